Context: an optimization exercise on an open-source flow, tuned for small area, a short achievable clock period and few clock cycles. The choices shown serve that exercise and are no tape-out recipe. Only simulation tests tie the RTL to the original design; equivalence was not proved. Order is by start time. A run may have started before the one above it ended, and the first run may already hold edits. Some runs may be left out. An edit can pass the tests and still lose a function that they never use.

`flow/config.mk`:
```
export PLATFORM = sky130hd
export DESIGN_NAME = vec_mem_responder
export DESIGN_NICKNAME = vec_mem_responder
export VERILOG_FILES = /design/flow/design.v
export SDC_FILE = /design/flow/constraint.sdc
export NUM_CORES = 4
export LEC_CHECK = 0
export CAP_MARGIN = 20
export CORE_MARGIN = 2
export CORE_UTILIZATION = 40
export SLEW_MARGIN = 20
```
`flow/constraint.sdc`:
```
create_clock -name core_clock -period 6.0 [get_ports {clk}]
set_input_delay 1.2000 -clock core_clock [delete_from_list [all_inputs] [get_ports {clk}]]
set_output_delay 1.2000 -clock core_clock [all_outputs]
set_load 0.01 [all_outputs]
```
`flow/design.v`:
```
package vmem_pkg;
  localparam int defaultRegisterSize = 8;
  localparam int defaultVectorSize   = 4;
  typedef enum logic [1:0] {
    IDLE,
    XFER,
    RESP
  } state_t;
  typedef logic [defaultRegisterSize-1:0] lane_t;
  typedef lane_t [defaultVectorSize-1:0]  vec_t;
endpackage
module vmem_bank #(
  parameter int depth = 256,
  parameter int width = 8
) (
  input  logic                     clk,
  input  logic                     we,
  input  logic [$clog2(depth)-1:0] addr,
  input  logic [width-1:0]         wdata,
  output logic [width-1:0]         rdata
);
  logic [width-1:0] mem [depth];
  always_ff @(posedge clk) begin
    if (we) mem[addr] <= wdata;
  end
  assign rdata = mem[addr];
endmodule
module vec_mem_responder #(
  parameter int registerSize = 8,
  parameter int vectorSize   = 4,
  parameter int addrWidth    = 16,
  parameter int memDepth     = 256
) (
  input  logic                                    clk,
  input  logic                                    rst,
  input  logic                                    req_valid,
  output logic                                    req_ready,
  input  logic                                    req_write,
  input  logic                                    req_vec,
  input  logic [addrWidth-1:0]                    req_addr,
  input  logic [vectorSize-1:0][registerSize-1:0] req_wdata,
  output logic                                    resp_valid,
  input  logic                                    resp_ready,
  output logic [vectorSize-1:0][registerSize-1:0] resp_rdata,
  output logic                                    resp_err
);
  localparam int idxWidth  = $clog2(memDepth);
  localparam int laneWidth = (vectorSize > 1) ? $clog2(vectorSize) : 1;
  vmem_pkg::state_t                                 state, state_next;
  logic [laneWidth-1:0]                   lane;
  logic [laneWidth-1:0]                   lane_last;
  logic                                   lane_done;
  logic                                   lat_write;
  logic                                   lat_vec;
  logic                                   lat_err;
  logic [idxWidth-1:0]                    lat_index;
  logic [vectorSize-1:0][registerSize-1:0] lat_wdata;
  logic                                   req_err;
  logic                                   bank_we;
  logic [idxWidth-1:0]                    bank_addr;
  logic [registerSize-1:0]                bank_rdata;
  logic [addrWidth:0] last_addr;
  assign last_addr = {1'b0, req_addr} + (req_vec ? (addrWidth+1)'(vectorSize - 1) : '0);
  assign req_err   = last_addr >= (addrWidth+1)'(memDepth);
  assign resp_err  = (state == vmem_pkg::RESP) && lat_err;
  assign req_ready  = (state == vmem_pkg::IDLE);
  assign resp_valid = (state == vmem_pkg::RESP);
  assign lane_last  = lat_vec ? laneWidth'(vectorSize - 1) : '0;
  assign lane_done  = lat_err || (lane == lane_last);
  assign bank_we    = (state == vmem_pkg::XFER) && lat_write && !lat_err;
  assign bank_addr  = lat_index + idxWidth'(lane);
  vmem_bank #(
    .depth (memDepth),
    .width (registerSize)
  ) u_bank (
    .clk   (clk),
    .we    (bank_we),
    .addr  (bank_addr),
    .wdata (lat_wdata[lane]),
    .rdata (bank_rdata)
  );
  always_ff @(posedge clk or posedge rst) begin
    if (rst) begin
      state      <= vmem_pkg::IDLE;
      lane       <= '0;
      lat_write  <= 1'b0;
      lat_vec    <= 1'b0;
      lat_err    <= 1'b0;
      lat_index  <= '0;
      lat_wdata  <= '0;
      resp_rdata <= '0;
    end else begin
      state <= state_next;
      if (state == vmem_pkg::IDLE && req_valid) begin
        lat_write  <= req_write;
        lat_vec    <= req_vec;
        lat_err    <= req_err;
        lat_index  <= req_addr[idxWidth-1:0];
        lat_wdata  <= req_wdata;
        lane       <= '0;
        resp_rdata <= '0;
      end else if (state == vmem_pkg::XFER) begin
        if (!lat_write && !lat_err) resp_rdata[lane] <= bank_rdata;
        lane <= lane_done ? '0 : lane + 1'b1;
      end
    end
  end
  always_comb begin
    state_next = state;
    unique case (state)
      vmem_pkg::IDLE: if (req_valid) state_next = vmem_pkg::XFER;
      vmem_pkg::XFER: if (lane_done) state_next = vmem_pkg::RESP;
      vmem_pkg::RESP: if (resp_ready) state_next = vmem_pkg::IDLE;
      default: state_next = vmem_pkg::IDLE;
    endcase
  end
endmodule
```
`flow/run.sh`:
```
#!/bin/bash
# synth_recipe.tcl (not shown) runs the flow's synth.tcl, then flattens the netlist and writes it again
# the make line also repeats each setting of config.mk as NAME=value (left out here)
make -C /OpenROAD-flow-scripts/flow DESIGN_CONFIG=/design/flow/config.mk WORK_HOME=/design/flow/orfs CLKGATE_MAP_FILE= SYNTH_SCRIPT=/design/flow/synth_recipe.tcl finish
```
==> flow_summary.toml, run 1 <==
[clock_tree]
cts_setup_buffers = 0
cts-buffers-inserted = 211
cts.sinks = 2127
htree_num_levels = 4
clk_pin_slew_ns = 0.06
ctsResizeCount = 0
clockBufferDepth = 3
cts_tree = "done"
clkLatencyLatePin_ns = 0.86
cts_root_buffer = "clkbuf_16"
cts.hold.buffers_added = 0

[drt]
drtIter0Drc = 5598
vias_per_cell = 5.75
routedWlPerCell_um = 30.2
wirelength_mm = 228
vias = 43400
drt-pass1-iter-count = 7
drc = 0
ant_nets = 0

[finish]
nFillCells = 17500
finalNonFillerCells = 7539
drive_gt1_frac = 0.241
final_nets = 4616
fin_util = 0.460
n_antenna_cell = 0
areaGrowthSynthToFinish_pct = 14.5
multiInputGateArea_mm2 = 0.0191
seq_area_mm2 = 0.0635

[yosys]
yosys.cell_types.count = 81
synth_area_mm2 = 0.0840
synthArstFlopShare = 0.0371
ys_seq_elements = 2127
yosysTopAreaCellShare = 0.732
yosys_most_used_dff = "edfxtp_1"
yosysSeqAreaShare = 0.756
yosys_warnings = 2
synth_top_cell_by_area = "edfxtp_1"
synth_enable_flop_cells = 2048
syn_inst = 4225
avgSynthCellArea_um2 = 19.9
synth.area.top_cells = "edfxtp_1 73%, mux4_2 13%, dfrtp_1 2.4%"

[sta]
clock.fmax_mhz = 195
slew_violations = 0
setup_viol = 0
skew_ns = 0.0338
relSlewSlack = 0.235
tns_ns = 0
rsz0062_at_grt = "false"
worstMarginPinSlew_ns = 1.15
finalCriticalPeriod_ns = 5.12
period_share = 0.853
hold_violations = 0

[floorplanning]
ios = 89
core_mm2 = 0.209
dieArea_mm2 = 0.214
die_y_um = 462
die_w_um = 462
start_util = 0.402
rows = 168

[global_routing]
grt_max_degree = 185
antenna_found_initial = 3
grt_pass1_wl_mm = 324
grt_pass1_vias = 43100
grt_overflow = 0
grt.total_usage = 0.212

[setup_path]
regToRegEndpoint = "resp_rdata[2]"
r2r-start = "lane[0]"
ff2ff_setup_slack_ns = 0.88
critical_path_class = "reg2reg"
cp.arrival_ns = 5.90
worstSetupStartpoint = "lane[0]"
path_max_fanout = 26
r2r_cells = 11
setup.worst_path.start_class = "flip-flop"
crit_end = "resp_rdata[2]"
endpoint_kind = "flip-flop"
crit_required_ns = 6.79

[hold_path]
hp-class = "reg2reg"

[placed_design]
dp_cells = 7143
port_buffers = 88
finalWeightedCongestion = 0.906
dp_hpwl_mm = 141

[run]
maxCapViolCount = 0

[run_status]
status = "timing/DRC/antenna clean"
## cell usage after synthesis (all sizes together) (5+ instances only)
cell and count:
a2111oi 5, a311oi 13, a21oi 84, mux2 41, o2111ai 7, and2 6, mux2i 182, ha 8
nand4 22, o32ai 13, o21ai 36, a32o 9, mux4 476, nor3 29, a22o 12, inv 12
a22oi 51, a221oi 7, nand3 80, dfrtp 79, nor2b 6, a31oi 10, xnor2 6, buf 170
nor4 9, nor2 307, and3 24, or3 6, a41oi 5, or4 5, nand2b 7, o22ai 11
nand2 289, clkbuf 87, edfxtp 2048
## metal layers
metal / track usage / up-vias / share of wire / wire, µm
met2: 0.332 / 1953 / 0.47 / 106000
met5: 0 / - / 0.000088 / 20
met1: 0.295 / 23200 / 0.41 / 94300
met3: 0.0518 / 335 / 0.089 / 20200
li1: - / 17900 / - / -
met4: 0.0645 / 2 / 0.030 / 6740
## cells in the final DEF, fill, tap and decap left out, types with 9 or more instances in the layout
master,instances
a21oi_1,83
a22o_1,12
a22oi_1,51
a311oi_1,12
a31oi_1,10
a32o_1,9
and3_1,24
buf_12,29
buf_4,252
bufinv_16,13
clkbuf_1,57
clkbuf_16,215
clkdlybuf4s50_1,88
clkinv_1,40
clkinv_2,51
dfrtp_1,79
edfxtp_1,2048
inv_1,10
mux2_2,41
mux2i_1,182
mux4_2,468
nand2_1,284
nand3_1,76
nand4_1,22
nor2_1,301
nor3_1,29
o21ai_0,32
o22ai_1,11
o32ai_1,11
## per-stage QoR
stage / instance area [µm²] / hold slack (ns) / setup WS, ns
after CTS: 96200 / 0.491 / 0.846
after global placement: 89400 / 0.472 / 0.981
final: 96200 / 0.482 / 0.884
after global routing: 96200 / 0.518 / 0.728
after floorplan: 84000 / 0.475 / 2.13
after detailed placement: 89400 / 0.478 / 0.903
## worst max-delay path, stage by stage, from the launching register on
cell	delay (ns)
dfrtp_1	0.41
ha_4	0.20
fa_4	1.08
buf_4	0.28
buf_4	0.39
mux4_2	0.31
nor2_1	0.05
nor2_1	0.62
o32ai_1	0.31
a211o_1	0.35
nor3_1	0.70
a32o_1	0.28
## final cells by class
type / instances / area share
clock buffers: 274 / 0.0585
flip-flops and latches: 2127 / 0.660
inverters: 12 / 0.000494
repair buffers: 371 / 0.0350
well taps: 2805 / 0.0365
clock inverters: 121 / 0.0113
multi-input cells: 1829 / 0.198
## worst min path at each step
stage                     endpoint  slack (ns)            from  depth (start not counted)
floorplan            lat_wdata[10]        0.48   lat_wdata[10]                          1
global placement     resp_rdata[9]        0.47   resp_rdata[9]                          2
finish               resp_rdata[3]        0.48   resp_rdata[3]                          2
global route         lat_wdata[10]        0.52   lat_wdata[10]                          1
CTS                 resp_rdata[12]        0.49  resp_rdata[12]                          2
detailed placement  resp_rdata[12]        0.48  resp_rdata[12]                          2
## sequential cells by signal, indices dropped and copies added, names as in the netlist
name,cells
lane,2
state,2
lat_vec,1
lat_err,1
u_bank.mem,2048
lat_write,1
resp_rdata,32
lat_wdata,32
lat_index,8
## kinds of logic after synthesis
family	share of synthesized area
AOI/OAI and AO/OA	0.0257
xor gates and xnor gates	0.000819
adders and majority gates	0.00167
buffers and inverters	0.0197
DFF	0.756
muxes	0.155
and+or+nand+nor	0.0415
Testbench counts, summed over its fixed seeds: cycles 37,365.
Power of run 1 is not shown: the default activity estimate is doubtful for this run.
==> run 2, diff against run 1 <==
==> flow/design.v (replaced) <==
package vmem_pkg;
  localparam int defaultRegisterSize = 8;
  localparam int defaultVectorSize   = 4;
  localparam int numBanks            = 4;    
  localparam int bankRows            = 64;
  typedef logic [defaultRegisterSize-1:0] lane_t;
  typedef lane_t [defaultVectorSize-1:0]  vec_t;
endpackage
module vmem_bank #(
  parameter int rows  = 64,
  parameter int width = 8
) (
  input  logic             clk,
  input  logic             we,
  input  logic [rows-1:0]  sel,
  input  logic [width-1:0] wdata,
  output logic [width-1:0] rdata
);
  logic [rows-1:0][width-1:0] mem;
  always_ff @(posedge clk) begin
    for (int j = 0; j < rows; j++)
      if (we && sel[j]) mem[j] <= wdata;
  end
  always_comb begin
    rdata = '0;
    for (int j = 0; j < rows; j++)
      rdata = rdata | (mem[j] & {width{sel[j]}});
  end
endmodule
module vec_mem_responder #(
  parameter int registerSize = 8,
  parameter int vectorSize   = 4,
  parameter int addrWidth    = 16,
  parameter int memDepth     = 256
) (
  input  logic                                    clk,
  input  logic                                    rst,
  input  logic                                    req_valid,
  output logic                                    req_ready,
  input  logic                                    req_write,
  input  logic                                    req_vec,
  input  logic [addrWidth-1:0]                    req_addr,
  input  logic [vectorSize-1:0][registerSize-1:0] req_wdata,
  output logic                                    resp_valid,
  input  logic                                    resp_ready,
  output logic [vectorSize-1:0][registerSize-1:0] resp_rdata,
  output logic                                    resp_err
);
  localparam int NB   = vmem_pkg::numBanks;
  localparam int ROWS = vmem_pkg::bankRows;
  localparam int W    = registerSize;
  logic                    req_err;
  logic [1:0]              a0;
  logic [5:0]              r, r1;
  logic [NB-1:0][5:0]      d_row;
  logic [NB-1:0]           d_we;
  logic [NB-1:0]           d_len;
  logic [NB-1:0][W-1:0]    d_wdata;
  assign req_err = (|req_addr[addrWidth-1:8]) ||
                   (req_vec && (req_addr[7:0] > 8'(memDepth - vectorSize)));
  assign a0 = req_addr[1:0];
  assign r  = req_addr[7:2];
  assign r1 = r + 6'd1;
  always_comb begin
    for (int b = 0; b < NB; b++) begin
      d_row[b]   = (2'(b) < a0) ? r1 : r;
      d_we[b]    = req_write && !req_err && (req_vec || (a0 == 2'(b)));
      d_wdata[b] = req_wdata[2'(2'(b) - a0)];
      d_len[b]   = !req_write && !req_err && (req_vec || b == 0);
    end
  end
  logic                    rdy;
  logic                    acc;
  logic                    s1_v;
  logic                    s1_err;
  logic [1:0]              s1_a0;
  logic [NB-1:0]           s1_we;
  logic [NB-1:0]           s1_len;
  logic [NB-1:0][5:0]      s1_row;
  logic [NB-1:0][W-1:0]    s1_wdata;
  assign acc       = req_valid && rdy;
  assign req_ready = rdy;
  logic [NB-1:0][W-1:0]    bank_rdata;
  logic [NB-1:0][ROWS-1:0] sel;
  for (genvar b = 0; b < NB; b++) begin : g_bank
    always_comb begin
      for (int j = 0; j < ROWS; j++) sel[b][j] = (s1_row[b] == 6'(j));
    end
    vmem_bank #(.rows(ROWS), .width(W)) u_bank (
      .clk   (clk),
      .we    (s1_we[b]),
      .sel   (sel[b]),
      .wdata (s1_wdata[b]),
      .rdata (bank_rdata[b])
    );
  end
  logic [vectorSize-1:0][W-1:0] x_rdata;
  always_comb begin
    for (int i = 0; i < vectorSize; i++)
      x_rdata[i] = s1_len[i] ? bank_rdata[2'(s1_a0 + 2'(i))] : '0;
  end
  logic                          m_v, k_v;
  logic                          k_err;
  logic [vectorSize-1:0][W-1:0]  k_rdata;
  logic                          pop, ex;
  logic                          m_v_n, k_v_n, s1_v_n;
  assign pop  = m_v && resp_ready;
  assign ex   = s1_v && !(k_v && !pop);
  assign resp_valid = m_v;
  always_comb begin
    m_v_n  = m_v;
    k_v_n  = k_v;
    if (pop) begin
      m_v_n = k_v;
      k_v_n = 1'b0;
    end
    if (ex) begin
      if (!m_v_n) m_v_n = 1'b1;
      else        k_v_n = 1'b1;
    end
    s1_v_n = acc || (s1_v && !ex);
  end
  always_ff @(posedge clk or posedge rst) begin
    if (rst) begin
      rdy    <= 1'b1;
      s1_v   <= 1'b0;
      s1_we  <= '0;
      m_v    <= 1'b0;
      k_v    <= 1'b0;
    end else begin
      m_v    <= m_v_n;
      k_v    <= k_v_n;
      s1_v   <= s1_v_n;
      rdy    <= !s1_v_n || !(m_v_n && k_v_n);
      if (acc)     s1_we <= d_we;
      else if (ex) s1_we <= '0;
    end
  end
  always_ff @(posedge clk) begin
    if (acc) begin
      s1_err   <= req_err;
      s1_a0    <= a0;
      s1_len   <= d_len;
      s1_row   <= d_row;
      s1_wdata <= d_wdata;
    end
    if (pop && k_v) begin
      resp_rdata <= k_rdata;
      resp_err   <= k_err;
    end else if (ex && (!m_v || pop)) begin
      resp_rdata <= x_rdata;
      resp_err   <= s1_err;
    end
    if (ex && m_v_n && !(!m_v || (pop && !k_v))) begin
      k_rdata <= x_rdata;
      k_err   <= s1_err;
    end
  end
endmodule
==> run 2 against run 1 <==
Effect of this change:
- cell area rose by 5.3%
- critical path type unchanged
- still clean on timing, DRC and antenna
- core utilization fell by 0.30 points
- largest cell class unchanged
- register-to-register slack improved by 0.18 ns
- count of clock-buffer cells in the layout rose by 1
- final cell count rose by 24%
- wire length rose by 41%
- via count rose by 39%
==> flow_summary.toml, run 2 <==
[setup_path]
regToRegEndpoint = "resp_rdata[9]"
crit_end = "resp_rdata[9]"
critical_path_class = "reg2reg"
worstSetupStartpoint = "s1_row[21]"
cp.arrival_ns = 5.53
ff2ff_setup_slack_ns = 1.06
r2r_cells = 8
path_max_fanout = 25
endpoint_kind = "flip-flop"
setup.worst_path.start_class = "flip-flop"
crit_required_ns = 6.60
r2r-start = "s1_row[21]"

[hold_path]
hp-class = "reg2reg"

[clock_tree]
cts_tree = "done"
cts-buffers-inserted = 220
cts.sinks = 2183
clkLatencyLatePin_ns = 0.87
cts_setup_buffers = 0
cts.hold.buffers_added = 0
cts_root_buffer = "clkbuf_16"
ctsResizeCount = 0
clk_pin_slew_ns = 0.06
clockBufferDepth = 3
htree_num_levels = 4

[global_routing]
antenna_found_initial = 7
grt_pass1_wl_mm = 446
grt_overflow = 0
grt_max_degree = 105
grt_pass1_vias = 56700
grt.total_usage = 0.278

[yosys]
yosysTopAreaCellShare = 0.735
yosys_most_used_dff = "edfxtp_1"
synth_enable_flop_cells = 2175
yosysMostFrequentCell = "edfxtp_1"
synth_compound_area_frac = 0.0276
ys_seq_elements = 2183
synth.area.top_cells = "edfxtp_1 73%, nand3_1 8.4%, nand4_1 2.7%"
syn_inst = 6066
synth_top_cell_by_area = "edfxtp_1"
yosys.cell_types.count = 82
avgSynthCellArea_um2 = 14.7
synthSimpleGateAreaFrac = 0.167
yosys-top-cells-count = "2,175 x edfxtp_1, 1,498 x nand3_1, 388 x nand4_1"
synth_area_mm2 = 0.0889
synthXorXnorAreaFrac = 0.00148
yosys_warnings = 2
synthArstFlopShare = 0.00366
synth_comb_area_leader = "simple AND/OR/NAND/NOR gates"
synth_adder_area_share = 0.000704
synth_mux_area_frac = 0.0396
yosysSeqAreaShare = 0.737

[drt]
routedWlPerCell_um = 34.2
vias_per_cell = 6.44
drt-pass1-iter-count = 7
vias = 60200
drc = 0
drtIter0Drc = 10300
wirelength_mm = 320
ant_nets = 0

[finish]
areaGrowthSynthToFinish_pct = 13.9
largest_reg_flops = 2048
top_register = "g_bank.u_bank.mem"
final_nets = 6240
layout.cells.most_common = "edfxtp_1"
drive_gt1_frac = 0.155
layout_common_cells = "2,175 x edfxtp_1, 1,496 x nand3_1, 388 x nand4_1"

[sta]
tns_ns = 0
worstMarginPinSlew_ns = 1.28
relSlewSlack = 0.128
skew_ns = 0.0385
hold_violations = 0
setup_viol = 0
clock.fmax_mhz = 203
slew_violations = 0
period_share = 0.823
finalCriticalPeriod_ns = 4.94
rsz0062_at_grt = "false"

[placed_design]
port_buffers = 88
finalWeightedCongestion = 0.951
dp_hpwl_mm = 202

[floorplanning]
die_w_um = 475
start_util = 0.401
die_y_um = 475
dieArea_mm2 = 0.226
ios = 89
core_mm2 = 0.222
rows = 173

[run_status]
status = "timing/DRC/antenna clean"

[run]
maxCapViolCount = 0
[run 2: cell count changes after synthesis, moves of 88 or more]
| cell | change |
|---|---|
| nor4_1 | +88 |
| mux2i_1 | -118 |
| mux2_2 | +126 |
| edfxtp_1 | +127 |
| clkbuf_1 | +139 |
| nand4_1 | +366 |
| nand3_1 | +1418 |
| mux4_2 | -432 |
| buf_2 | +122 |
| nand2_1 | -199 |
[run 2: worst min-delay path by stage]
stage                     startpoint    end  slack, ns  depth (start not counted)
after floorplan               s1_err  k_err       0.43                          0
after global placement        s1_err  k_err       0.46                          0
after detailed placement      s1_err  k_err       0.45                          0
after CTS                     s1_err  k_err       0.47                          0
after global routing          s1_err  k_err       0.47                          0
final                         s1_err  k_err       0.47                          0
[run 2: critical path: stages (launching register included)]
cell,delay (ns)
edfxtp_1,1.02
buf_4,0.37
or4b_2,0.33
nor3_1,0.09
a2111o_1,0.41
nor4_1,1.03
nand4_1,0.78
o221ai_1,0.46
o211ai_1,0.13
[run 2: layer usage]
layer	GRT usage	share of wire
met5	0	0.00016
met4	0.148	0.063
met3	0.0663	0.12
met2	0.426	0.45
met1	0.367	0.37
[run 2: cells by family (layout without fill, tap and decap cells)]
logic type / count (synthesis) / after routing
other: 0 / 4
adders and majority gates: 5 / 5
AOI/OAI and AO/OA: 324 / 324
buffers and inverters: 521 / 827
xor gates and xnor gates: 15 / 15
muxes: 276 / 276
and+or+nand+nor: 2742 / 2742
DFF: 2183 / 2183
[run 2: final cells by class]
cell class	instances	area (µm²)
fillers	19500	120000
well taps	2975	3720
flip-flops and latches	2183	65500
repair buffers	391	3230
multi-input cells	3362	21800
clock inverters	138	1080
inverters	23	86.3
diodes	4	10.0
clock buffers	275	5840
[run 2: per-stage QoR]
| stage | worst slack, ns | hold WS, ns | util | cell area (µm²) | cells |
|---|---|---|---|---|---|
| after floorplan | 0.955 | 0.426 | - | 88900 | 6066 |
| after global placement | 1.35 | 0.464 | 0.424 | 94100 | 8927 |
| after detailed placement | 1.35 | 0.452 | 0.425 | 94200 | 8930 |
| after CTS | 1.34 | 0.466 | 0.456 | 101000 | 9343 |
| after global routing | 1.16 | 0.472 | 0.457 | 101000 | 9350 |
| final | 1.06 | 0.473 | 0.457 | 101000 | 9351 |
Testbench counts for the RTL of run 2, summed over its fixed seeds: cycles 8,016.
Power of run 2 is not shown: the default activity estimate is doubtful for this run.
==> run 3, diff against run 2 <==
--- a/flow/design.v
+++ b/flow/design.v
@@ -7,24 +7,31 @@
   typedef lane_t [defaultVectorSize-1:0]  vec_t;
 endpackage
+module vmem_aoi3 (
+  input  logic [2:0] s,
+  input  logic [2:0] d,
+  output logic       yn
+);
+  assign yn = ~((s[0] & d[0]) | (s[1] & d[1]) | (s[2] & d[2]));
+endmodule
 module vmem_bank #(
-  parameter int rows  = 64,
-  parameter int width = 8
+  parameter int rows = 64
 ) (
-  input  logic             clk,
-  input  logic             we,
-  input  logic [rows-1:0]  sel,
-  input  logic [width-1:0] wdata,
-  output logic [width-1:0] rdata
+  input  logic [rows-1:0] sel,
+  input  logic [rows-1:0] d,
+  output logic            y
 );
-  logic [rows-1:0][width-1:0] mem;
-  always_ff @(posedge clk) begin
-    for (int j = 0; j < rows; j++)
-      if (we && sel[j]) mem[j] <= wdata;
+  localparam int G = (rows + 2) / 3;
+  logic [3*G-1:0] s_pad, d_pad;
+  logic [G-1:0]   gn;
+  assign s_pad = (3*G)'(sel);
+  assign d_pad = (3*G)'(d);
+  for (genvar g = 0; g < G; g++) begin : g_grp
+    vmem_aoi3 u_aoi (
+      .s  (s_pad[3*g +: 3]),
+      .d  (d_pad[3*g +: 3]),
+      .yn (gn[g])
+    );
   end
-  always_comb begin
-    rdata = '0;
-    for (int j = 0; j < rows; j++)
-      rdata = rdata | (mem[j] & {width{sel[j]}});
-  end
+  assign y = ~&gn;
 endmodule
 module vec_mem_responder #(
@@ -83,15 +90,24 @@
   logic [NB-1:0][W-1:0]    bank_rdata;
   logic [NB-1:0][ROWS-1:0] sel;
+  logic [NB-1:0][ROWS-1:0][W-1:0] mem;
   for (genvar b = 0; b < NB; b++) begin : g_bank
     always_comb begin
       for (int j = 0; j < ROWS; j++) sel[b][j] = (s1_row[b] == 6'(j));
     end
-    vmem_bank #(.rows(ROWS), .width(W)) u_bank (
-      .clk   (clk),
-      .we    (s1_we[b]),
-      .sel   (sel[b]),
-      .wdata (s1_wdata[b]),
-      .rdata (bank_rdata[b])
-    );
+    always_ff @(posedge clk) begin
+      for (int j = 0; j < ROWS; j++)
+        if (s1_we[b] && sel[b][j]) mem[b][j] <= s1_wdata[b];
+    end
+    for (genvar k = 0; k < W; k++) begin : g_bit
+      logic [ROWS-1:0] col;
+      for (genvar j = 0; j < ROWS; j++) begin : g_row
+        assign col[j] = mem[b][j][k];
+      end
+      vmem_bank #(.rows(ROWS)) u_rd (
+        .sel (sel[b]),
+        .d   (col),
+        .y   (bank_rdata[b][k])
+      );
+    end
   end
   logic [vectorSize-1:0][W-1:0] x_rdata;
--- a/flow/config.mk
+++ b/flow/config.mk
@@ -8,4 +8,6 @@
 export CAP_MARGIN = 20
 export CORE_MARGIN = 2
-export CORE_UTILIZATION = 40
+export CORE_UTILIZATION = 55
+export SETUP_SLACK_MARGIN = 3.0
 export SLEW_MARGIN = 20
+export SYNTH_HIERARCHICAL = 1
==> run 3 against run 2 <==
Effect of this change:
- global-route usage rose by 0.30 points
- synthesized cell count fell by 33%
- worst hold slack got worse by 0.013 ns
- final cell count fell by 28%
- setup slack improved by 1.2 ns
- highest routed layer unchanged
- via count fell by 24%
- first-iteration DRC count fell by 17%
- wire length fell by 35%
- fmax rose by 32%
- register-to-register slack improved by 1.2 ns
- largest cell class unchanged
==> flow_summary.toml, run 3 <==
[finish]
final_nets = 4712
layout_common_cells = "2,175 x edfxtp_1, 704 x a222oi_1, 440 x nor2_1"
largest_reg_flops = 2048
layout.cells.most_common = "edfxtp_1"
drive_gt1_frac = 0.180
top_register = "mem"
areaGrowthSynthToFinish_pct = 17.5

[global_routing]
grt_overflow = 0
grt_pass1_wl_mm = 302
grt_pass1_vias = 44000
grt_max_degree = 65
antenna_found_initial = 12
grt.total_usage = 0.281

[setup_path]
cp.arrival_ns = 4.30
critical-path-slowest-cell = "a222oi_1"
path_max_fanout = 6
r2r_cells = 12
crit_required_ns = 6.57
slowest_delay_ns = 0.58
critical_path_class = "reg2reg"
regToRegEndpoint = "resp_rdata[12]"
setup.worst_path.start_class = "flip-flop"
r2r-start = "s1_row[22]"
endpoint_kind = "flip-flop"
ff2ff_setup_slack_ns = 2.26
crit_chain = "or2_4, buf_4, nor2_4, buf_6, a222oi_1, nand4_1, nor4_4, nand4_1, buf_6, mux2i_4, o22ai_2, mux2_4"

[run]
maxCapViolCount = 0

[yosys]
yosysMostFrequentCell = "edfxtp_1"
yosysTopAreaCellShare = 0.824
syn_inst = 4067
yosys-top-cells-count = "2,175 x edfxtp_1, 704 x a222oi_1, 526 x nor2_1"
avgSynthCellArea_um2 = 19.5
synth_enable_flop_cells = 2175
synthArstFlopShare = 0.00366
synthXorXnorAreaFrac = 0.00166
synth_adder_area_share = 0.000789
ys_seq_elements = 2183
yosys_warnings = 7
synth_top_cell_by_area = "edfxtp_1"
synth_area_mm2 = 0.0793
synth_mux_area_frac = 0.0182
synth_compound_area_frac = 0.0927
synth.area.top_cells = "edfxtp_1 82%, a222oi_1 8.9%, nor2_1 2.5%"
synthSimpleGateAreaFrac = 0.0532
yosys.cell_types.count = 41
yosysSeqAreaShare = 0.826
synth_comb_area_leader = "compound AO/OA/AOI/OAI gates"
yosys_most_used_dff = "edfxtp_1"

[placed_design]
port_buffers = 88
finalWeightedCongestion = 0.900
dp_hpwl_mm = 129

[hold_path]
hold_depth = 0
min-delay-start = "s1_err"
hp-class = "reg2reg"
holdPathEnd = "k_err"

[clock_tree]
cts.sinks = 2183
htree_num_levels = 4
clockBufferDepth = 3
cts_root_buffer = "clkbuf_16"
clkLatencyLatePin_ns = 0.84
cts_tree = "done"
clk_pin_slew_ns = 0.06
cts.hold.buffers_added = 0
cts-buffers-inserted = 210

[sta]
rsz0062_at_grt = "true"
finalCriticalPeriod_ns = 3.74
tns_ns = 0
period_share = 0.623
slew_violations = 0
hold_violations = 0
skew_ns = 0.0263
worstMarginPinSlew_ns = 1.15
relSlewSlack = 0.235
clock.fmax_mhz = 267
setup_viol = 0

[floorplanning]
die_y_um = 384
dieArea_mm2 = 0.147
rows = 139
die_w_um = 384
ios = 89
start_util = 0.553
core_mm2 = 0.143

[drt]
vias_per_cell = 6.77
wirelength_mm = 209
ant_nets = 0
drt-pass1-iter-count = 12
drtIter0Drc = 8527
routedWlPerCell_um = 31.1
vias = 45600
drc = 0

[run_status]
status = "timing/DRC/antenna clean"
run 3: through the flow:
step | utilization | hold slack [ns] | instance area [µm²] | instances | worst slack [ns]
global route | 0.650 | 0.474 | 93200 | 6734 | 2.22
detailed placement | 0.579 | 0.448 | 83000 | 6139 | 1.19
finish | 0.650 | 0.460 | 93200 | 6737 | 2.26
floorplan | - | 0.422 | 79700 | 4163 | 3.01
global placement | 0.579 | 0.431 | 83000 | 6139 | 1.21
CTS | 0.647 | 0.462 | 92700 | 6710 | 2.34
run 3: worst max path at each step:
stage	end	slack (ns)	cells past startpoint	from
after CTS	resp_rdata[21]	2.34	11	s1_row[8]
final	resp_rdata[12]	2.26	12	s1_row[22]
after floorplan	s1_wdata[16]	3.01	7	req_addr[1]
after global routing	resp_rdata[12]	2.22	11	s1_row[3]
after detailed placement	resp_rdata[12]	1.19	10	s1_row[19]
after global placement	resp_rdata[12]	1.21	10	s1_row[19]
run 3: logic make-up (layout without fill, tap and decap cells):
logic type	count (synthesis)	after routing
buf+inv	84	751
simple gates	898	899
compound gates	750	750
fa+ha+maj	5	5
other cells	32	131
xor+xnor	15	15
mux	100	100
flops	2183	2183
run 3: final cells by class:
class | instances | area, µm²
Sequential cell | 2183 | 65500
Fill cell | 9754 | 50100
Multi-Input combinational cell | 1897 | 15300
Clock buffer | 259 | 5550
Timing Repair Buffer | 356 | 3070
Tap cell | 1903 | 2380
Clock inverter | 131 | 1300
Inverter | 5 | 18.8
Antenna cell | 3 | 7.51
run 3: critical path: cells and delay by family, from the launching register on:
kind	cells	cell delay [ns]
AND/OR/NAND/NOR	5	1.38
buffers and inverters	3	0.44
multiplexers	2	0.51
flip-flops	1	0.43
AO/OA/AOI/OAI	2	0.70
run 3: routing by layer:
metal | GRT usage | vias up | share of wire
met5 | 0 | - | 0.000062
li1 | - | 19300 | -
met2 | 0.431 | 2565 | 0.47
met3 | 0.0506 | 322 | 0.099
met4 | 0.0802 | 2 | 0.028
met1 | 0.419 | 23400 | 0.41
run 3: repair_timing:
| action | 4_1_cts | 5_1_grt |
|---|---|---|
| gates resized for setup | 372 | 57 |
| cloned | 1 | 0 |
| endpoints found under the setup margin | 100 | 64 |
| pin swaps | 192 | 111 |
| setup buffers | 180 | 24 |
run 3: per-module statistics from Yosys, one instance, submodules excluded, excerpt:
module | flops+latches | times used | cell area (µm²) | cells inside
vec_mem_responder | 2183 | 1 | 70600 | 3107
vmem_aoi3 | 0 | 704 | 10.0 | 1
Testbench counts for the RTL of run 3, summed over its fixed seeds: cycles 8,016.
Power of run 3 is not shown: the default activity estimate is doubtful for this run.
==> run 4, diff against run 3 <==
==> flow/design.v (replaced) <==
package vmem_pkg;
  localparam int defaultRegisterSize = 8;
  localparam int defaultVectorSize   = 4;
  localparam int numBanks            = 4;    
  localparam int bankRows            = 64;
  typedef logic [defaultRegisterSize-1:0] lane_t;
  typedef lane_t [defaultVectorSize-1:0]  vec_t;
endpackage
module vmem_p8 (
  input  logic [7:0] s,
  input  logic [7:0] d,
  output logic       y
);
  assign y = |(s & d);
endmodule
module vmem_p4 (
  input  logic [3:0] s,
  input  logic [3:0] d,
  output logic       y
);
  assign y = |(s & d);
endmodule
module vmem_or8 (
  input  logic [7:0] a,
  output logic       y
);
  assign y = |a;
endmodule
module vmem_ao22 (
  input  logic a, b, c, d,
  output logic y
);
  assign y = (a & b) | (c & d);
endmodule
module vmem_ao222 (
  input  logic a, b, c, d, e, f,
  output logic y
);
  assign y = (a & b) | (c & d) | (e & f);
endmodule
module vmem_bank #(
  parameter int rows = 64
) (
  input  logic [rows-1:0] sel,
  input  logic [rows-1:0] d,
  output logic            y
);
  logic [rows/8-1:0] p;
  for (genvar m = 0; m < rows/8; m++) begin : g_part
    vmem_p8 u_p (.s(sel[8*m +: 8]), .d(d[8*m +: 8]), .y(p[m]));
  end
  vmem_or8 u_or (.a(p), .y(y));
endmodule
module vec_mem_responder #(
  parameter int registerSize = 8,
  parameter int vectorSize   = 4,
  parameter int addrWidth    = 16,
  parameter int memDepth     = 256
) (
  input  logic                                    clk,
  input  logic                                    rst,
  input  logic                                    req_valid,
  output logic                                    req_ready,
  input  logic                                    req_write,
  input  logic                                    req_vec,
  input  logic [addrWidth-1:0]                    req_addr,
  input  logic [vectorSize-1:0][registerSize-1:0] req_wdata,
  output logic                                    resp_valid,
  input  logic                                    resp_ready,
  output logic [vectorSize-1:0][registerSize-1:0] resp_rdata,
  output logic                                    resp_err
);
  localparam int NB   = vmem_pkg::numBanks;
  localparam int ROWS = vmem_pkg::bankRows;
  localparam int W    = registerSize;
  logic                    req_err;
  logic [1:0]              a0;
  logic [5:0]              r, r1;
  logic [NB-1:0][5:0]      d_row;
  logic [NB-1:0]           d_ae;        
  logic [NB-1:0]           d_we;        
  logic [NB-1:0]           d_rot;       
  logic [NB-1:0][7:0]      d_hs_n;      
  logic [NB-1:0][7:0]      d_lo_n;      
  logic [NB-1:0][W-1:0]    d_wdata;
  assign req_err = (|req_addr[addrWidth-1:8]) ||
                   (req_vec && (req_addr[7:0] > 8'(memDepth - vectorSize)));
  assign a0 = req_addr[1:0];
  assign r  = req_addr[7:2];
  assign r1 = r + 6'd1;
  always_comb begin
    for (int b = 0; b < NB; b++) begin
      d_row[b]   = (2'(b) < a0) ? r1 : r;
      d_ae[b]    = !req_err && (req_vec || (a0 == 2'(b)));
      d_we[b]    = req_write && d_ae[b];
      d_rot[b]   = !req_write && !req_err && (a0 == 2'(b));
      d_wdata[b] = req_wdata[2'(2'(b) - a0)];
      for (int h = 0; h < 8; h++) begin
        d_hs_n[b][h] = !(d_ae[b] && (d_row[b][5:3] == 3'(h)));
        d_lo_n[b][h] = !(d_row[b][2:0] == 3'(h));
      end
    end
  end
  logic                    rdy;         
  logic                    busy;        
  logic                    acc;
  logic                    s1_v, s2_v, m_v, k_v;
  logic                    s1_err, s2_err, k_err;
  logic [NB-1:0]           s1_rot, s2_rot;
  logic [NB-1:0]           s1_we;
  logic [NB-1:0][7:0]      s1_hs_n;
  logic [NB-1:0][7:0]      s1_lo_n;
  logic [NB-1:0][W-1:0]    s1_wdata;
  logic [NB-1:0][W-1:0]    s2_bv;       
  logic [vectorSize-1:0][W-1:0] k_rdata;
  logic                    pop, tk, ex2, ex1, s2_en;
  logic                    m_v_n, k_v_n, s2_v_n, s1_v_n;
  assign acc        = req_valid && rdy;
  assign req_ready  = !busy;
  assign resp_valid = m_v;
  assign pop   = m_v && resp_ready;
  assign tk    = pop && k_v;            
  assign ex2   = s2_v && !k_v;
  assign s2_en = !s2_v || !k_v;         
  assign ex1   = s1_v && s2_en;         
  logic [NB-1:0][ROWS-1:0][W-1:0] mem;
  logic [NB-1:0][ROWS-1:0]        rsel, wsel;
  logic [NB-1:0][W-1:0]           bv;
  for (genvar b = 0; b < NB; b++) begin : g_bank
    always_comb begin
      for (int j = 0; j < ROWS; j++) begin
        rsel[b][j] = ~(s1_hs_n[b][j/8] | s1_lo_n[b][j%8]);
        wsel[b][j] = rsel[b][j] && s1_we[b];
      end
    end
    always_ff @(posedge clk) begin
      for (int j = 0; j < ROWS; j++)
        if (wsel[b][j]) mem[b][j] <= s1_wdata[b];
    end
    for (genvar k = 0; k < W; k++) begin : g_bit
      logic [ROWS-1:0] col;
      for (genvar j = 0; j < ROWS; j++) begin : g_row
        assign col[j] = mem[b][j][k];
      end
      vmem_bank #(.rows(ROWS)) u_rd (
        .sel (rsel[b]),
        .d   (col),
        .y   (bv[b][k])
      );
    end
  end
  logic                          m_e, m_h, k_e, k_h;
  assign m_e = ex2 && (!m_v || pop);
  assign m_h = !(tk || m_e);
  assign k_e = ex2 && m_v && !pop;
  assign k_h = !k_e;
  logic [vectorSize-1:0][W-1:0]  x, m_d, k_d;
  logic                          m_err_d, k_err_d;
  for (genvar i = 0; i < vectorSize; i++) begin : g_lane
    for (genvar k = 0; k < W; k++) begin : g_bit
      logic [NB-1:0] ts, td;
      for (genvar b = 0; b < NB; b++) begin : g_term
        assign ts[b] = s2_rot[(b + NB - i) % NB];
        assign td[b] = s2_bv[b][k];
      end
      vmem_p4 u_x (.s(ts), .d(td), .y(x[i][k]));
      vmem_ao222 u_m (.a(m_h), .b(resp_rdata[i][k]), .c(tk), .d(k_rdata[i][k]),
                      .e(m_e), .f(x[i][k]), .y(m_d[i][k]));
      vmem_ao22 u_k (.a(k_h), .b(k_rdata[i][k]), .c(k_e), .d(x[i][k]), .y(k_d[i][k]));
    end
  end
  vmem_ao222 u_merr (.a(m_h), .b(resp_err), .c(tk), .d(k_err), .e(m_e), .f(s2_err),
                     .y(m_err_d));
  vmem_ao22 u_kerr (.a(k_h), .b(k_err), .c(k_e), .d(s2_err), .y(k_err_d));
  always_comb begin
    m_v_n  = m_v;
    k_v_n  = k_v;
    if (pop) begin
      m_v_n = k_v;
      k_v_n = 1'b0;
    end
    if (ex2) begin
      if (!m_v_n) m_v_n = 1'b1;
      else        k_v_n = 1'b1;
    end
    s2_v_n = ex1 || (s2_v && !ex2);
    s1_v_n = acc || (s1_v && !ex1);
  end
  always_ff @(posedge clk or posedge rst) begin
    if (rst) begin
      rdy    <= 1'b1;
      busy   <= 1'b0;
      s1_v   <= 1'b0;
      s1_we  <= '0;
      s2_v   <= 1'b0;
      m_v    <= 1'b0;
      k_v    <= 1'b0;
    end else begin
      m_v    <= m_v_n;
      k_v    <= k_v_n;
      s2_v   <= s2_v_n;
      s1_v   <= s1_v_n;
      rdy    <= !(s1_v_n && s2_v_n && k_v_n);
      busy   <= s1_v_n && s2_v_n && k_v_n;
      if (acc)      s1_we <= d_we;
      else if (ex1) s1_we <= '0;
    end
  end
  always_ff @(posedge clk) begin
    if (rdy) begin
      s1_err   <= req_err;
      s1_rot   <= d_rot;
      s1_hs_n  <= d_hs_n;
      s1_lo_n  <= d_lo_n;
      s1_wdata <= d_wdata;
    end
    if (s2_en) begin
      s2_err   <= s1_err;
      s2_rot   <= s1_rot;
      s2_bv    <= bv;
    end
    resp_rdata <= m_d;
    resp_err   <= m_err_d;
    k_rdata    <= k_d;
    k_err      <= k_err_d;
  end
endmodule
--- a/flow/config.mk
+++ b/flow/config.mk
@@ -8,6 +8,8 @@
 export CAP_MARGIN = 20
 export CORE_MARGIN = 2
-export CORE_UTILIZATION = 55
-export SETUP_SLACK_MARGIN = 3.0
+export CORE_UTILIZATION = 65
+export CTS_CLUSTER_DIAMETER = 100
+export CTS_CLUSTER_SIZE = 25
+export SETUP_SLACK_MARGIN = 3.5
 export SLEW_MARGIN = 20
 export SYNTH_HIERARCHICAL = 1
==> run 4 against run 3 <==
Effect of this change:
- sequential cell count rose by 79
- core utilization rose by 6.0 points
- die area fell by 11%
- setup slack improved by 1.2 ns
- sequential share of layout area rose by 4.1 points
- register-to-register slack improved by 1.2 ns
- area after synthesis rose by 4.8%
- non-clock buffer count fell by 99
- wire length fell by 0.74%
- final cell count fell by 0.98%
- synthesized cell count rose by 17%
- largest cell class unchanged
==> flow_summary.toml, run 4 <==
[run_status]
status = "timing/DRC/antenna clean"

[setup_path]
cp.arrival_ns = 2.91
crit_chain = "buf_4, buf_4, nand2b_1, nor2_1"
crit_end = "mem[1876]"
setup.worst_path.start_class = "flip-flop"
critical_path_class = "reg2reg"
endpoint_kind = "flip-flop"
slowest_delay_ns = 0.81
ff2ff_setup_slack_ns = 3.46
crit_required_ns = 6.37
critPathBufInv = 2
regToRegEndpoint = "mem[1876]"
path_max_fanout = 8
r2r-start = "s1_lo_n[26]"
r2r_cells = 4
critPathTopFamily = "simple AND/OR/NAND/NOR gates"
cp.depth = 4
worstSetupStartpoint = "s1_lo_n[26]"
critPathMostFrequentCell = "buf_4"
critical-path-slowest-cell = "nor2_1"

[sta]
relSlewSlack = 0.235
layout_setup_ws_ns = 3.46
period_share = 0.423
skew_ns = 0.0322
slew_violations = 0
tns_ns = 0
hold_ws_ns = 0.433
hold_violations = 0
worstMarginPinSlew_ns = 1.15
rsz0062_at_grt = "true"
clock.fmax_mhz = 394
finalCriticalPeriod_ns = 2.54
setup_viol = 0

[finish]
largest_reg_flops = 2048
top_register = "mem"
seq_area_mm2 = 0.0673
drive_gt1_frac = 0.0891
multiInputGateArea_mm2 = 0.0154
layout_common_cells = "2,186 x edfxtp_1, 1,091 x a22oi_1, 538 x nor2_1"
layout.cells.most_common = "edfxtp_1"
final_nets = 5045
nFillCells = 8079
areaGrowthSynthToFinish_pct = 8.75

[global_routing]
grt_pass1_wl_mm = 299
grt_overflow = 0
grt_max_degree = 78
antenna_found_initial = 14
grt_pass1_vias = 44600
grt.total_usage = 0.316

[yosys]
syn_inst = 4770
synth_top_cell_by_area = "edfxtp_1"
yosysMostFrequentCell = "edfxtp_1"
synthArstFlopShare = 0.00442
yosysSeqAreaShare = 0.809
synth_area_mm2 = 0.0831
synth.area.top_cells = "edfxtp_1 79%, a22oi_1 9.9%, nor2_1 2.4%"
yosysTopAreaCellShare = 0.790
synth_enable_flop_cells = 2186
yosys_warnings = 7
yosys.cell_types.count = 50
yosys_most_used_dff = "edfxtp_1"
yosys-top-cells-count = "2,186 x edfxtp_1, 1,093 x a22oi_1, 542 x nor2_1"
ys_seq_elements = 2262
avgSynthCellArea_um2 = 17.4

[drt]
drt-pass1-iter-count = 8
vias_per_cell = 7.06
route.met3.wl_mm = 21.9
wl_met2_mm = 95.9
ant_nets = 0
vias = 47100
wirelength_mm = 208
routedWlPerCell_um = 31.2
drc = 0
top_layer = "met5"
wl_met1_mm = 84.3
drtIter0Drc = 8056

[run]
maxCapViolCount = 0

[floorplanning]
rows = 131
core_mm2 = 0.127
die_y_um = 362
dieArea_mm2 = 0.131
die_w_um = 362
ios = 89
start_util = 0.653

[clock_tree]
clk_pin_slew_ns = 0.10
cts.sinks = 2262
htree_num_levels = 3
clkLatencyLatePin_ns = 0.75
cts-buffers-inserted = 100
cts.hold.buffers_added = 0
cts_root_buffer = "clkbuf_16"
clockBufferDepth = 3
cts_tree = "done"

[placed_design]
place_ws_ns = 2.08
dp_hpwl_mm = 128
finalWeightedCongestion = 0.870
port_buffers = 88

[hold_path]
hp-class = "reg2reg"
run 4: cell count changes after synthesis, moves of 32 or more:
cell,previous run,this run
inv_1,5,49
clkbuf_1,33,130
nand2_1,57,113
and4_1,32,0
dfxtp_1,0,66
o22ai_1,34,0
a222oi_1,704,33
mux2_2,33,0
a22oi_1,0,1093
conb_1,32,0
nand4_1,166,260
run 4: timing repair:
item / 4_1_cts / 5_1_grt
gates cloned: 1 / 2
gates resized for setup: 242 / 26
setup endpoints to repair: 886 / 121
setup buffers: 103 / 13
pin swaps: 0 / 7
run 4: worst min path at each step:
stage          startpoint        end  slack [ns]  cells past startpoint
2_1_floorplan      s1_err     s2_err        0.40                      0
6_report        s1_rot[0]  s2_rot[0]        0.43                      0
4_1_cts         s1_rot[0]  s2_rot[0]        0.43                      0
5_1_grt         s1_rot[0]  s2_rot[0]        0.45                      0
3_3_place_gp    s1_rot[1]  s2_rot[1]        0.40                      0
3_5_place_dp    s1_rot[0]  s2_rot[0]        0.41                      0
run 4: cell families after synthesis:
group	Yosys count	synth area share
multiplexers	37	0.00928
adder cells (fa/ha/maj)	11	0.00166
AND/OR/NAND/NOR	1059	0.0608
flip-flops	2262	0.809
buffers and inverters	200	0.00941
AO/OA/AOI/OAI	1195	0.109
XOR/XNOR	6	0.000632
run 4: layout make-up:
type	instances	area share
antenna	5	0.000138
clock buffer	125	0.0299
clock inverter	1	0.000180
inverter	49	0.00213
multi-input combinational	2309	0.171
sequential	2262	0.744
tap	1662	0.0230
timing repair buffer	257	0.0295
timing repair inverter	1	0.0000831
run 4: routing by layer:
layer / up-vias / track usage
met5: - / 0
met4: 12 / 0.0855
met2: 2724 / 0.477
met1: 23900 / 0.487
met3: 311 / 0.0519
li1: 20100 / -
run 4: modules after synthesis, one instance, submodules excluded, a selection:
module,times used,flops+latches
vec_mem_responder,1,2262
vmem_p8,256,0
vmem_p4,32,0
vmem_or8,32,0
vmem_ao222,33,0
vmem_ao22,33,0
run 4: metrics by stage:
stage                     cell area [µm²]   util  std cells
after detailed placement            85900  0.675       6421
final                               90400  0.711       6671
after CTS                           90100  0.708       6651
after floorplan                     83200      -       4770
after global routing                90400  0.710       6667
after global placement              85900  0.675       6421
run 4: worst reg2reg max path, delay by kind of cell (launching register included):
family | cells | cell delay, ns
AND/OR/NAND/NOR | 2 | 1.32
buffers and inverters | 2 | 0.38
flip-flops | 1 | 0.48
Testbench counts for the RTL of run 4, summed over its fixed seeds: cycles 8,024.
Power of run 4 is not shown: the default activity estimate is doubtful for this run.
==> run 5, diff against run 4 <==
--- a/flow/design.v
+++ b/flow/design.v
@@ -124,6 +124,6 @@
   assign s2_en = !s2_v || !k_v;         
   assign ex1   = s1_v && s2_en;         
-  logic [NB-1:0][ROWS-1:0][W-1:0] mem;
-  logic [NB-1:0][ROWS-1:0]        rsel, wsel;
+  logic [NB-1:0][ROWS-1:0][W-1:0] mem, mem_d;
+  logic [NB-1:0][ROWS-1:0]        rsel, wsel, wsel_n;
   logic [NB-1:0][W-1:0]           bv;
   for (genvar b = 0; b < NB; b++) begin : g_bank
@@ -132,10 +132,14 @@
         rsel[b][j] = ~(s1_hs_n[b][j/8] | s1_lo_n[b][j%8]);
         wsel[b][j] = rsel[b][j] && s1_we[b];
-      end
-    end
-    always_ff @(posedge clk) begin
-      for (int j = 0; j < ROWS; j++)
-        if (wsel[b][j]) mem[b][j] <= s1_wdata[b];
-    end
+        wsel_n[b][j] = ~wsel[b][j];
+      end
+    end
+    for (genvar j = 0; j < ROWS; j++) begin : g_row
+      for (genvar k = 0; k < W; k++) begin : g_bit
+        vmem_ao22 u_wr (.a(wsel[b][j]), .b(s1_wdata[b][k]), .c(wsel_n[b][j]), .d(mem[b][j][k]),
+                        .y(mem_d[b][j][k]));
+      end
+    end
+    always_ff @(posedge clk) mem[b] <= mem_d[b];
     for (genvar k = 0; k < W; k++) begin : g_bit
       logic [ROWS-1:0] col;
==> run 5 against run 4 <==
Effect of this change:
- clock skew decreased by 0.0055 ns
- via count increased by 39%
- wire length increased by 20%
- core utilization increased by 0.47 points
- synthesized cell count increased by 47%
- worst hold slack improved by 0.041 ns
- setup slack got worse by 0.012 ns
- die area decreased by 1.5%
- count of clock-buffer cells in the layout increased by 1
- global-route usage increased by 5.2 points
- first-iteration DRC count increased by 24%
- cell area decreased by 0.87%
- largest cell class unchanged
==> flow_summary.toml, run 5 <==
[yosys]
yosys.cell_types.count = 47
yosysTopAreaCellShare = 0.517
avgSynthCellArea_um2 = 11.7
yosys_most_used_dff = "dfxtp_1"
yosys_warnings = 7
synth.area.top_cells = "dfxtp_1 52%, a22o_1 22%, a22oi_1 10%"
synth_top_cell_by_area = "dfxtp_1"
ys_seq_elements = 2262
syn_inst = 6996
synth_area_mm2 = 0.0819
yosys-top-cells-count = "2,114 x dfxtp_1, 2,081 x a22o_1, 1,105 x a22oi_1"
yosysMostFrequentCell = "dfxtp_1"
synth_enable_flop_cells = 138
yosysSeqAreaShare = 0.571
synthArstFlopShare = 0.00442

[finish]
layout_common_cells = "2,081 x a22o_1, 2,081 x dfxtp_1, 1,105 x a22oi_1"
seq_area_mm2 = 0.0468
drive_gt1_frac = 0.0642
top_register = "mem"
final_nets = 7357
areaGrowthSynthToFinish_pct = 9.44
largest_reg_flops = 2048
multiInputGateArea_mm2 = 0.0340
finalInstanceArea_mm2 = 0.0896
nFillCells = 8897

[global_routing]
grt_overflow = 0
grt_pass1_wl_mm = 374
antenna_found_initial = 11
grt_max_degree = 71
grt_pass1_vias = 59900
grt.total_usage = 0.368

[setup_path]
slowest_delay_ns = 0.64
crit_required_ns = 6.46
path_max_fanout = 9
cp.arrival_ns = 3.01
critical_path_class = "reg2reg"
crit_chain = "nor2_1, a22oi_1, nand4_1, nor4_1, nand2_1"
setup.worst_path.start_class = "flip-flop"
critical-path-slowest-cell = "edfxtp_1"
endpoint_kind = "flip-flop"

[clock_tree]
clk_pin_slew_ns = 0.10
cts-buffers-inserted = 100
clkLatencyLatePin_ns = 0.75
cts.hold.buffers_added = 0
cts_tree = "done"
cts.sinks = 2262
htree_num_levels = 3
clockBufferDepth = 3
cts_root_buffer = "clkbuf_16"

[drt]
drc = 0
routedWlPerCell_um = 27.8
drtIter0Drc = 9971
drt-pass1-iter-count = 10
vias = 65400
wirelength_mm = 250
ant_nets = 0
vias_per_cell = 7.29

[hold_path]
hp-class = "reg2reg"

[sta]
slew_violations = 0
relSlewSlack = 0.231
rsz0062_at_grt = "true"
tns_ns = 0
finalCriticalPeriod_ns = 2.55
worstMarginPinSlew_ns = 1.15
setup_viol = 0
hold_violations = 0
skew_ns = 0.0266
clock.fmax_mhz = 392
period_share = 0.425

[placed_design]
finalWeightedCongestion = 1.01
place_area_mm2 = 0.0851
port_buffers = 88
dp_hpwl_mm = 156

[floorplanning]
dieArea_mm2 = 0.129
ios = 89
rows = 130
core_mm2 = 0.125
die_w_um = 359
start_util = 0.654
die_y_um = 359

[run_status]
status = "timing/DRC/antenna clean"

[run]
maxCapViolCount = 0
## run 5: changes by cell type after synthesis, sizes merged, moves of 61 or more
| cell | change |
|---|---|
| a22o | +2048 |
| clkbuf | -61 |
| dfxtp | +2048 |
| edfxtp | -2048 |
| inv | +254 |
| nand2b | +226 |
| nor2 | -261 |
## run 5: layout make-up
type	count	share of cell area
antenna	4	0.000112
timing repair buffer	277	0.0320
multi-input combinational	4347	0.379
timing repair inverter	1	0.0000838
sequential	2262	0.522
tap	1650	0.0230
inverter	303	0.0129
clock buffer	126	0.0302
clock inverter	1	0.000182
## run 5: worst max-delay path, delay by kind of cell (launching register included)
family	cells	cell delay, ns
DFF	1	0.64
and+or+nand+nor	4	1.31
AOI/OAI and AO/OA	1	0.30
## run 5: cells by family after synthesis
logic type | share of synthesized area
buffers and inverters | 0.0181
xor gates and xnor gates | 0.000963
muxes | 0.00908
adders and majority gates | 0.00168
and+or+nand+nor | 0.0695
AOI/OAI and AO/OA | 0.330
DFF | 0.571
## run 5: worst paths after layout
path	from	endpoint	slack (ns)	cells past startpoint
worst max-delay path	s1_hs_n[17]	s2_bv[18]	3.45	5
worst min-delay path	k_rdata[3]	resp_rdata[3]	0.47	2
worst max register to register	s1_hs_n[17]	s2_bv[18]	3.45	5
worst min register to register	k_rdata[3]	resp_rdata[3]	0.47	2
max in group asynchronous	rst	m_v	4.72	2
min in group asynchronous	rst	s1_we[2]	0.84	2
## run 5: per-module statistics from Yosys, one instance, submodules excluded, excerpt
module,cell area (µm²),times used,cells inside,flops+latches
vec_mem_responder,52800,1,3377,2262
vmem_p8,36.3,256,5,0
vmem_p4,18.8,32,3,0
vmem_or8,16.3,32,3,0
vmem_ao222,13.8,33,2,0
vmem_ao22,8.76,2081,1,0
## run 5: metrics by stage
step	utilization	setup slack, ns	hold slack [ns]	std cells
detailed placement	0.679	2.28	0.447	8710
global placement	0.679	2.32	0.452	8709
floorplan	-	3.11	0.400	6996
CTS	0.711	3.31	0.462	8942
global route	0.715	3.40	0.487	8967
finish	0.715	3.45	0.474	8971
## run 5: layer usage
metal / vias to the layer above / track usage / share of wire
li1: 29000 / - / -
met1: 31900 / 0.532 / 0.42
met2: 3785 / 0.546 / 0.43
met3: 630 / 0.0712 / 0.11
met4: 10 / 0.143 / 0.044
met5: - / 0 / 0.00027
## run 5: repair_timing
action                     in CTS  in global routing
pin swaps                       3                  2
setup buffers                 104                 23
resized for setup             195                 39
gates cloned                    1                  1
setup endpoints to repair     669                840
Testbench counts for the RTL of run 5, summed over its fixed seeds: cycles 8,024.
Power of run 5 is not shown: the default activity estimate is doubtful for this run.
==> run 6, diff against run 5 <==
--- a/flow/design.v
+++ b/flow/design.v
@@ -76,10 +76,13 @@
   logic                    req_err;
   logic [1:0]              a0;
-  logic [5:0]              r, r1;
-  logic [NB-1:0][5:0]      d_row;
+  logic [5:0]              r;
+  logic [7:0]              hr, lr;      
+  logic [NB-1:0]           d_c;         
+  logic [NB-1:0][7:0]      d_hi, d_lo;  
   logic [NB-1:0]           d_ae;        
   logic [NB-1:0]           d_we;        
   logic [NB-1:0]           d_rot;       
   logic [NB-1:0][7:0]      d_hs_n;      
+  logic [NB-1:0][7:0]      d_hw_n;      
   logic [NB-1:0][7:0]      d_lo_n;      
   logic [NB-1:0][W-1:0]    d_wdata;
@@ -88,8 +91,15 @@
   assign a0 = req_addr[1:0];
   assign r  = req_addr[7:2];
-  assign r1 = r + 6'd1;
+  always_comb begin
+    for (int h = 0; h < 8; h++) begin
+      hr[h] = (r[5:3] == 3'(h));
+      lr[h] = (r[2:0] == 3'(h));
+    end
+  end
   always_comb begin
     for (int b = 0; b < NB; b++) begin
-      d_row[b]   = (2'(b) < a0) ? r1 : r;
+      d_c[b]     = (2'(b) < a0);
+      d_lo[b]    = d_c[b] ? {lr[6:0], lr[7]} : lr;
+      d_hi[b]    = (d_c[b] && lr[7]) ? {hr[6:0], hr[7]} : hr;
       d_ae[b]    = !req_err && (req_vec || (a0 == 2'(b)));
       d_we[b]    = req_write && d_ae[b];
@@ -97,6 +107,7 @@
       d_wdata[b] = req_wdata[2'(2'(b) - a0)];
       for (int h = 0; h < 8; h++) begin
-        d_hs_n[b][h] = !(d_ae[b] && (d_row[b][5:3] == 3'(h)));
-        d_lo_n[b][h] = !(d_row[b][2:0] == 3'(h));
+        d_hs_n[b][h] = !(d_ae[b] && d_hi[b][h]);
+        d_hw_n[b][h] = !(req_valid && d_we[b] && d_hi[b][h]);
+        d_lo_n[b][h] = !d_lo[b][h];
       end
     end
@@ -108,5 +119,5 @@
   logic                    s1_err, s2_err, k_err;
   logic [NB-1:0]           s1_rot, s2_rot;
-  logic [NB-1:0]           s1_we;
+  logic [NB-1:0][7:0]      s1_hw_n;
   logic [NB-1:0][7:0]      s1_hs_n;
   logic [NB-1:0][7:0]      s1_lo_n;
@@ -131,5 +142,5 @@
       for (int j = 0; j < ROWS; j++) begin
         rsel[b][j] = ~(s1_hs_n[b][j/8] | s1_lo_n[b][j%8]);
-        wsel[b][j] = rsel[b][j] && s1_we[b];
+        wsel[b][j] = ~(s1_hw_n[b][j/8] | s1_lo_n[b][j%8]);
         wsel_n[b][j] = ~wsel[b][j];
       end
@@ -196,5 +207,5 @@
       busy   <= 1'b0;
       s1_v   <= 1'b0;
-      s1_we  <= '0;
+      s1_hw_n <= '1;
       s2_v   <= 1'b0;
       m_v    <= 1'b0;
@@ -207,6 +218,5 @@
       rdy    <= !(s1_v_n && s2_v_n && k_v_n);
       busy   <= s1_v_n && s2_v_n && k_v_n;
-      if (acc)      s1_we <= d_we;
-      else if (ex1) s1_we <= '0;
+      if (rdy)      s1_hw_n <= d_hw_n;
     end
   end
==> run 6 against run 5 <==
Effect of this change:
- still clean
- via count grew 0.34%
- area after synthesis increased by 0.77%
- clock skew decreased by 0.0026 ns
- wire length decreased by 0.52%
- worst hold slack got worse by 0.0082 ns
- critical path depth is 3 lower
- register-to-register slack hardly changed
- cell area shrank 0.11%
- fmax down 0.14%
- largest cell class unchanged
==> flow_summary.toml, run 6 <==
[finish]
drive_gt1_frac = 0.0960
nFillCells = 9167
fin_util = 0.712
seq_area_mm2 = 0.0475
largest_reg_flops = 2048
layout_common_cells = "2,081 x a22o_1, 2,081 x dfxtp_1, 1,088 x a22oi_1"
multiInputGateArea_mm2 = 0.0339
areaGrowthSynthToFinish_pct = 8.48
top_register = "mem"
final_nets = 7337

[floorplanning]
start_util = 0.656
dieArea_mm2 = 0.130
die_y_um = 360
core_mm2 = 0.126
die_w_um = 360
ios = 89
rows = 130

[hold_path]
hold_depth = 2
hp-class = "reg2reg"

[yosys]
synthArstFlopShare = 0.0166
yosys_most_used_dff = "dfxtp_1"
synth_area_mm2 = 0.0825
yosysTopAreaCellShare = 0.513
ys_seq_elements = 2290
yosysMostFrequentCell = "dfxtp_1"
synth.area.top_cells = "dfxtp_1 51%, a22o_1 22%, a22oi_1 9.9%"
yosys_warnings = 7
yosys.cell_types.count = 48
synth_enable_flop_cells = 138
avgSynthCellArea_um2 = 11.7
yosys-top-cells-count = "2,114 x dfxtp_1, 2,081 x a22o_1, 1,088 x a22oi_1"
syn_inst = 7045
synth_top_cell_by_area = "dfxtp_1"
yosysSeqAreaShare = 0.575

[setup_path]
critPathTopFamily = "flip-flops"
setup.worst_path.start_class = "flip-flop"
crit_end = "req_ready"
r2r-start = "s1_lo_n[26]"
r2r_cells = 6
crit_required_ns = 4.80
cp.arrival_ns = 1.36
cp.depth = 2
critPathBufInv = 2
slowest_delay_ns = 0.42
path_max_fanout = 1
crit_chain = "inv_1, buf_6"
regToRegEndpoint = "s2_bv[27]"
critical_path_class = "reg2out"
ff2ff_setup_slack_ns = 3.45
worstSetupStartpoint = "busy"
endpoint_kind = "output pin"
critical-path-slowest-cell = "dfrtp_1"

[clock_tree]
cts.sinks = 2290
clk_pin_slew_ns = 0.10
cts_tree = "done"
clkLatencyLatePin_ns = 0.76
cts-buffers-inserted = 101
clockBufferDepth = 3
cts_root_buffer = "clkbuf_16"
htree_num_levels = 3

[drt]
drt-pass1-iter-count = 8
vias = 65600
ant_nets = 0
drtIter0Drc = 10300
vias_per_cell = 7.33
drc = 0
wirelength_mm = 248
routedWlPerCell_um = 27.7

[run_status]
status = "timing/DRC/antenna clean"

[global_routing]
use_met1 = 0.549
grt.met2_usage = 0.522
antenna_found_initial = 15
grt_overflow = 0
grt_pass1_wl_mm = 373
grt.total_usage = 0.365
gr-usage-met3 = 0.0674
top_usage_layer = "met1"
grt_pass1_vias = 59800
grt_max_degree = 77

[sta]
finalCriticalPeriod_ns = 2.56
relSlewSlack = 0.218
layout_setup_ws_ns = 3.44
tns_ns = 0
worstMarginPinSlew_ns = 1.17
hold_violations = 0
skew_ns = 0.0240
setup_viol = 0
period_share = 0.426
rsz0062_at_grt = "true"
clock.fmax_mhz = 391
slew_violations = 0

[placed_design]
port_buffers = 88
place_ws_ns = 1.89
dp_hpwl_mm = 156
finalWeightedCongestion = 0.959

[run]
maxCapViolCount = 0
## run 6: changes by cell type in the layout (fill, tap and decap cells not counted), sizes merged, moves of 11 or more
cell,delta
a21oi,+29
a22oi,-17
buf,-57
dfstp,+32
nand2,+13
nand2b,-256
nand3,-11
nor2,+28
nor2b,-35
or2,+256
## run 6: logic make-up after synthesis
logic type,after synthesis,share of synthesized area
buffers and inverters,398,0.0183
flip-flops,2290,0.575
AO/OA/AOI/OAI,3266,0.328
multiplexers,36,0.00925
adder cells (fa/ha/maj),5,0.000758
XOR/XNOR,6,0.000637
AND/OR/NAND/NOR,1044,0.0673
## run 6: how the worst min path moves through the flow
stage | from | to | slack (ns)
after floorplan | s1_err | s2_err | 0.40
after global placement | s1_rot[3] | s2_rot[3] | 0.45
after detailed placement | k_rdata[21] | resp_rdata[21] | 0.45
after CTS | k_rdata[16] | resp_rdata[16] | 0.46
after global routing | s1_rot[3] | s2_rot[3] | 0.48
final | k_rdata[16] | resp_rdata[16] | 0.47
## run 6: area by class of cell
class,count,share of cell area
repair inverters,1,0.0000839
multi-input cells,4358,0.379
repair buffers,222,0.0237
flip-flops and latches,2290,0.531
clock inverters,2,0.000224
diodes,6,0.000168
clock buffers,124,0.0297
well taps,1650,0.0231
inverters,304,0.0129
## run 6: per-module statistics from Yosys (local to each module, per instance), excerpt
| module | flip-flops and latches | cells |
|---|---|---|
| vmem_ao22 | 0 | 1 |
| vmem_or8 | 0 | 3 |
| vec_mem_responder | 2290 | 3426 |
| vmem_p8 | 0 | 5 |
| vmem_ao222 | 0 | 2 |
| vmem_p4 | 0 | 3 |
## run 6: metal layers
layer / vias up / wire, µm / share of wire
li1: 29000 / - / -
met1: 32000 / 107000 / 0.43
met2: 3996 / 103000 / 0.42
met3: 588 / 28300 / 0.11
met4: 12 / 10200 / 0.041
met5: - / 74 / 0.00030
## run 6: per-stage QoR
step / cells / instance area (µm²) / hold WS, ns
3_5_place_dp: 8751 / 85600 / 0.448
4_1_cts: 8935 / 89200 / 0.456
2_1_floorplan: 7045 / 82600 / 0.400
5_1_grt: 8951 / 89500 / 0.484
6_report: 8957 / 89500 / 0.466
3_3_place_gp: 8751 / 85600 / 0.447
## run 6: worst register-to-register path: stages (launching register included)
cell and delay, ns:
edfxtp_1 0.34, buf_4 0.36, nor2_1 0.24, a22oi_1 0.30
nand4_1 0.23, nor4_1 0.59, nand2_1 0.22
## run 6: what timing repair did
item	4_1_cts	5_1_grt
hold buffers	0	0
gates cloned	1	2
resized for setup	227	27
setup buffers	57	14
pin swaps	3	3
setup endpoints to repair	189	108
Testbench counts for the RTL of run 6, summed over its fixed seeds: cycles 8,024.
Power of run 6 is not shown: the default activity estimate is doubtful for this run.
==> run 7, diff against run 6 <==
--- a/flow/design.v
+++ b/flow/design.v
@@ -205,5 +205,4 @@
     if (rst) begin
       rdy    <= 1'b1;
-      busy   <= 1'b0;
       s1_v   <= 1'b0;
       s1_hw_n <= '1;
@@ -217,9 +216,9 @@
       s1_v   <= s1_v_n;
       rdy    <= !(s1_v_n && s2_v_n && k_v_n);
-      busy   <= s1_v_n && s2_v_n && k_v_n;
       if (rdy)      s1_hw_n <= d_hw_n;
     end
   end
   always_ff @(posedge clk) begin
+    busy <= !rst && s1_v_n && s2_v_n && k_v_n;
     if (rdy) begin
       s1_err   <= req_err;
==> run 7 against run 6 <==
Effect of this change:
- still clean
- non-clock buffer count up 3
- via count up 0.11%
- wire length down 0.58%
- critical path type is now reg2reg
==> flow_summary.toml, run 7 <==
[setup_path]
worstSetupStartpoint = "s1_lo_n[24]"
cp.arrival_ns = 3.05
crit_chain = "buf_4, nor2_1, a22oi_1, nand4_1, nor4_1, nand2_1"
critPathBufInv = 1
critical_path_class = "reg2reg"
slowest_delay_ns = 0.60
r2r-start = "s1_lo_n[24]"
cp.depth = 6
path_max_fanout = 16
setup.worst_path.start_class = "flip-flop"
crit_required_ns = 6.47
r2r_cells = 6
critPathTopFamily = "simple AND/OR/NAND/NOR gates"
critical-path-slowest-cell = "nor4_1"
endpoint_kind = "flip-flop"

[global_routing]
grt_pass1_vias = 60500
grt_pass1_wl_mm = 374
grt.total_usage = 0.364
top_usage_layer = "met1"
grt_max_degree = 90
antenna_found_initial = 10
gr-usage-met3 = 0.0553
grt.met2_usage = 0.533
use_met1 = 0.550
grt_overflow = 0

[floorplanning]
die_y_um = 360
die_w_um = 360
dieArea_mm2 = 0.130
start_util = 0.656
core_mm2 = 0.126
ios = 89
rows = 130

[finish]
layout.cells.most_common = "dfxtp_1"
drive_gt1_frac = 0.0994
areaGrowthSynthToFinish_pct = 8.77
layout_common_cells = "2,082 x dfxtp_1, 2,081 x a22o_1, 1,088 x a22oi_1"
nFillCells = 9017
final_nets = 7343
largest_reg_flops = 2048
top_register = "mem"
finalNonFillerCells = 8966

[drt]
ant_nets = 0
wirelength_mm = 247
routedWlPerCell_um = 27.5
drtIter0Drc = 8885
vias_per_cell = 7.33
vias = 65700
drc = 0
drt-pass1-iter-count = 9

[yosys]
synthSimpleGateAreaFrac = 0.0671
synth_compound_area_frac = 0.328
ys_seq_elements = 2290
synth_area_mm2 = 0.0825
synth_top_cell_by_area = "dfxtp_1"
synth_enable_flop_cells = 138
yosys_warnings = 7
yosys-top-cells-count = "2,115 x dfxtp_1, 2,081 x a22o_1, 1,088 x a22oi_1"
synth_comb_area_leader = "compound AO/OA/AOI/OAI gates"
synth_adder_area_share = 0.000759
syn_inst = 7048
yosysTopAreaCellShare = 0.513
synthArstFlopShare = 0.0162
yosysMostFrequentCell = "dfxtp_1"
yosys_most_used_dff = "dfxtp_1"
synth_mux_area_frac = 0.00954
yosysSeqAreaShare = 0.575
synth.area.top_cells = "dfxtp_1 51%, a22o_1 22%, a22oi_1 9.9%"
synthXorXnorAreaFrac = 0.000637
yosys.cell_types.count = 46
avgSynthCellArea_um2 = 11.7

[sta]
relSlewSlack = 0.228
worstMarginPinSlew_ns = 1.16
skew_ns = 0.0372
period_share = 0.430
slew_violations = 0
hold_violations = 0
setup_viol = 0
tns_ns = 0
rsz0062_at_grt = "true"
clock.fmax_mhz = 387
finalCriticalPeriod_ns = 2.58

[placed_design]
port_buffers = 88
finalWeightedCongestion = 0.934
dp_hpwl_mm = 155
dp_cells = 8754

[clock_tree]
cts-buffers-inserted = 101
clkLatencyLatePin_ns = 0.76
cts.sinks = 2290
cts_root_buffer = "clkbuf_16"
htree_num_levels = 3
clockBufferDepth = 3
cts_tree = "done"
clk_pin_slew_ns = 0.10

[hold_path]
hp-class = "reg2reg"
min-delay-start = "s1_err"
hold_depth = 0

[run]
maxCapViolCount = 0

[run_status]
status = "timing/DRC/antenna clean"
-- run 7: final timing paths --
path,end,slack (ns)
worst max-delay path,s2_bv[28],3.42
worst min-delay path,s2_err,0.45
worst max register to register,s2_bv[28],3.42
worst min register to register,s2_err,0.45
max in group asynchronous,m_v,4.42
min in group asynchronous,m_v,0.98
-- run 7: logic make-up after synthesis --
logic type,count (synthesis)
multiplexers,38
AO/OA/AOI/OAI,3265
AND/OR/NAND/NOR,1045
buffers and inverters,399
adder cells (fa/ha/maj),5
XOR/XNOR,6
flip-flops,2290
-- run 7: area by class of cell --
class,instances,area [µm²],area share
Clock inverter,2,20.0,0.000223
Sequential cell,2290,47500,0.530
Timing Repair inverter,1,7.51,0.0000837
Clock buffer,131,2680,0.0299
Multi-Input combinational cell,4360,34100,0.381
Timing Repair Buffer,225,2120,0.0236
Antenna cell,2,5.00,0.0000558
Inverter,305,1160,0.0129
Tap cell,1650,2060,0.0230
-- run 7: routing by layer --
layer,share of wire,up-vias
met5,0.00014,-
met4,0.036,6
met1,0.43,32200
met2,0.43,3916
met3,0.11,521
li1,-,29100
-- run 7: through the flow --
stage          hold WS, ns  area [µm²]  utilization  setup slack (ns)
3_3_place_gp         0.420       85700        0.682              2.10
5_1_grt              0.451       89700        0.713              3.46
6_report             0.448       89700        0.713              3.42
2_1_floorplan        0.400       82800            -              3.11
3_5_place_dp         0.418       85700        0.682              2.03
4_1_cts              0.444       89200        0.710              3.43
-- run 7: Yosys stat by module, one instance, submodules excluded, a selection --
| module | cells inside | times used | flops+latches |
|---|---|---|---|
| vec_mem_responder | 3429 | 1 | 2290 |
| vmem_ao22 | 1 | 2081 | 0 |
| vmem_ao222 | 2 | 33 | 0 |
| vmem_or8 | 3 | 32 | 0 |
| vmem_p4 | 3 | 32 | 0 |
| vmem_p8 | 5 | 256 | 0 |
-- run 7: repair_timing --
item                       in CTS  in global routing
pin swaps                       8                  9
setup endpoints to repair     178                142
cloned                          2                  1
setup buffers                  58                 16
resized for setup             220                 54
hold buffers                    0                  0
-- run 7: worst register-to-register path, cell delays in order, from the launching register on --
cell	delay, ns
edfxtp_1	0.41
buf_4	0.36
nor2_1	0.22
a22oi_1	0.30
nand4_1	0.22
nor4_1	0.60
nand2_1	0.20
Testbench counts for the RTL of run 7, summed over its fixed seeds: cycles 8,024.
Power of run 7 is not shown: the default activity estimate is doubtful for this run.
==> run 8, diff against run 7 <==
--- a/flow/design.v
+++ b/flow/design.v
@@ -21,9 +21,25 @@
   assign y = |(s & d);
 endmodule
+module vmem_nor2 (
+  input  logic [1:0] a,
+  output logic       y
+);
+  assign y = ~|a;
+endmodule
+module vmem_nand4 (
+  input  logic [3:0] a,
+  output logic       y
+);
+  assign y = ~&a;
+endmodule
 module vmem_or8 (
   input  logic [7:0] a,
   output logic       y
 );
-  assign y = |a;
+  logic [3:0] n;
+  for (genvar i = 0; i < 4; i++) begin : g_n
+    vmem_nor2 u_n (.a(a[2*i +: 2]), .y(n[i]));
+  end
+  vmem_nand4 u_y (.a(n), .y(y));
 endmodule
 module vmem_ao22 (
@@ -168,5 +184,5 @@
   assign m_e = ex2 && (!m_v || pop);
   assign m_h = !(tk || m_e);
-  assign k_e = ex2 && m_v && !pop;
+  assign k_e = ex2 && m_v;
   assign k_h = !k_e;
   logic [vectorSize-1:0][W-1:0]  x, m_d, k_d;
==> run 8 against run 7 <==
Effect of this change:
- still clean on timing, DRC and antenna
- die area increased by 0.26%
- non-clock buffer count decreased by 12
- sequential share of layout area increased by 0.25 points
- register-to-register slack improved by 0.09 ns
- largest cell class unchanged
- setup slack improved by 0.087 ns
==> flow_summary.toml, run 8 <==
[run_status]
status = "timing/DRC/antenna clean"

[yosys]
syn_inst = 7120
synth.area.top_cells = "dfxtp_1 51%, a22o_1 22%, a22oi_1 9.9%"
yosysSeqAreaShare = 0.574
yosys_most_used_dff = "dfxtp_1"
yosysTopAreaCellShare = 0.512
yosys_warnings = 7
synthArstFlopShare = 0.0162
synth_top_cell_by_area = "dfxtp_1"
synth_area_mm2 = 0.0827
avgSynthCellArea_um2 = 11.6
ys_seq_elements = 2290
yosys.cell_types.count = 48
yosys-top-cells-count = "2,115 x dfxtp_1, 2,081 x a22o_1, 1,088 x a22oi_1"
synth_enable_flop_cells = 138
yosysMostFrequentCell = "dfxtp_1"

[clock_tree]
clkLatencyLatePin_ns = 0.76
clk_pin_slew_ns = 0.10
htree_num_levels = 3
cts_root_buffer = "clkbuf_16"
cts.hold.buffers_added = 0
clockBufferDepth = 3
cts.sinks = 2290
cts_tree = "done"
cts-buffers-inserted = 101

[finish]
drive_gt1_frac = 0.0904
top_register = "mem"
areaGrowthSynthToFinish_pct = 7.96
multiInputGateArea_mm2 = 0.0339
nFillCells = 9131
layout_common_cells = "2,083 x dfxtp_1, 2,081 x a22o_1, 1,088 x a22oi_1"
seq_area_mm2 = 0.0475
final_nets = 7402
largest_reg_flops = 2048
layout.cells.most_common = "dfxtp_1"

[placed_design]
finalWeightedCongestion = 0.943
port_buffers = 88
dp_hpwl_mm = 155

[setup_path]
slowest_delay_ns = 0.78
worstSetupStartpoint = "s1_hs_n[13]"
path_max_fanout = 8
r2r_cells = 5
regToRegEndpoint = "s2_bv[12]"
crit_chain = "nor2_1, a22oi_1, nand4_1, nor2_1, nand4_1"
endpoint_kind = "flip-flop"
setup.worst_path.start_class = "flip-flop"
cp.arrival_ns = 2.92
critical_path_class = "reg2reg"
r2r-start = "s1_hs_n[13]"
ff2ff_setup_slack_ns = 3.50
crit_required_ns = 6.42
crit_end = "s2_bv[12]"
critical-path-slowest-cell = "edfxtp_1"

[sta]
relSlewSlack = 0.193
rsz0062_at_grt = "true"
tns_ns = 0
skew_ns = 0.0362
hold_violations = 0
worstMarginPinSlew_ns = 1.21
clock.fmax_mhz = 401
period_share = 0.416
slew_violations = 0
setup_viol = 0
finalCriticalPeriod_ns = 2.50

[drt]
vias_per_cell = 7.28
vias = 65700
ant_nets = 0
routedWlPerCell_um = 27.3
drtIter0Drc = 9310
drc = 0
wirelength_mm = 247
drt-pass1-iter-count = 9

[run]
maxCapViolCount = 0

[floorplanning]
rows = 130
start_util = 0.657
die_w_um = 361
core_mm2 = 0.126
die_y_um = 361
dieArea_mm2 = 0.130
ios = 89

[global_routing]
antenna_found_initial = 14
grt.total_usage = 0.360
grt_pass1_wl_mm = 371
grt_max_degree = 87
grt_pass1_vias = 60100
grt_overflow = 0

[hold_path]
hp-class = "reg2reg"
-- run 8: per-module statistics from Yosys (local to each module, per instance), excerpt --
| module | flip-flops and latches | times used | area, µm² |
|---|---|---|---|
| vec_mem_responder | 2290 | 1 | 53400 |
| vmem_ao22 | 0 | 2081 | 8.76 |
| vmem_ao222 | 0 | 33 | 13.8 |
| vmem_nand4 | 0 | 32 | 6.26 |
| vmem_nor2 | 0 | 128 | 3.75 |
| vmem_p4 | 0 | 32 | 18.8 |
| vmem_p8 | 0 | 256 | 36.3 |
-- run 8: worst min-delay path by stage --
stage	start	end	slack, ns	cells after the start
finish	k_rdata[24]	resp_rdata[24]	0.47	2
detailed placement	s1_v	s2_v	0.45	2
global route	mem[1189]	mem[1189]	0.49	1
CTS	s1_v	s2_v	0.47	2
floorplan	s1_err	s2_err	0.40	0
global placement	s1_v	s2_v	0.44	2
-- run 8: timing repair --
action / CTS / global route
endpoints found under the hold margin: 0 / 0
pin swaps: 9 / 7
gates resized for setup: 212 / 16
setup endpoints to repair: 187 / 110
setup buffers: 48 / 13
cloned: 2 / 1
-- run 8: critical path: cells and delay by family (launching register included) --
kind / cells / cell delay [ns]
AO/OA/AOI/OAI: 1 / 0.35
AND/OR/NAND/NOR: 4 / 1.02
flip-flops: 1 / 0.78
-- run 8: layout make-up --
class / instances / share of cell area
repair buffers: 213 / 0.0218
diodes: 8 / 0.000224
well taps: 1650 / 0.0231
repair inverters: 1 / 0.0000841
inverters: 306 / 0.0130
multi-input cells: 4430 / 0.380
clock buffers: 129 / 0.0300
clock inverters: 2 / 0.000224
flip-flops and latches: 2290 / 0.532
-- run 8: per-stage QoR --
stage               utilization  cells  setup slack, ns  hold WS, ns  cell area (µm²)
floorplan                     -   7120             2.95        0.400            82900
global placement          0.681   8826             1.94        0.443            85800
detailed placement        0.681   8826             1.82        0.449            85800
CTS                       0.707   9007             3.45        0.470            89100
global route              0.709   9023             3.48        0.488            89300
finish                    0.709   9029             3.50        0.472            89300
-- run 8: layer usage --
metal	track usage	vias up	routed length, µm
met3	0.0608	508	26300
met5	0	-	30
met2	0.527	3797	106000
met1	0.542	32200	106000
met4	0.116	6	8230
li1	-	29200	-
-- run 8: cells by family (layout without fill, tap and decap cells) --
logic type,Yosys count,in the layout,synth area share
DFF,2290,2290,0.574
and+or+nand+nor,1115,1115,0.0694
xor gates and xnor gates,6,6,0.000636
AOI/OAI and AO/OA,3266,3267,0.328
buffers and inverters,401,651,0.0184
adders and majority gates,5,5,0.000757
muxes,37,37,0.00937
other,0,8,0
Testbench counts for the RTL of run 8, summed over its fixed seeds: cycles 8,024.
Power of run 8 is not shown: the default activity estimate is doubtful for this run.
==> run 9, diff against run 8 <==
--- a/flow/design.v
+++ b/flow/design.v
@@ -133,4 +133,5 @@
   logic                    acc;
   logic                    s1_v, s2_v, m_v, k_v;
+  logic                    m_v_o;       
   logic                    s1_err, s2_err, k_err;
   logic [NB-1:0]           s1_rot, s2_rot;
@@ -145,5 +146,5 @@
   assign acc        = req_valid && rdy;
   assign req_ready  = !busy;
-  assign resp_valid = m_v;
+  assign resp_valid = m_v_o;
   assign pop   = m_v && resp_ready;
   assign tk    = pop && k_v;            
@@ -225,7 +226,9 @@
       s2_v   <= 1'b0;
       m_v    <= 1'b0;
+      m_v_o  <= 1'b0;
       k_v    <= 1'b0;
     end else begin
       m_v    <= m_v_n;
+      m_v_o  <= m_v_n;
       k_v    <= k_v_n;
       s2_v   <= s2_v_n;
--- a/flow/config.mk
+++ b/flow/config.mk
@@ -11,5 +11,5 @@
 export CTS_CLUSTER_DIAMETER = 100
 export CTS_CLUSTER_SIZE = 25
-export SETUP_SLACK_MARGIN = 3.5
+export SETUP_SLACK_MARGIN = 3.6
 export SLEW_MARGIN = 20
 export SYNTH_HIERARCHICAL = 1
==> run 9 against run 8 <==
Effect of this change:
- worst hold slack lost 0.0047 ns
- sequential share of layout area shrank 0.36 points
- synthesized cell count is the same
==> flow_summary.toml, run 9 <==
[run_status]
status = "timing/DRC/antenna clean"

[setup_path]
critical-path-slowest-cell = "nand4_1"
slowest_delay_ns = 0.49
critical_path_class = "reg2reg"
crit_required_ns = 6.31
crit_chain = "buf_4, nor2_1, a22oi_1, nand4_1, nor2_1, nand4_1"
path_max_fanout = 16
endpoint_kind = "flip-flop"
cp.arrival_ns = 2.85
setup.worst_path.start_class = "flip-flop"
r2r_cells = 6

[global_routing]
grt_pass1_wl_mm = 368
grt_max_degree = 70
grt_overflow = 0
grt_pass1_vias = 60100
antenna_found_initial = 8
grt.total_usage = 0.356

[yosys]
yosysTopAreaCellShare = 0.512
synthArstFlopShare = 0.0162
yosys_most_used_dff = "dfxtp_1"
yosys-top-cells-count = "2,115 x dfxtp_1, 2,081 x a22o_1, 1,088 x a22oi_1"
synth_adder_area_share = 0.000757
yosys.cell_types.count = 48
synth_mux_area_frac = 0.00937
yosys_warnings = 7
synth.area.top_cells = "dfxtp_1 51%, a22o_1 22%, a22oi_1 9.9%"
yosysMostFrequentCell = "dfxtp_1"
synth_compound_area_frac = 0.328
synthSimpleGateAreaFrac = 0.0694
synth_top_cell_by_area = "dfxtp_1"
yosysSeqAreaShare = 0.574
synthXorXnorAreaFrac = 0.000636
synth_comb_area_leader = "compound AO/OA/AOI/OAI gates"
ys_seq_elements = 2290
synth_enable_flop_cells = 138
syn_inst = 7120
avgSynthCellArea_um2 = 11.6
synth_area_mm2 = 0.0827

[finish]
areaGrowthSynthToFinish_pct = 8.70
largest_reg_flops = 2048
final_nets = 7425
drive_gt1_frac = 0.0947
layout_common_cells = "2,082 x dfxtp_1, 2,081 x a22o_1, 1,085 x a22oi_1"
layout.cells.most_common = "dfxtp_1"
top_register = "mem"

[sta]
period_share = 0.423
tns_ns = 0
slew_violations = 0
hold_violations = 0
setup_viol = 0
relSlewSlack = 0.221
worstMarginPinSlew_ns = 1.17
skew_ns = 0.0264
finalCriticalPeriod_ns = 2.54
clock.fmax_mhz = 394
rsz0062_at_grt = "true"
layout_setup_ws_ns = 3.46

[floorplanning]
rows = 130
ios = 89
start_util = 0.657
dieArea_mm2 = 0.130
die_y_um = 361
core_mm2 = 0.126
die_w_um = 361

[drt]
vias_per_cell = 7.22
routedWlPerCell_um = 26.9
wirelength_mm = 243
drc = 0
drtIter0Drc = 9152
drt-pass1-iter-count = 10
vias = 65300
ant_nets = 0

[run]
maxCapViolCount = 0

[clock_tree]
htree_num_levels = 3
cts_root_buffer = "clkbuf_16"
cts.sinks = 2290
clockBufferDepth = 3
clkLatencyLatePin_ns = 0.75
cts.hold.buffers_added = 0
clk_pin_slew_ns = 0.10
cts-buffers-inserted = 101
cts_tree = "done"

[placed_design]
finalWeightedCongestion = 0.927
port_buffers = 88
place_ws_ns = 1.88
dp_hpwl_mm = 154

[hold_path]
hold_depth = 0
hp-class = "reg2reg"
run 9: changes by cell type in the layout (fill, tap and decap cells not counted), moves of 5 or more:
cell / previous run / this run
buf_6: 1 / 38
buf_4: 102 / 110
diode_2: 8 / 3
buf_12: 22 / 32
clkbuf_1: 26 / 20
buf_2: 36 / 1
run 9: per-module statistics from Yosys, one instance, submodules excluded, a selection:
module | area [µm²] | flops+latches
vmem_p4 | 18.8 | 0
vmem_ao222 | 13.8 | 0
vmem_nor2 | 3.75 | 0
vmem_p8 | 36.3 | 0
vec_mem_responder | 53400 | 2290
vmem_nand4 | 6.26 | 0
vmem_ao22 | 8.76 | 0
run 9: repair_timing:
action | in CTS | in global routing
pin swaps | 14 | 6
gates resized for setup | 258 | 27
setup buffers | 72 | 17
cloned | 4 | 2
hold endpoints to repair | 0 | 0
setup endpoints to repair | 220 | 124
run 9: worst paths after layout:
check	slack [ns]	endpoint	from
max	3.46	s2_bv[23]	s1_lo_n[16]
min	0.47	s2_err	s1_err
max reg2reg	3.46	s2_bv[23]	s1_lo_n[16]
min reg2reg	0.47	s2_err	s1_err
max in group asynchronous	4.41	m_v	rst
min in group asynchronous	1.00	m_v	rst
run 9: final cells by class:
type | instances | area, µm²
diodes | 3 | 7.51
well taps | 1650 | 2060
multi-input cells | 4432 | 34000
repair buffers | 234 | 2460
inverters | 306 | 1170
clock buffers | 125 | 2700
clock inverters | 1 | 11.3
fillers | 9032 | 36000
flip-flops and latches | 2290 | 47500
repair inverters | 1 | 7.51
run 9: stage by stage:
| step | cells | hold slack [ns] | area, µm² | util |
|---|---|---|---|---|
| 5_1_grt | 9039 | 0.480 | 89900 | 0.714 |
| 2_1_floorplan | 7120 | 0.400 | 82900 | - |
| 3_5_place_dp | 8818 | 0.436 | 85700 | 0.681 |
| 4_1_cts | 9020 | 0.465 | 89600 | 0.712 |
| 3_3_place_gp | 8818 | 0.408 | 85700 | 0.681 |
| 6_report | 9042 | 0.467 | 89900 | 0.714 |
run 9: critical path: cells and delay by family (launching register included):
kind / cells / cell delay [ns]
buf+inv: 1 / 0.34
simple gates: 4 / 1.15
compound gates: 1 / 0.24
flops: 1 / 0.36
run 9: kinds of logic after synthesis:
family,after synthesis
multiplexers,37
AO/OA/AOI/OAI,3266
AND/OR/NAND/NOR,1115
adder cells (fa/ha/maj),5
buffers and inverters,401
flip-flops,2290
XOR/XNOR,6
run 9: per-layer routing:
metal,wire [µm],track usage,vias to the layer above
met5,43,0,-
met4,7570,0.108,8
met3,26200,0.0584,465
met2,105000,0.525,3666
met1,104000,0.536,31900
li1,-,-,29200
Testbench counts for the RTL of run 9, summed over its fixed seeds: cycles 8,024.
Power of run 9 is not shown: the default activity estimate is doubtful for this run.

-- what the ideal ports hide --
In the flow no input, the clock included, has a driving cell. The finished layouts below were timed again as built, in two steps. Step 1, drivers: a clkbuf_16 drives clk and a buf_2 each remaining input, both assumed. Step 2 times the ports against the registers' clock, not the clock port: input delays grow and output delays shrink by t, the midpoint of the rising clock arrivals with the driver on. Three values: no drivers, after step 1, after step 2; two values: the first two.
run	shift t [ns]	slack for setup (ns)	worst setup path after step 2	worst register clock-pin slew, ns	worst data-port slew with drivers (ns)
run 1	0.930	0.884 / 0.884 / 0.884	register to register	0.07 / 0.07	0.06
run 2	0.953	1.064 / 1.064 / 1.064	register to register	0.07 / 0.07	0.36
run 3	0.908	2.261 / 2.261 / 2.117	input to register	0.07 / 0.07	0.17
run 4	0.815	3.460 / 3.449 / 2.670	input to register	0.11 / 0.11	0.17
run 5	0.829	3.448 / 3.361 / 2.691	input to register	0.10 / 0.10	0.20
run 6	0.827	3.444 / 3.362 / 2.666	input to register	0.11 / 0.11	0.20
run 7	0.832	3.418 / 3.408 / 2.634	input to register	0.11 / 0.11	0.19
run 8	0.829	3.505 / 3.448 / 2.629	input to register	0.11 / 0.11	0.20
run 9	0.827	3.463 / 3.424 / 2.772	input to register	0.11 / 0.11	0.17
After both steps setup and hold are still met in every run listed. The setup slack of run 8, which loses most, moves by -0.057 ns with the drivers and by -0.876 ns with both steps.
